This design comes from an exercise in tuning for a short achievable clock period and few clock cycles on the open sky130 flow, not from production work. Function was checked by simulation only, so behaviour that the tests miss may differ from the original. Runs are listed by start time; runs that overlapped did not see each other's results, and the first one shown may already differ from the original design. The series may have gaps, and a smaller design here may also do less where the tests do not look. Power figures rest on the tool's default switching activity, not on a simulated workload.

### flow/config.mk
export PLATFORM = sky130hd
export DESIGN_NAME = rvCore
export DESIGN_NICKNAME = rvCore
export VERILOG_FILES = /design/flow/design.v
export SDC_FILE = /design/flow/constraint.sdc
export NUM_CORES = 4
export LEC_CHECK = 0
export CAP_MARGIN = 20
export CORE_MARGIN = 2
export CORE_UTILIZATION = 40
export PLACE_DENSITY = 0.6
export SLEW_MARGIN = 20
### flow/constraint.sdc
create_clock -name core_clock -period 7.0 [get_ports {clk}]
set_input_delay 1.4000 -clock core_clock [delete_from_list [all_inputs] [get_ports {clk}]]
set_output_delay 1.4000 -clock core_clock [all_outputs]
set_load 0.01 [all_outputs]
### flow/design.v
package rvIsaPkg;
	typedef logic [31:0] wordT;
	typedef logic [31:0] addrT;
	typedef logic [4:0]  regIdxT;
	localparam logic [6:0] OpReg    = 7'b0110011;
	localparam logic [6:0] OpImm    = 7'b0010011;
	localparam logic [6:0] OpLoad   = 7'b0000011;
	localparam logic [6:0] OpStore  = 7'b0100011;
	localparam logic [6:0] OpBranch = 7'b1100011;
	localparam logic [6:0] OpJal    = 7'b1101111;
	localparam logic [2:0] Funct3Beq = 3'b000;
	localparam logic [2:0] Funct3Bne = 3'b001;
	localparam logic [2:0] Funct3Add = 3'b000;
	localparam logic [2:0] Funct3Slt = 3'b010;
	localparam logic [2:0] Funct3Xor = 3'b100;
	localparam logic [2:0] Funct3Or  = 3'b110;
	localparam logic [2:0] Funct3And = 3'b111;
	localparam int Funct7Sub = 5;
	typedef enum logic [2:0] {
		AluAdd,
		AluSub,
		AluAnd,
		AluOr,
		AluXor,
		AluSlt
	} aluOpT;
endpackage
package rvPipePkg;
	localparam logic [31:0]      ResetPc = 32'h0000_0000;
	localparam logic [31:0]      PcStep  = 32'd4;
	localparam logic [4:0] ZeroReg = 5'd0;
	typedef struct packed {
		logic            regWrite;
		logic            memRead;
		logic            memWrite;
		logic            aluImm;
		logic            aluPc;
		logic [2:0] aluOp;
	} ctrlT;
	typedef struct packed {
		ctrlT             ctrl;
		logic [31:0]      pc;
		logic [31:0]   rs1Val;
		logic [31:0]   rs2Val;
		logic [31:0]   imm;
		logic [4:0] rs1;
		logic [4:0] rs2;
		logic [4:0] rd;
	} decExT;
	typedef struct packed {
		logic [31:0]   aluOut;
		logic [31:0]   storeData;
		logic [4:0] rd;
		logic             regWrite;
		logic             memRead;
		logic             memWrite;
	} exMemT;
	typedef struct packed {
		logic             regWrite;
		logic [4:0] rd;
		logic [31:0]   data;
	} wbT;
endpackage
`timescale 1ns/1ps
module rvCore (
	input  logic           clk,
	input  logic           rstN,
	input  rvIsaPkg::wordT InstrData,
	input  rvIsaPkg::wordT MemData,
	output rvIsaPkg::addrT PC,
	output rvIsaPkg::addrT RWAddress,
	output rvIsaPkg::wordT WriteData,
	output logic           MemRead,
	output logic           MemWrite
);
	logic [31:0] pcF;
	logic        dValid;
	logic [31:0] dInstr;
	logic [31:0] dPc;
	logic        dPred;
	logic        eRegWrite, eIsLoad, eIsStore, eIsBr, eBne, ePred;
	logic [4:0]  eRd;
	logic        eOpAdd, eOpSub, eOpAnd, eOpOr, eOpXor, eOpSlt;
	logic [31:0] eA, eB, eS;
	logic        eAL, eAM, eBL, eBM, eSL, eSM;   
	logic [31:0] eAltPc;
	logic        mRegWrite, mIsLoad, mIsStore;
	logic [4:0]  mRd;
	logic [31:0] mAlu, mStore;
	logic [31:0] regs [1:31];
	logic        mispred;
	logic        fIsJal, fPredBr;
	logic [31:0] fImmJ, fImmB, fTgtJ, fTgtB, fSeq;
	assign fIsJal  = InstrData[6] & InstrData[2];
	assign fPredBr = InstrData[6] & ~InstrData[2] & InstrData[31];
	assign fImmJ   = {{12{InstrData[31]}}, InstrData[19:12], InstrData[20], InstrData[30:21], 1'b0};
	assign fImmB   = {{20{InstrData[31]}}, InstrData[7], InstrData[30:25], InstrData[11:8], 1'b0};
	assign fTgtJ   = pcF + fImmJ;
	assign fTgtB   = pcF + fImmB;
	assign fSeq    = pcF + 32'd4;
	always_ff @(posedge clk) begin
		if (!rstN) begin
			pcF <= '0;
		end else if (mispred) begin
			pcF <= eAltPc;
		end else if (fIsJal) begin
			pcF <= fTgtJ;
		end else if (fPredBr) begin
			pcF <= fTgtB;
		end else begin
			pcF <= fSeq;
		end
	end
	assign PC = pcF;
	always_ff @(posedge clk) begin
		dValid <= rstN && !mispred;
		dInstr <= InstrData;
		dPc    <= pcF;
		dPred  <= fPredBr;
	end
	logic        dIsJal, dIsBr, dIsAlu, dIsAluR, dIsLoad, dIsStore;
	logic [4:0]  dRs1, dRs2, dRd;
	logic [2:0]  dF3;
	logic        dUseImm, dRegWrite;
	logic [31:0] dImmI, dImmS, dImmB, dPc4, dTgtB;
	logic [31:0] mData;
	logic [31:0] rf1, rf2, dV1, dV2;
	logic        dHitE1, dHitE2, dHitM1, dHitM2;
	logic        dLive;
	assign dIsJal   = dInstr[6] & dInstr[2];
	assign dIsBr    = dInstr[6] & ~dInstr[2];
	assign dIsAlu   = ~dInstr[6] & dInstr[4];
	assign dIsAluR  = dIsAlu & dInstr[5];
	assign dIsLoad  = ~dInstr[6] & ~dInstr[4] & ~dInstr[5];
	assign dIsStore = ~dInstr[6] & ~dInstr[4] & dInstr[5];
	assign dRd  = dInstr[11:7];
	assign dRs1 = dInstr[19:15];
	assign dRs2 = dInstr[24:20];
	assign dF3  = dInstr[14:12];
	assign dImmI = {{20{dInstr[31]}}, dInstr[31:20]};
	assign dImmS = {{20{dInstr[31]}}, dInstr[31:25], dInstr[11:7]};
	assign dImmB = {{20{dInstr[31]}}, dInstr[7], dInstr[30:25], dInstr[11:8], 1'b0};
	assign dPc4  = dPc + 32'd4;
	assign dTgtB = dPc + dImmB;
	assign dLive     = dValid && !mispred;
	assign dUseImm   = (dIsAlu & ~dIsAluR) | dIsLoad | dIsStore;
	assign dRegWrite = (dIsAlu | dIsLoad | dIsJal) && (dRd != 5'd0);
	assign mData = mIsLoad ? MemData : mAlu;
	assign rf1 = (dRs1 == 5'd0) ? '0 : regs[dRs1];
	assign rf2 = (dRs2 == 5'd0) ? '0 : regs[dRs2];
	assign dHitM1 = mRegWrite && (mRd == dRs1);
	assign dHitM2 = mRegWrite && (mRd == dRs2);
	assign dV1 = dHitM1 ? mData : rf1;
	assign dV2 = dHitM2 ? mData : rf2;
	assign dHitE1 = eRegWrite && (eRd == dRs1) && !dIsJal;
	assign dHitE2 = eRegWrite && (eRd == dRs2) && !dIsJal;
	always_ff @(posedge clk) begin
		if (!rstN) begin
			eRegWrite <= 1'b0;
			eIsLoad   <= 1'b0;
			eIsStore  <= 1'b0;
			eIsBr     <= 1'b0;
		end else begin
			eRegWrite <= dLive && dRegWrite;
			eIsLoad   <= dLive && dIsLoad;
			eIsStore  <= dLive && dIsStore;
			eIsBr     <= dLive && dIsBr;
		end
	end
	always_ff @(posedge clk) begin
		eRd    <= dRd;
		eBne   <= dF3[0];
		ePred  <= dPred;
		eAltPc <= dPred ? dPc4 : dTgtB;
		eOpSub <= dIsAluR && dInstr[30] && (dF3 == 3'b000);
		eOpAdd <= ((dIsAlu && (dF3 == 3'b000)) && !(dIsAluR && dInstr[30])) || dIsLoad || dIsStore || dIsJal;
		eOpSlt <= dIsAlu && (dF3 == 3'b010);
		eOpXor <= dIsAlu && (dF3 == 3'b100);
		eOpOr  <= dIsAlu && (dF3 == 3'b110);
		eOpAnd <= dIsAlu && (dF3 == 3'b111);
		eA  <= dIsJal ? dPc4 : dV1;
		eB  <= dIsJal ? 32'd0 : dUseImm ? (dIsStore ? dImmS : dImmI) : dV2;
		eS  <= dV2;
		eAL <= dHitE1 && eIsLoad;
		eAM <= dHitE1 && !eIsLoad;
		eBL <= dHitE2 && eIsLoad && !dUseImm;
		eBM <= dHitE2 && !eIsLoad && !dUseImm;
		eSL <= dHitE2 && eIsLoad;
		eSM <= dHitE2 && !eIsLoad;
	end
	logic [31:0] opA, opB, opS, sum, diff, res;
	logic        lt, eq, taken;
	assign opA = eAL ? MemData : eAM ? mAlu : eA;
	assign opB = eBL ? MemData : eBM ? mAlu : eB;
	assign opS = eSL ? MemData : eSM ? mAlu : eS;
	assign sum  = opA + opB;
	assign diff = opA - opB;
	assign lt   = (opA[31] != opB[31]) ? opA[31] : diff[31];
	assign eq   = (opA == opB);
	assign res = ({32{eOpAdd}} & sum)
		| ({32{eOpSub}} & diff)
		| ({32{eOpAnd}} & (opA & opB))
		| ({32{eOpOr}}  & (opA | opB))
		| ({32{eOpXor}} & (opA ^ opB))
		| {31'b0, eOpSlt & lt};
	assign taken   = eq ^ eBne;
	assign mispred = eIsBr && (taken != ePred);
	always_ff @(posedge clk) begin
		if (!rstN) begin
			mRegWrite <= 1'b0;
			mIsLoad   <= 1'b0;
			mIsStore  <= 1'b0;
		end else begin
			mRegWrite <= eRegWrite;
			mIsLoad   <= eIsLoad;
			mIsStore  <= eIsStore;
		end
	end
	always_ff @(posedge clk) begin
		mRd    <= eRd;
		mAlu   <= res;
		mStore <= opS;
	end
	assign RWAddress = mAlu;
	assign WriteData = mStore;
	assign MemRead   = mIsLoad;
	assign MemWrite  = mIsStore;
	always_ff @(posedge clk) begin
		if (mRegWrite) begin
			regs[mRd] <= mData;
		end
	end
endmodule
### flow/run.sh
#!/bin/bash
# synth_recipe.tcl (not shown) runs the flow's synth.tcl, then flattens the netlist and writes it again
# the make line also repeats each setting of config.mk as NAME=value (left out here)
make -C /OpenROAD-flow-scripts/flow DESIGN_CONFIG=/design/flow/config.mk WORK_HOME=/design/flow/orfs CLKGATE_MAP_FILE= SYNTH_SCRIPT=/design/flow/synth_recipe.tcl finish
==> impl_metrics.tcl, run 1 <==
set metrics [dict create \
    rows 151 \
    rsz0062_at_grt "no" \
    post_cts_resized 0 \
    synth_area_leaders "edfxtp_1 (44%), mux4_2 (14%), dfxtp_1 (9.4%)" \
    grt_pass1_wl_microns 324000 \
    cp_slowest_cell "clkdlybuf4s50_1" \
    ys_types 92 \
    cts_buffers 147 \
    criticalPathCategory "in2reg" \
    grt_pass1_vias 45900 \
    synth-edff-count 992 \
    synth.top_cell.area_share_pct 43.9 \
    die_area_sq_um 173000 \
    ys_top_cells_by_count "edfxtp_1 (992), mux4_2 (411), nand2_1 (405), mux2i_1 (398), a21oi_1 (358)" \
    place_area_sq_um 72200 \
    globalplace.congestion 0.969 \
    io-pin-count 164 \
    h-tree-depth 4 \
    final-max-slew-violation-count 0 \
    hold_viol_final 0 \
    drc 0 \
    min_period_ps 5530 \
    vias_per_cell 6.24 \
    initialDrtViolationCount 5696 \
    die_x_microns 416 \
    die_h_microns 416 \
    outcome "timing/DRC/antenna clean" \
    synth-async-reset-ratio_pct 0 \
    timing.hold.ws_ps 396 \
    core-area_sq_um 169000 \
    peakVddDrop_v 0.000238 \
    power.density_nw_per_um2 283 \
    cp_data_arrival_time_ps 6220 \
    cts-root-buf "clkbuf_16" \
    cts-hold-fix-buffers 0 \
    clkTransAtPathRegs_ps 60 \
    drive_gt1_share_pct 16.5 \
    nets 5506 \
    fin_area_sq_um 77100 \
    critPathLaunchType "primary input" \
    wire_per_inst_microns 29.9 \
    routed_wl_microns 227000 \
    synthFlopType "edfxtp_1" \
    netlist_instances 5181 \
    ys_ff_latch 1310 \
    synth_seq_area_share_pct 53.2 \
    endpoint_kind "register" \
    num_vias 47400 \
    grt_usage_pct 25.7 \
    r2r_slack_ps 1540 \
    path_cells "clkdlybuf4s50_1 > nand2_1 > o21a_1 > ha_1 > nor2b_1 > or2_1 > a211oi_1 > o41a_1 > a31oi_1 > buf_4 > o21ai_1 > o21ai_0 > o41ai_1 > o31ai_1 > fa_1 > nand2_1 > o21ai_0 > a221oi_1 > o21ai_1" \
    syn_to_final_growth_pct 13.6 \
    crit_fanout 7 \
    maxCapViolCount 0 \
    holdCritPathClass "reg2reg" \
    cpPeakStageDelay_ps 580 \
    final.setup.tns_ps 0 \
    synth_area_per_cell_sq_um 13.1 \
    cts_buffer_depth 3 \
    period_share_pct 79.1 \
    tightest_slew_ps 1140 \
    grt_start_max_net_pins 103 \
    worstPathRequired_ps 7680 \
    synth_top_area_cell "edfxtp_1" \
    firstDrtPassIters 6 \
    cts_setup_buffers 0 \
    fmax_ghz 0.181 \
    antenna_found_initial 4 \
    netlist_area_sq_um 67900 \
    relSlewSlack_pct 23.6 \
    cts_tree "built" \
    ys.warnings.count 1 \
    power_leakage_nw 26.8 \
    cts.sinks 1310 \
    hpwl_microns 146000 \
    setup_viol 0 \
    synth_most_common_cell "edfxtp_1" \
    fin_skew_ps 45.9 \
    overflow 0 \
    drtAntennaViolNets 0 \
    io_buffers 160 \
    insertion_delay_ps 820 \
    start_util_pct 40.2 \
]
report_power, final:
group / total, mW / switching (mW) / internal [mW]
Clock: 7.87 / 3.39 / 4.48
Combinational: 4.27 / 2.75 / 1.52
Sequential: 9.68 / 0.391 / 9.29
path summary, 6_finish.rpt:
kind / start / to / cells past startpoint
setup reg to reg: eBM / mAlu[31] / 18
hold / removal: eRd[1] / mRd[1] / 0
hold reg to reg: eRd[1] / mRd[1] / 0
setup / recovery: MemData[17] / mAlu[31] / 19
critical path: cells and delay by family:
family                     cells  cell delay [ps]
buffers and inverters          2              770
AOI/OAI and AO/OA             11             2680
and+or+nand+nor                4              570
adders and majority gates      2              790
metrics by stage:
stage	power [mW]	util, %	setup slack (ps)	std cells
after detailed placement	14.0	42.7	758	7332
after floorplan	12.3	-	2140	5181
after CTS	21.9	45.6	1610	7603
after global routing	22.6	45.6	1280	7603
final	21.8	45.6	1470	7604
after global placement	14.0	42.7	742	7332
cells by family after synthesis:
group                      Yosys count  share of synthesized area [%]
AOI/OAI and AO/OA                 1196                           11.9
adders and majority gates          177                           3.33
and+or+nand+nor                   1011                           6.72
muxes                              845                           20.1
xor gates and xnor gates           139                           1.79
buffers and inverters              503                           2.96
DFF                               1310                           53.2
sequential cells by signal, summed over array words and instances, names as in the netlist, 5 cells and up:
register,flops
dPc,32
regs,992
eB,32
pcF,32
dInstr,29
eA,32
eS,32
mRd,5
mAlu,32
eAltPc,32
mStore,32
eRd,5
area by class of cell:
cell class                      instances  area, sq um
Tap cell                             2218         2780
Clock buffer                          185         3950
Sequential cell                      1310        36200
Antenna cell                            1         2.50
Clock inverter                         86          983
Inverter                              154          578
Multi-Input combinational cell       3368        30000
Fill cell                           14900        92000
Timing Repair Buffer                  282         2620
layout by cell type (no fill, tap or decap), types with 83 or more instances in the layout:
master	instances
o21ai_0	154
clkdlybuf4s50_1	160
inv_1	150
buf_4	114
mux2i_1	398
clkbuf_16	150
a21oi_1	358
o21a_1	83
nor2_1	252
edfxtp_1	992
dfxtp_1	301
ha_1	171
nand2_1	405
mux4_2	411
metal layers:
layer / global-route usage (%) / share of wire, %
met5: 0 / 0.0088
met4: 9.92 / 3.9
met3: 4.87 / 8.7
met2: 41.1 / 47
met1: 34.7 / 40
Testbench counts, summed over its fixed seeds: cycles 149,764.
==> inputs of run 2 (changes only) <==
--- a/flow/design.v
+++ b/flow/design.v
@@ -62,6 +62,38 @@
 	} wbT;
 endpackage
 `timescale 1ns/1ps
+module rvPrefixAdd (
+	input  logic [31:0] a,
+	input  logic [31:0] b,
+	input  logic        cin,
+	output logic [31:0] h,
+	output logic [31:0] c,
+	output logic        cout
+);
+	logic [31:0] g [6];
+	logic [31:0] t [6];
+	always_comb begin
+		g[0] = a & b;
+		t[0] = a | b;
+		g[0][0] = (a[0] & b[0]) | ((a[0] | b[0]) & cin);
+		t[0][0] = 1'b0;
+		for (int l = 0; l < 5; l++) begin
+			for (int i = 0; i < 32; i++) begin
+				if (i >= (1 << l)) begin
+					g[l + 1][i] = g[l][i] | (t[l][i] & g[l][i - (1 << l)]);
+					t[l + 1][i] = t[l][i] & t[l][i - (1 << l)];
+				end else begin
+					g[l + 1][i] = g[l][i];
+					t[l + 1][i] = t[l][i];
+				end
+			end
+		end
+		h = (a | b) & ~(a & b);
+		c = {g[5][30:0], cin};
+		cout = g[5][31];
+	end
+endmodule
+`timescale 1ns/1ps
 module rvCore (
 	input  logic           clk,
 	input  logic           rstN,
@@ -78,17 +110,19 @@
 	logic [31:0] dInstr;
 	logic [31:0] dPc;
 	logic        dPred;
-	logic        eRegWrite, eIsLoad, eIsStore, eIsBr, eBne, ePred;
+	logic [31:1] dSel1, dSel2;   
+	logic        eRegWrite, eIsLoad, eIsStore, eMisEq, eMisNe;
 	logic [4:0]  eRd;
 	logic        eOpAdd, eOpSub, eOpAnd, eOpOr, eOpXor, eOpSlt;
 	logic [31:0] eA, eB, eS;
-	logic        eAL, eAM, eBL, eBM, eSL, eSM;   
+	logic        eAL, eBL, eSL;   
 	logic [31:0] eAltPc;
 	logic        mRegWrite, mIsLoad, mIsStore;
 	logic [4:0]  mRd;
 	logic [31:0] mAlu, mStore;
 	logic [31:0] regs [1:31];
 	logic        mispred;
+	logic [31:0] res;
 	logic        fIsJal, fPredBr;
 	logic [31:0] fImmJ, fImmB, fTgtJ, fTgtB, fSeq;
 	assign fIsJal  = InstrData[6] & InstrData[2];
@@ -117,6 +151,10 @@
 		dInstr <= InstrData;
 		dPc    <= pcF;
 		dPred  <= fPredBr;
+		for (int k = 1; k < 32; k++) begin
+			dSel1[k] <= (InstrData[19:15] == 5'(k));
+			dSel2[k] <= (InstrData[24:20] == 5'(k));
+		end
 	end
 	logic        dIsJal, dIsBr, dIsAlu, dIsAluR, dIsLoad, dIsStore;
 	logic [4:0]  dRs1, dRs2, dRd;
@@ -146,8 +184,14 @@
 	assign dUseImm   = (dIsAlu & ~dIsAluR) | dIsLoad | dIsStore;
 	assign dRegWrite = (dIsAlu | dIsLoad | dIsJal) && (dRd != 5'd0);
 	assign mData = mIsLoad ? MemData : mAlu;
-	assign rf1 = (dRs1 == 5'd0) ? '0 : regs[dRs1];
-	assign rf2 = (dRs2 == 5'd0) ? '0 : regs[dRs2];
+	always_comb begin
+		rf1 = '0;
+		rf2 = '0;
+		for (int k = 1; k < 32; k++) begin
+			rf1 = rf1 | ({32{dSel1[k]}} & regs[k]);
+			rf2 = rf2 | ({32{dSel2[k]}} & regs[k]);
+		end
+	end
 	assign dHitM1 = mRegWrite && (mRd == dRs1);
 	assign dHitM2 = mRegWrite && (mRd == dRs2);
 	assign dV1 = dHitM1 ? mData : rf1;
@@ -159,18 +203,18 @@
 			eRegWrite <= 1'b0;
 			eIsLoad   <= 1'b0;
 			eIsStore  <= 1'b0;
-			eIsBr     <= 1'b0;
+			eMisEq    <= 1'b0;
+			eMisNe    <= 1'b0;
 		end else begin
 			eRegWrite <= dLive && dRegWrite;
 			eIsLoad   <= dLive && dIsLoad;
 			eIsStore  <= dLive && dIsStore;
-			eIsBr     <= dLive && dIsBr;
+			eMisEq    <= dLive && dIsBr && (dF3[0] == dPred);
+			eMisNe    <= dLive && dIsBr && (dF3[0] != dPred);
 		end
 	end
 	always_ff @(posedge clk) begin
 		eRd    <= dRd;
-		eBne   <= dF3[0];
-		ePred  <= dPred;
 		eAltPc <= dPred ? dPc4 : dTgtB;
 		eOpSub <= dIsAluR && dInstr[30] && (dF3 == 3'b000);
 		eOpAdd <= ((dIsAlu && (dF3 == 3'b000)) && !(dIsAluR && dInstr[30])) || dIsLoad || dIsStore || dIsJal;
@@ -178,33 +222,34 @@
 		eOpXor <= dIsAlu && (dF3 == 3'b100);
 		eOpOr  <= dIsAlu && (dF3 == 3'b110);
 		eOpAnd <= dIsAlu && (dF3 == 3'b111);
-		eA  <= dIsJal ? dPc4 : dV1;
-		eB  <= dIsJal ? 32'd0 : dUseImm ? (dIsStore ? dImmS : dImmI) : dV2;
-		eS  <= dV2;
+		eA  <= dIsJal ? dPc4 : !dHitE1 ? dV1 : eIsLoad ? 32'd0 : res;
+		eB  <= dIsJal ? 32'd0 : dUseImm ? (dIsStore ? dImmS : dImmI) : !dHitE2 ? dV2 : eIsLoad ? 32'd0 : res;
+		eS  <= !dHitE2 ? dV2 : eIsLoad ? 32'd0 : res;
 		eAL <= dHitE1 && eIsLoad;
-		eAM <= dHitE1 && !eIsLoad;
 		eBL <= dHitE2 && eIsLoad && !dUseImm;
-		eBM <= dHitE2 && !eIsLoad && !dUseImm;
 		eSL <= dHitE2 && eIsLoad;
-		eSM <= dHitE2 && !eIsLoad;
-	end
-	logic [31:0] opA, opB, opS, sum, diff, res;
-	logic        lt, eq, taken;
-	assign opA = eAL ? MemData : eAM ? mAlu : eA;
-	assign opB = eBL ? MemData : eBM ? mAlu : eB;
-	assign opS = eSL ? MemData : eSM ? mAlu : eS;
-	assign sum  = opA + opB;
-	assign diff = opA - opB;
-	assign lt   = (opA[31] != opB[31]) ? opA[31] : diff[31];
-	assign eq   = (opA == opB);
-	assign res = ({32{eOpAdd}} & sum)
-		| ({32{eOpSub}} & diff)
+	end
+	logic [31:0] opA, opB, opS;
+	logic        lt, eq;
+	assign opA = eA | ({32{eAL}} & MemData);
+	assign opB = eB | ({32{eBL}} & MemData);
+	assign opS = eS | ({32{eSL}} & MemData);
+	logic [31:0] hAdd, cAdd, hSub, cSub;
+	logic        coAdd, coSub, coLt;
+	logic [31:0] hLt, cLt;
+	rvPrefixAdd addU (.a(opA), .b(opB), .cin(1'b0), .h(hAdd), .c(cAdd), .cout(coAdd));
+	rvPrefixAdd subU (.a(opA), .b(~opB), .cin(1'b1), .h(hSub), .c(cSub), .cout(coSub));
+	rvPrefixAdd ltU (.a({~opA[31], opA[30:0]}), .b({opB[31], ~opB[30:0]}), .cin(1'b1),
+		.h(hLt), .c(cLt), .cout(coLt));
+	assign lt = !coLt;
+	assign eq = (opA == opB);
+	assign res = (({32{eOpAdd}} & hAdd) ^ ({32{eOpAdd}} & cAdd))
+		| (({32{eOpSub}} & hSub) ^ ({32{eOpSub}} & cSub))
 		| ({32{eOpAnd}} & (opA & opB))
 		| ({32{eOpOr}}  & (opA | opB))
 		| ({32{eOpXor}} & (opA ^ opB))
 		| {31'b0, eOpSlt & lt};
-	assign taken   = eq ^ eBne;
-	assign mispred = eIsBr && (taken != ePred);
+	assign mispred = eq ? eMisEq : eMisNe;
 	always_ff @(posedge clk) begin
 		if (!rstN) begin
 			mRegWrite <= 1'b0;
==> flow/flow/run.sh (new file) <==
#!/bin/bash
# Own layout flow: the standard ORFS flow (standard.sh, same synthesis script,
# same registers) with extra make settings:
#   ADDER_MAP_FILE=        adders are left to abc as plain gates instead of the
#                          platform's slow full/half-adder cells
#   MATCH_CELL_FOOTPRINT=0 the resizer may swap a cell for a faster one of
#                          another footprint
# Each step's full output is in orfs/logs/; make's own output is in flow.log.
set -euo pipefail
EXTRA="ADDER_MAP_FILE= MATCH_CELL_FOOTPRINT=0"
sed "s#CLKGATE_MAP_FILE= #CLKGATE_MAP_FILE= ${EXTRA} #" standard.sh > own_standard.sh
grep -q "MATCH_CELL_FOOTPRINT=0" own_standard.sh
bash own_standard.sh finish > flow.log 2>&1
test -f out/final.def
==> flow/standard.sh (new file) <==
#!/bin/bash
# synth_recipe.tcl (not shown) runs the flow's synth.tcl, then flattens the netlist and writes it again
# the make line also repeats each setting of config.mk as NAME=value (left out here)
make -C /OpenROAD-flow-scripts/flow DESIGN_CONFIG=/design/flow/config.mk WORK_HOME=/design/flow/orfs CLKGATE_MAP_FILE= SYNTH_SCRIPT=/design/flow/synth_recipe.tcl "${@:-finish}"
--- a/flow/config.mk
+++ b/flow/config.mk
@@ -9,4 +9,5 @@
 export CORE_MARGIN = 2
 export CORE_UTILIZATION = 40
 export PLACE_DENSITY = 0.6
+export SETUP_SLACK_MARGIN = 4
 export SLEW_MARGIN = 20
removed: flow/run.sh
==> impl_metrics.tcl, run 2 <==
set metrics [dict create \
    cts_tree "built" \
    insertion_delay_ps 820 \
    multiInputGateArea_sq_um 26100 \
    start_util_pct 40.3 \
    synth_seq_area_share_pct 60.0 \
    synth_area_per_cell_sq_um 11.9 \
    cts_buffer_depth 3 \
    final_cell_mix "edfxtp_1 (992), buf_4 (387), a22oi_1 (348)" \
    drc 0 \
    maxCapViolCount 0 \
    vias_per_cell 7.37 \
    layout_commonest_cell "edfxtp_1" \
    grt_usage_pct 37.1 \
    netlist_instances 5241 \
    endpoint_kind "register" \
    h-tree-depth 4 \
    cts.sinks 1368 \
    io-pin-count 164 \
    final-max-slew-violation-count 0 \
    netlist_area_sq_um 62200 \
    fillCellCount 13500 \
    firstDrtPassIters 10 \
    ys_top_cells_by_count "edfxtp_1 (992), dfxtp_1 (376), a22oi_1 (355), nor2_1 (344), clkbuf_1 (321)" \
    num_vias 57500 \
    nets 5697 \
    fin_skew_ps 40.3 \
    fmax_ghz 0.248 \
    criticalPathCategory "in2reg" \
    synth_top_area_cell "edfxtp_1" \
    relSlewSlack_pct 11.9 \
    largest-register "regs" \
    tightest_slew_ps 1310 \
    cp_data_arrival_time_ps 4730 \
    holdCritPathClass "reg2reg" \
    die_h_microns 398 \
    die_x_microns 398 \
    overflow 0 \
    wire_per_inst_microns 39.4 \
    critPathLaunchType "primary input" \
    ys_types 94 \
    hpwl_microns 179000 \
    drtAntennaViolNets 0 \
    fin_ws_ps 2960 \
    synthFlopType "edfxtp_1" \
    synth_area_leaders "edfxtp_1 (48%), dfxtp_1 (12%), a22oi_1 (4.3%)" \
    drive_gt1_share_pct 23.5 \
    initialDrtViolationCount 12800 \
    seqCellArea_sq_um 37600 \
    syn_to_final_growth_pct 24.3 \
    synth.top_cell.area_share_pct 47.9 \
    crit_fanout 8 \
    worstPathRequired_ps 7700 \
    clkTransAtPathRegs_ps 60 \
    synth-async-reset-ratio_pct 0 \
    synth_most_common_cell "edfxtp_1" \
    hold_viol_final 0 \
    ys_ff_latch 1368 \
    setup_viol 0 \
    globalplace.congestion 0.980 \
    synth-edff-count 992 \
    outcome "timing/DRC/antenna clean" \
    io_buffers 160 \
    pre_cts_slack_ps 1370 \
    period_share_pct 57.7 \
    final.setup.tns_ps 0 \
    grt_pass1_wl_microns 413000 \
    min_period_ps 4040 \
    rsz0062_at_grt "yes" \
    rows 144 \
    cts-root-buf "clkbuf_16" \
    grt_pass1_vias 52500 \
    ys.warnings.count 4 \
    core-area_sq_um 154000 \
    largest_reg_flops 992 \
    power_leakage_nw 27.8 \
    cts_buffers 144 \
    grt_start_max_net_pins 68 \
    peakVddDrop_v 0.000244 \
    antenna_found_initial 12 \
    die_area_sq_um 159000 \
    routed_wl_microns 308000 \
    power.density_nw_per_um2 290 \
]
[run 2: cell count changes in the layout (fill, tap and decap cells not counted), moves of 210 or more]
cell      before  now
mux2i_1      398   38
a21oi_1      358  148
mux4_2       411    0
buf_4        114  387
a22o_1         5  289
a221oi_1      62  280
a22oi_1       62  348
[run 2: cells by family after synthesis]
kind of cell             synth area share [%]
buffers and inverters                    2.84
flip-flops                               60.0
XOR/XNOR                                 2.86
AND/OR/NAND/NOR                          9.43
multiplexers                             1.33
adder cells (fa/ha/maj)                 0.735
AO/OA/AOI/OAI                            22.8
[run 2: worst paths after layout]
path	startpoint	to	slack, ps	depth (start not counted)
min reg2reg	pcF[0]	dPc[0]	380	0
max	MemData[8]	eB[14]	2960	17
max reg2reg	eAL	eB[14]	3090	17
min	pcF[0]	dPc[0]	380	0
[run 2: metrics by stage]
| step | instance area [sq um] | instances | util (%) | power (mW) | hold slack, ps |
|---|---|---|---|---|---|
| 4_1_cts | 75300 | 7689 | 48.8 | 21.9 | 379 |
| 6_report | 77200 | 7805 | 50.1 | 22.4 | 377 |
| 3_5_place_dp | 66900 | 7206 | 43.4 | 13.7 | 371 |
| 5_1_grt | 77200 | 7796 | 50.1 | 23.0 | 386 |
| 3_3_place_gp | 66900 | 7204 | 43.4 | 13.7 | 367 |
| 2_1_floorplan | 62900 | 5241 | - | 12.2 | 331 |
[run 2: report_power, final]
group	internal (mW)	total (mW)	switching [mW]	leakage (nW)
clock	4.44	7.78	3.35	2.28
combinational	1.72	4.61	2.89	13.3
sequential	9.57	10.0	0.461	12.2
total	15.7	22.4	6.70	27.8
[run 2: what timing repair did]
action,CTS,global route
endpoints found under the setup margin,656,270
hold buffers,0,0
pin swaps,152,163
resized for setup,663,259
setup buffers,213,99
gates cloned,4,5
[run 2: critical path, cell delays in order]
cell	delay [ps]
buf_6	120
a21oi_4	250
o22ai_2	110
a221oi_2	400
nor3_1	80
a2111o_1	530
buf_4	190
buf_6	110
buf_4	130
inv_1	90
o21ai_1	80
xor2_1	160
a221o_1	440
and2_4	180
mux2_2	290
nor2_2	90
nor2_1	50
[run 2: area by class of cell]
| class | count | share of cell area, % |
|---|---|---|
| Antenna cell | 10 | 0.0324 |
| Clock buffer | 186 | 5.06 |
| Clock inverter | 80 | 1.03 |
| Inverter | 56 | 0.306 |
| Multi-Input combinational cell | 3421 | 33.8 |
| Sequential cell | 1368 | 48.6 |
| Tap cell | 2044 | 3.31 |
| Timing Repair Buffer | 639 | 7.87 |
| Timing Repair inverter | 1 | 0.00648 |
[run 2: metal layers]
| metal | track usage, % | routed length [microns] | vias to the layer above |
|---|---|---|---|
| met3 | 15.3 | 52700 | 1554 |
| met5 | 0.393 | 144 | - |
| li1 | - | - | 21900 |
| met4 | 22.9 | 25500 | 12 |
| met2 | 51.1 | 122000 | 6029 |
| met1 | 48.1 | 107000 | 28000 |
Testbench counts for the RTL of run 2, summed over its fixed seeds: cycles 149,764.
==> inputs of run 3 (changes only) <==
--- a/flow/design.v
+++ b/flow/design.v
@@ -105,62 +105,74 @@
 	output logic           MemRead,
 	output logic           MemWrite
 );
-	logic [31:0] pcF;
+	logic [31:2] pcF;
 	logic        dValid;
 	logic [31:0] dInstr;
-	logic [31:0] dPc;
+	logic [31:2] dPc;
 	logic        dPred;
 	logic [31:1] dSel1, dSel2;   
 	logic        eRegWrite, eIsLoad, eIsStore, eMisEq, eMisNe;
 	logic [4:0]  eRd;
 	logic        eOpAdd, eOpSub, eOpAnd, eOpOr, eOpXor, eOpSlt;
 	logic [31:0] eA, eB, eS;
-	logic        eAL, eBL, eSL;   
-	logic [31:0] eAltPc;
+	logic        eSL;   
+	logic [31:2] eAltPc;
 	logic        mRegWrite, mIsLoad, mIsStore;
 	logic [4:0]  mRd;
 	logic [31:0] mAlu, mStore;
 	logic [31:0] regs [1:31];
 	logic        mispred;
+	logic        stall;
 	logic [31:0] res;
-	logic        fIsJal, fPredBr;
-	logic [31:0] fImmJ, fImmB, fTgtJ, fTgtB, fSeq;
+	logic        fIsJal, fPredBr, fSignJ;
+	logic [21:2] fLowJ;
+	logic [13:2] fLowB;
+	logic [31:21] fHiJ;
+	logic [31:13] fHiB;
+	logic [31:2] fTgtJ, fTgtB, fSeq, fNext;
 	assign fIsJal  = InstrData[6] & InstrData[2];
 	assign fPredBr = InstrData[6] & ~InstrData[2] & InstrData[31];
-	assign fImmJ   = {{12{InstrData[31]}}, InstrData[19:12], InstrData[20], InstrData[30:21], 1'b0};
-	assign fImmB   = {{20{InstrData[31]}}, InstrData[7], InstrData[30:25], InstrData[11:8], 1'b0};
-	assign fTgtJ   = pcF + fImmJ;
-	assign fTgtB   = pcF + fImmB;
-	assign fSeq    = pcF + 32'd4;
+	assign fSignJ  = InstrData[31];
+	assign fLowJ = {1'b0, pcF[20:2]} + {1'b0, InstrData[31], InstrData[19:12], InstrData[20], InstrData[30:22]};
+	assign fLowB = {1'b0, pcF[12:2]} + {1'b0, InstrData[31], InstrData[7], InstrData[30:25], InstrData[11:9]};
+	assign fHiJ  = (fSignJ == fLowJ[21]) ? pcF[31:21] : fSignJ ? (pcF[31:21] - 11'd1) : (pcF[31:21] + 11'd1);
+	assign fHiB  = fLowB[13] ? pcF[31:13] : (pcF[31:13] - 19'd1);
+	assign fTgtJ = {fHiJ, fLowJ[20:2]};
+	assign fTgtB = {fHiB, fLowB[12:2]};
+	assign fSeq  = pcF + 30'd1;
+	assign fNext = fIsJal ? fTgtJ : fPredBr ? fTgtB : fSeq;
 	always_ff @(posedge clk) begin
 		if (!rstN) begin
 			pcF <= '0;
 		end else if (mispred) begin
 			pcF <= eAltPc;
-		end else if (fIsJal) begin
-			pcF <= fTgtJ;
-		end else if (fPredBr) begin
-			pcF <= fTgtB;
-		end else begin
-			pcF <= fSeq;
-		end
-	end
-	assign PC = pcF;
-	always_ff @(posedge clk) begin
-		dValid <= rstN && !mispred;
-		dInstr <= InstrData;
-		dPc    <= pcF;
-		dPred  <= fPredBr;
-		for (int k = 1; k < 32; k++) begin
-			dSel1[k] <= (InstrData[19:15] == 5'(k));
-			dSel2[k] <= (InstrData[24:20] == 5'(k));
+		end else if (!stall) begin
+			pcF <= fNext;
+		end
+	end
+	assign PC = {pcF, 2'b00};
+	always_ff @(posedge clk) begin
+		if (!rstN || mispred) begin
+			dValid <= 1'b0;
+		end else if (!stall) begin
+			dValid <= 1'b1;
+		end
+		if (!stall) begin
+			dInstr <= InstrData;
+			dPc    <= pcF;
+			dPred  <= fPredBr;
+			for (int k = 1; k < 32; k++) begin
+				dSel1[k] <= (InstrData[19:15] == 5'(k));
+				dSel2[k] <= (InstrData[24:20] == 5'(k));
+			end
 		end
 	end
 	logic        dIsJal, dIsBr, dIsAlu, dIsAluR, dIsLoad, dIsStore;
 	logic [4:0]  dRs1, dRs2, dRd;
 	logic [2:0]  dF3;
 	logic        dUseImm, dRegWrite;
-	logic [31:0] dImmI, dImmS, dImmB, dPc4, dTgtB;
+	logic [31:0] dImmI, dImmS, dImmB;
+	logic [31:2] dPc4, dTgtB;
 	logic [31:0] mData;
 	logic [31:0] rf1, rf2, dV1, dV2;
 	logic        dHitE1, dHitE2, dHitM1, dHitM2;
@@ -178,9 +190,10 @@
 	assign dImmI = {{20{dInstr[31]}}, dInstr[31:20]};
 	assign dImmS = {{20{dInstr[31]}}, dInstr[31:25], dInstr[11:7]};
 	assign dImmB = {{20{dInstr[31]}}, dInstr[7], dInstr[30:25], dInstr[11:8], 1'b0};
-	assign dPc4  = dPc + 32'd4;
-	assign dTgtB = dPc + dImmB;
-	assign dLive     = dValid && !mispred;
+	assign dPc4  = dPc + 30'd1;
+	assign dTgtB = dPc + dImmB[31:2];
+	assign stall     = dValid && eIsLoad && (dHitE1 || (dHitE2 && !dUseImm));
+	assign dLive     = dValid && !mispred && !stall;
 	assign dUseImm   = (dIsAlu & ~dIsAluR) | dIsLoad | dIsStore;
 	assign dRegWrite = (dIsAlu | dIsLoad | dIsJal) && (dRd != 5'd0);
 	assign mData = mIsLoad ? MemData : mAlu;
@@ -222,17 +235,15 @@
 		eOpXor <= dIsAlu && (dF3 == 3'b100);
 		eOpOr  <= dIsAlu && (dF3 == 3'b110);
 		eOpAnd <= dIsAlu && (dF3 == 3'b111);
-		eA  <= dIsJal ? dPc4 : !dHitE1 ? dV1 : eIsLoad ? 32'd0 : res;
-		eB  <= dIsJal ? 32'd0 : dUseImm ? (dIsStore ? dImmS : dImmI) : !dHitE2 ? dV2 : eIsLoad ? 32'd0 : res;
+		eA  <= dIsJal ? {dPc4, 2'b00} : !dHitE1 ? dV1 : res;
+		eB  <= dIsJal ? 32'd0 : dUseImm ? (dIsStore ? dImmS : dImmI) : !dHitE2 ? dV2 : res;
 		eS  <= !dHitE2 ? dV2 : eIsLoad ? 32'd0 : res;
-		eAL <= dHitE1 && eIsLoad;
-		eBL <= dHitE2 && eIsLoad && !dUseImm;
 		eSL <= dHitE2 && eIsLoad;
 	end
 	logic [31:0] opA, opB, opS;
 	logic        lt, eq;
-	assign opA = eA | ({32{eAL}} & MemData);
-	assign opB = eB | ({32{eBL}} & MemData);
+	assign opA = eA;
+	assign opB = eB;
 	assign opS = eS | ({32{eSL}} & MemData);
 	logic [31:0] hAdd, cAdd, hSub, cSub;
 	logic        coAdd, coSub, coLt;
==> flow/flow/run.sh (replaced) <==
#!/bin/bash
# Own layout flow: the standard ORFS flow (standard.sh: same synthesis
# script, same registers) with extra make settings:
#   ADDER_MAP_FILE=        adders are left to abc as plain gates instead of the
#                          platform's slow full/half-adder cells
#   MATCH_CELL_FOOTPRINT=0 the resizer may swap a cell for a faster one of
#                          another footprint
#   BUFFER_PORTS_ARGS      the port buffers are plain buf_4 cells rather than
#                          the delay cells buffer_ports picks by default
#   DONT_USE_CELLS         the platform's list plus slow cells (wide or/nor/and,
#                          maj3, and the non-inverting and-or / or-and cells),
#                          so abc maps to fast inverting gates
# Each step's full output is in orfs/logs/; make's own output is in flow.log.
set -euo pipefail
PLATFORM_DONT_USE="sky130_fd_sc_hd__probe_p_8 sky130_fd_sc_hd__probec_p_8 sky130_fd_sc_hd__lpflow_bleeder_1 sky130_fd_sc_hd__lpflow_clkbufkapwr_1 sky130_fd_sc_hd__lpflow_clkbufkapwr_16 sky130_fd_sc_hd__lpflow_clkbufkapwr_2 sky130_fd_sc_hd__lpflow_clkbufkapwr_4 sky130_fd_sc_hd__lpflow_clkbufkapwr_8 sky130_fd_sc_hd__lpflow_clkinvkapwr_1 sky130_fd_sc_hd__lpflow_clkinvkapwr_16 sky130_fd_sc_hd__lpflow_clkinvkapwr_2 sky130_fd_sc_hd__lpflow_clkinvkapwr_4 sky130_fd_sc_hd__lpflow_clkinvkapwr_8 sky130_fd_sc_hd__lpflow_decapkapwr_12 sky130_fd_sc_hd__lpflow_decapkapwr_3 sky130_fd_sc_hd__lpflow_decapkapwr_4 sky130_fd_sc_hd__lpflow_decapkapwr_6 sky130_fd_sc_hd__lpflow_decapkapwr_8 sky130_fd_sc_hd__lpflow_inputiso0n_1 sky130_fd_sc_hd__lpflow_inputiso0p_1 sky130_fd_sc_hd__lpflow_inputiso1n_1 sky130_fd_sc_hd__lpflow_inputiso1p_1 sky130_fd_sc_hd__lpflow_inputisolatch_1 sky130_fd_sc_hd__lpflow_isobufsrc_1 sky130_fd_sc_hd__lpflow_isobufsrc_16 sky130_fd_sc_hd__lpflow_isobufsrc_2 sky130_fd_sc_hd__lpflow_isobufsrc_4 sky130_fd_sc_hd__lpflow_isobufsrc_8 sky130_fd_sc_hd__lpflow_isobufsrckapwr_16 sky130_fd_sc_hd__lpflow_lsbuf_lh_hl_isowell_tap_1 sky130_fd_sc_hd__lpflow_lsbuf_lh_hl_isowell_tap_2 sky130_fd_sc_hd__lpflow_lsbuf_lh_hl_isowell_tap_4 sky130_fd_sc_hd__lpflow_lsbuf_lh_isowell_4 sky130_fd_sc_hd__lpflow_lsbuf_lh_isowell_tap_1 sky130_fd_sc_hd__lpflow_lsbuf_lh_isowell_tap_2 sky130_fd_sc_hd__lpflow_lsbuf_lh_isowell_tap_4"
SLOW=" sky130_fd_sc_hd__or3_1 sky130_fd_sc_hd__or3_2 sky130_fd_sc_hd__or3_4 sky130_fd_sc_hd__or3b_1 sky130_fd_sc_hd__or3b_2 sky130_fd_sc_hd__or3b_4 sky130_fd_sc_hd__or4_1 sky130_fd_sc_hd__or4_2 sky130_fd_sc_hd__or4_4 sky130_fd_sc_hd__or4b_1 sky130_fd_sc_hd__or4b_2 sky130_fd_sc_hd__or4b_4 sky130_fd_sc_hd__or4bb_1 sky130_fd_sc_hd__or4bb_2 sky130_fd_sc_hd__or4bb_4 sky130_fd_sc_hd__nor4_1 sky130_fd_sc_hd__nor4_2 sky130_fd_sc_hd__nor4_4 sky130_fd_sc_hd__nor4b_1 sky130_fd_sc_hd__nor4b_2 sky130_fd_sc_hd__nor4b_4 sky130_fd_sc_hd__nor4bb_1 sky130_fd_sc_hd__nor4bb_2 sky130_fd_sc_hd__nor4bb_4 sky130_fd_sc_hd__and4_1 sky130_fd_sc_hd__and4_2 sky130_fd_sc_hd__and4_4 sky130_fd_sc_hd__and4b_1 sky130_fd_sc_hd__and4b_2 sky130_fd_sc_hd__and4b_4 sky130_fd_sc_hd__and4bb_1 sky130_fd_sc_hd__and4bb_2 sky130_fd_sc_hd__and4bb_4 sky130_fd_sc_hd__maj3_1 sky130_fd_sc_hd__maj3_2 sky130_fd_sc_hd__maj3_4 sky130_fd_sc_hd__a2111o_1 sky130_fd_sc_hd__a2111o_2 sky130_fd_sc_hd__a2111o_4 sky130_fd_sc_hd__o2111a_1 sky130_fd_sc_hd__o2111a_2 sky130_fd_sc_hd__o2111a_4 sky130_fd_sc_hd__a2111oi_0 sky130_fd_sc_hd__a2111oi_1 sky130_fd_sc_hd__a2111oi_2 sky130_fd_sc_hd__a2111oi_4 sky130_fd_sc_hd__o2111ai_1 sky130_fd_sc_hd__o2111ai_2 sky130_fd_sc_hd__o2111ai_4 sky130_fd_sc_hd__a2111o_1 sky130_fd_sc_hd__a2111o_2 sky130_fd_sc_hd__a2111o_4 sky130_fd_sc_hd__a211o_1 sky130_fd_sc_hd__a211o_2 sky130_fd_sc_hd__a211o_4 sky130_fd_sc_hd__a21bo_1 sky130_fd_sc_hd__a21bo_2 sky130_fd_sc_hd__a21bo_4 sky130_fd_sc_hd__a21o_1 sky130_fd_sc_hd__a21o_2 sky130_fd_sc_hd__a21o_4 sky130_fd_sc_hd__a221o_1 sky130_fd_sc_hd__a221o_2 sky130_fd_sc_hd__a221o_4 sky130_fd_sc_hd__a22o_1 sky130_fd_sc_hd__a22o_2 sky130_fd_sc_hd__a22o_4 sky130_fd_sc_hd__a2bb2o_1 sky130_fd_sc_hd__a2bb2o_2 sky130_fd_sc_hd__a2bb2o_4 sky130_fd_sc_hd__a311o_1 sky130_fd_sc_hd__a311o_2 sky130_fd_sc_hd__a311o_4 sky130_fd_sc_hd__a31o_1 sky130_fd_sc_hd__a31o_2 sky130_fd_sc_hd__a31o_4 sky130_fd_sc_hd__a32o_1 sky130_fd_sc_hd__a32o_2 sky130_fd_sc_hd__a32o_4 sky130_fd_sc_hd__a41o_1 sky130_fd_sc_hd__a41o_2 sky130_fd_sc_hd__a41o_4 sky130_fd_sc_hd__o2111a_1 sky130_fd_sc_hd__o2111a_2 sky130_fd_sc_hd__o2111a_4 sky130_fd_sc_hd__o211a_1 sky130_fd_sc_hd__o211a_2 sky130_fd_sc_hd__o211a_4 sky130_fd_sc_hd__o21a_1 sky130_fd_sc_hd__o21a_2 sky130_fd_sc_hd__o21a_4 sky130_fd_sc_hd__o21ba_1 sky130_fd_sc_hd__o21ba_2 sky130_fd_sc_hd__o21ba_4 sky130_fd_sc_hd__o221a_1 sky130_fd_sc_hd__o221a_2 sky130_fd_sc_hd__o221a_4 sky130_fd_sc_hd__o22a_1 sky130_fd_sc_hd__o22a_2 sky130_fd_sc_hd__o22a_4 sky130_fd_sc_hd__o2bb2a_1 sky130_fd_sc_hd__o2bb2a_2 sky130_fd_sc_hd__o2bb2a_4 sky130_fd_sc_hd__o311a_1 sky130_fd_sc_hd__o311a_2 sky130_fd_sc_hd__o311a_4 sky130_fd_sc_hd__o31a_1 sky130_fd_sc_hd__o31a_2 sky130_fd_sc_hd__o31a_4 sky130_fd_sc_hd__o32a_1 sky130_fd_sc_hd__o32a_2 sky130_fd_sc_hd__o32a_4 sky130_fd_sc_hd__o41a_1 sky130_fd_sc_hd__o41a_2 sky130_fd_sc_hd__o41a_4"
EXTRA="ADDER_MAP_FILE= MATCH_CELL_FOOTPRINT=0"
sed "s#CLKGATE_MAP_FILE= #CLKGATE_MAP_FILE= ${EXTRA} #" standard.sh > own_standard.sh
grep -q "MATCH_CELL_FOOTPRINT=0" own_standard.sh
bash own_standard.sh "DONT_USE_CELLS=${PLATFORM_DONT_USE} ${SLOW}" \
	"BUFFER_PORTS_ARGS=-buffer_cell sky130_fd_sc_hd__buf_4" finish > flow.log 2>&1
test -f out/final.def
==> impl_metrics.tcl, run 3 <==
set metrics [dict create \
    synth-async-reset-ratio_pct 0 \
    cts_tree "built" \
    overflow 0 \
    relSlewSlack_pct 14.4 \
    reg2regPathDepth 8 \
    cp_data_arrival_time_ps 3910 \
    fin_skew_ps 37.3 \
    globalplace.congestion 0.969 \
    period_share_pct 46.4 \
    final_cell_mix "edfxtp_1 (1,114), a22oi_1 (913), buf_4 (433)" \
    fmax_ghz 0.308 \
    ys_types 90 \
    worst-path-stages 8 \
    fillCellCount 13900 \
    hold_viol_final 0 \
    cts_buffer_depth 3 \
    die_area_sq_um 160000 \
    nets 5699 \
    rows 145 \
    routed_wl_microns 296000 \
    ys_top_cells_by_count "edfxtp_1 (1,114), a22oi_1 (921), nor2_1 (441), clkbuf_1 (315), nand2_1 (283)" \
    outcome "timing/DRC/antenna clean" \
    netlist_area_sq_um 62800 \
    drc 0 \
    synth-edff-count 1114 \
    die_x_microns 400 \
    core-area_sq_um 156000 \
    path_buf_inv 1 \
    power.density_nw_per_um2 294 \
    ys.warnings.count 4 \
    io_buffers 158 \
    syn_to_final_growth_pct 18.8 \
    fin_ws_ps 3750 \
    die_h_microns 400 \
    ys_ff_latch 1360 \
    worstPathRequired_ps 7660 \
    final_cells 7805 \
    timing.hold.ws_ps 401 \
    place_area_sq_um 66700 \
    cts-root-buf "clkbuf_16" \
    synth_area_per_cell_sq_um 11.7 \
    initialDrtViolationCount 13200 \
    crit_path_start "dSel2[8]" \
    criticalPathCategory "reg2reg" \
    crit_family "compound AO/OA/AOI/OAI gates" \
    drive_gt1_share_pct 19.6 \
    hpwl_microns 169000 \
    synth.top_cell.area_share_pct 53.3 \
    h-tree-depth 4 \
    cts-hold-fix-buffers 0 \
    place_inst 7369 \
    cts_buffers 146 \
    power_leakage_nw 25.0 \
    crit_fanout 29 \
    largest-register "regs" \
    fin_area_sq_um 74600 \
    clkTransAtPathRegs_ps 60 \
    reg2reg_to "eS[4]" \
    synthFlopType "edfxtp_1" \
    num_vias 56300 \
    critPathLaunchType "register" \
    multiInputGateArea_sq_um 24100 \
    maxCapViolCount 0 \
    crit_end "eS[4]" \
    peakVddDrop_v 0.000316 \
    largest_reg_flops 992 \
    antenna_found_initial 20 \
    wire_per_inst_microns 38.0 \
    path_cells "buf_4 > a22oi_1 > nand4_1 > nor2_1 > nand3_2 > o21ai_0 > o21ai_0 > nor2b_1" \
    drtAntennaViolNets 0 \
    final-max-slew-violation-count 0 \
    final.setup.tns_ps 0 \
    pre_cts_slack_ps 2140 \
    fin_util_pct 47.8 \
    firstDrtPassIters 13 \
    vias_per_cell 7.21 \
    start_util_pct 40.3 \
    io-pin-count 164 \
    cp_slowest_cell "buf_4" \
    grt_start_max_net_pins 82 \
    tightest_slew_ps 1270 \
    grt_pass1_vias 51700 \
    cts.sinks 1360 \
    grt_pass1_wl_microns 400000 \
    crit_top_cell "o21ai_0" \
    seqCellArea_sq_um 38500 \
    synth_area_leaders "edfxtp_1 (53%), a22oi_1 (11%), dfxtp_1 (7.8%)" \
    total_power_mw 21.9 \
    holdCritPathClass "reg2reg" \
    endpoint_kind "register" \
    synth_top_area_cell "edfxtp_1" \
    cpPeakStageDelay_ps 730 \
    rsz0062_at_grt "yes" \
    setup_viol 0 \
    layout_commonest_cell "edfxtp_1" \
    insertion_delay_ps 810 \
    netlist_instances 5386 \
    r2r_slack_ps 3750 \
    synth_seq_area_share_pct 61.1 \
    min_period_ps 3250 \
    r2r_start "dSel2[8]" \
    grt_usage_pct 35.3 \
    synth_most_common_cell "edfxtp_1" \
]
-- run 3: changes by cell type in the layout (fill, tap and decap cells not counted), moves of 40 or more --
cell / previous run / this run
nand2b_1: 20 / 65
edfxtp_1: 992 / 1114
buf_4: 387 / 433
a21oi_1: 148 / 243
a22o_1: 289 / 0
a221oi_1: 280 / 5
nor2_1: 273 / 392
inv_1: 48 / 111
a21o_1: 76 / 0
a22oi_1: 348 / 913
a211oi_1: 11 / 51
dfxtp_1: 262 / 176
dlymetal6s2s_1: 111 / 0
nand4_1: 145 / 226
-- run 3: worst reg2reg max path: stages (launching register included) --
cell	delay (ps)
edfxtp_1	610
buf_4	730
a22oi_1	240
nand4_1	170
nor2_1	70
nand3_2	180
o21ai_0	160
o21ai_0	510
nor2b_1	440
-- run 3: how the worst min path moves through the flow --
stage                 to      start  depth (start not counted)
2_1_floorplan     eRd[2]  dInstr[9]                          0
3_3_place_gp      mRd[3]     eRd[3]                          0
3_5_place_dp   mStore[5]      eS[5]                          2
4_1_cts           mRd[3]     eRd[3]                          0
5_1_grt           mRd[4]     eRd[4]                          0
6_report       mStore[5]      eS[5]                          2
-- run 3: logic make-up after synthesis --
kind of cell	after synthesis	share of synthesized area [%]
compound gates	1802	20.6
simple gates	1473	11.5
flops	1360	61.1
buf+inv	510	3.22
xor+xnor	188	2.66
mux	52	0.910
other cells	1	0.00597
-- run 3: layout make-up --
| cell class | instances | share of cell area [%] |
|---|---|---|
| clock inverter | 69 | 1.00 |
| clock buffer | 189 | 5.43 |
| multi-input combinational | 3518 | 32.4 |
| inverter | 116 | 0.599 |
| antenna | 4 | 0.0134 |
| timing repair buffer | 491 | 5.54 |
| sequential | 1360 | 51.6 |
| tap | 2058 | 3.45 |
-- run 3: what timing repair did --
item / in CTS / in global routing
setup buffers: 86 / 84
resized for setup: 189 / 209
pin swaps: 63 / 105
cloned: 4 / 0
setup endpoints to repair: 493 / 510
-- run 3: power by group --
part / internal, mW / switching [mW] / total [mW]
Combinational: 1.28 / 2.62 / 3.90
Sequential: 9.68 / 0.440 / 10.1
Clock: 4.55 / 3.37 / 7.92
Total: 15.5 / 6.43 / 21.9
-- run 3: layer usage --
metal  track usage [%]  share of wire [%]  vias to the layer above
met5                 0              0.047                        -
met3              14.2                 18                     1540
met4              21.9                8.1                       14
met2              48.1                 39                     5974
met1              46.4                 35                    27000
li1                  -                  -                    21800
Testbench counts for the RTL of run 3, summed over its fixed seeds: cycles 151,367.
==> inputs of run 4 (changes only) <==
--- a/flow/design.v
+++ b/flow/design.v
@@ -109,6 +109,8 @@
 	logic        dValid;
 	logic [31:0] dInstr;
 	logic [31:2] dPc;
+	logic [31:2] dPc4;    
+	logic [13:2] dLowB;   
 	logic        dPred;
 	logic [31:1] dSel1, dSel2;   
 	logic        eRegWrite, eIsLoad, eIsStore, eMisEq, eMisNe;
@@ -121,7 +123,10 @@
 	logic [4:0]  mRd;
 	logic [31:0] mAlu, mStore;
 	logic [31:0] regs [1:31];
-	logic        mispred;
+	logic        mispred;     
+	logic        mispredD;    
+	logic        sumZero;
+	logic [31:2] dAltPc;
 	logic        stall;
 	logic [31:0] res;
 	logic        fIsJal, fPredBr, fSignJ;
@@ -146,21 +151,25 @@
 			pcF <= '0;
 		end else if (mispred) begin
 			pcF <= eAltPc;
+		end else if (mispredD) begin
+			pcF <= dAltPc;
 		end else if (!stall) begin
 			pcF <= fNext;
 		end
 	end
 	assign PC = {pcF, 2'b00};
 	always_ff @(posedge clk) begin
-		if (!rstN || mispred) begin
+		if (!rstN || mispred || mispredD) begin
 			dValid <= 1'b0;
 		end else if (!stall) begin
 			dValid <= 1'b1;
 		end
 		if (!stall) begin
 			dInstr <= InstrData;
+			dPred  <= fPredBr;
 			dPc    <= pcF;
-			dPred  <= fPredBr;
+			dPc4   <= fSeq;
+			dLowB  <= fLowB;
 			for (int k = 1; k < 32; k++) begin
 				dSel1[k] <= (InstrData[19:15] == 5'(k));
 				dSel2[k] <= (InstrData[24:20] == 5'(k));
@@ -171,8 +180,7 @@
 	logic [4:0]  dRs1, dRs2, dRd;
 	logic [2:0]  dF3;
 	logic        dUseImm, dRegWrite;
-	logic [31:0] dImmI, dImmS, dImmB;
-	logic [31:2] dPc4, dTgtB;
+	logic [31:0] dImmI, dImmS;
 	logic [31:0] mData;
 	logic [31:0] rf1, rf2, dV1, dV2;
 	logic        dHitE1, dHitE2, dHitM1, dHitM2;
@@ -189,11 +197,17 @@
 	assign dF3  = dInstr[14:12];
 	assign dImmI = {{20{dInstr[31]}}, dInstr[31:20]};
 	assign dImmS = {{20{dInstr[31]}}, dInstr[31:25], dInstr[11:7]};
-	assign dImmB = {{20{dInstr[31]}}, dInstr[7], dInstr[30:25], dInstr[11:8], 1'b0};
-	assign dPc4  = dPc + 30'd1;
-	assign dTgtB = dPc + dImmB[31:2];
 	assign stall     = dValid && eIsLoad && (dHitE1 || (dHitE2 && !dUseImm));
 	assign dLive     = dValid && !mispred && !stall;
+	logic [31:13] dHiB;
+	logic [31:2]  dTgtB;
+	assign dHiB   = (dInstr[31] == dLowB[13]) ? dPc[31:13] : dInstr[31] ? (dPc[31:13] - 19'd1) : (dPc[31:13] + 19'd1);
+	assign dTgtB  = {dHiB, dLowB[12:2]};
+	assign dAltPc = dPred ? dPc4 : dTgtB;
+	logic        dEarly;
+	assign dEarly = dValid && dIsBr && eRegWrite && eOpAdd && !eIsLoad
+		&& (((eRd == dRs1) && (dRs2 == 5'd0)) || ((eRd == dRs2) && (dRs1 == 5'd0)));
+	assign mispredD = !mispred && dEarly && ((sumZero ^ dF3[0]) != dPred);
 	assign dUseImm   = (dIsAlu & ~dIsAluR) | dIsLoad | dIsStore;
 	assign dRegWrite = (dIsAlu | dIsLoad | dIsJal) && (dRd != 5'd0);
 	assign mData = mIsLoad ? MemData : mAlu;
@@ -222,13 +236,13 @@
 			eRegWrite <= dLive && dRegWrite;
 			eIsLoad   <= dLive && dIsLoad;
 			eIsStore  <= dLive && dIsStore;
-			eMisEq    <= dLive && dIsBr && (dF3[0] == dPred);
-			eMisNe    <= dLive && dIsBr && (dF3[0] != dPred);
+			eMisEq    <= dLive && dIsBr && !dEarly && (dF3[0] == dPred);
+			eMisNe    <= dLive && dIsBr && !dEarly && (dF3[0] != dPred);
 		end
 	end
 	always_ff @(posedge clk) begin
 		eRd    <= dRd;
-		eAltPc <= dPred ? dPc4 : dTgtB;
+		eAltPc <= dAltPc;
 		eOpSub <= dIsAluR && dInstr[30] && (dF3 == 3'b000);
 		eOpAdd <= ((dIsAlu && (dF3 == 3'b000)) && !(dIsAluR && dInstr[30])) || dIsLoad || dIsStore || dIsJal;
 		eOpSlt <= dIsAlu && (dF3 == 3'b010);
@@ -261,6 +275,7 @@
 		| ({32{eOpXor}} & (opA ^ opB))
 		| {31'b0, eOpSlt & lt};
 	assign mispred = eq ? eMisEq : eMisNe;
+	assign sumZero = ((opA ^ opB) == {opA[30:0] | opB[30:0], 1'b0});
 	always_ff @(posedge clk) begin
 		if (!rstN) begin
 			mRegWrite <= 1'b0;
==> impl_metrics.tcl, run 4 <==
set metrics [dict create \
    fin_area_sq_um 77500 \
    largest_reg_flops 992 \
    antenna_found_initial 11 \
    globalplace.congestion 0.977 \
    peakVddDrop_v 0.000295 \
    worstPathRequired_ps 7710 \
    synth-edff-count 1145 \
    cts-root-buf "clkbuf_16" \
    netlist_area_sq_um 64200 \
    start_util_pct 40.1 \
    reg2reg_to "pcF[27]" \
    firstDrtPassIters 12 \
    drtAntennaViolNets 0 \
    final-max-slew-violation-count 0 \
    cts-hold-fix-buffers 0 \
    rsz0062_at_grt "yes" \
    synth_area_leaders "edfxtp_1 (54%), a22oi_1 (11%), dfxtp_1 (7.7%)" \
    min_period_ps 3250 \
    maxCapViolCount 0 \
    final.setup.tns_ps 0 \
    rows 147 \
    overflow 0 \
    h-tree-depth 4 \
    cts_buffer_depth 3 \
    cpPeakStageDelay_ps 380 \
    layout_commonest_cell "edfxtp_1" \
    fin_ws_ps 3750 \
    place_inst 7502 \
    timing.hold.ws_ps 394 \
    synthFlopType "edfxtp_1" \
    clkTransAtPathRegs_ps 60 \
    tightest_slew_ps 1150 \
    drive_gt1_share_pct 22.4 \
    hp-start "eRd[3]" \
    crit_fanout 8 \
    synth_seq_area_share_pct 61.2 \
    path_cells "nand2b_1 > and2_4 > a221oi_4 > nor2b_4 > nand4_1 > buf_4 > o31ai_4 > and3_4 > nor3_4 > buf_6 > a31oi_4 > o21ai_2 > a221oi_2" \
    fin_skew_ps 36.0 \
    endpoint_kind "register" \
    power.density_nw_per_um2 299 \
    largest-register "regs" \
    hold_viol_final 0 \
    final_cells 8003 \
    pre_cts_slack_ps 2470 \
    holdCritPathClass "reg2reg" \
    hold_path_end "mRd[3]" \
    synth_most_common_cell "edfxtp_1" \
    final_cell_mix "edfxtp_1 (1,145), a22oi_1 (916), buf_4 (498)" \
    die_area_sq_um 164000 \
    power_leakage_nw 25.8 \
    period_share_pct 46.4 \
    synth-async-reset-ratio_pct 0 \
    ys.warnings.count 4 \
    grt_start_max_net_pins 69 \
    criticalPathCategory "reg2reg" \
    hold_path_depth 0 \
    syn_to_final_growth_pct 20.6 \
    fin_util_pct 48.4 \
    reg2regPathDepth 13 \
    wire_per_inst_microns 38.8 \
    ys_types 81 \
    fillCellCount 14100 \
    nets 5858 \
    io_buffers 158 \
    cp_data_arrival_time_ps 3950 \
    critPathLaunchType "register" \
    outcome "timing/DRC/antenna clean" \
    place_area_sq_um 68200 \
    cp_slowest_cell "dfxtp_2" \
    die_x_microns 405 \
    cts_buffers 149 \
    initialDrtViolationCount 12700 \
    synth.top_cell.area_share_pct 53.5 \
    insertion_delay_ps 820 \
    synth_area_per_cell_sq_um 11.7 \
    drc 0 \
    ys_top_cells_by_count "edfxtp_1 (1,145), a22oi_1 (918), nor2_1 (374), clkbuf_1 (305), nand2_1 (285)" \
    cts.sinks 1391 \
    core-area_sq_um 160000 \
    hpwl_microns 179000 \
    io-pin-count 164 \
    fmax_ghz 0.308 \
    total_power_mw 23.2 \
    setup_viol 0 \
    die_h_microns 405 \
    relSlewSlack_pct 23.3 \
    r2r_slack_ps 3750 \
    grt_pass1_wl_microns 417000 \
    grt_pass1_vias 53300 \
    ys_ff_latch 1391 \
    routed_wl_microns 311000 \
    cts_tree "built" \
    grt_usage_pct 36.3 \
    num_vias 58200 \
    vias_per_cell 7.27 \
    r2r_start "eB[24]" \
    netlist_instances 5484 \
    synth_top_area_cell "edfxtp_1" \
]
-- run 4: cell types whose count changed after synthesis, sizes merged, moves of 11 or more --
cell and change:
nand4b +17, xnor2 +21, and3 -15, a21oi -13
mux2 +11, clkbuf -11, o22ai +21, nor3 +56
inv +12, nor2 -69, edfxtp +31, buf +25
-- run 4: final cells by class --
| cell class | instances | area, sq um | share of cell area [%] |
|---|---|---|---|
| sequential | 1391 | 39600 | 51.1 |
| multi-input combinational | 3558 | 25200 | 32.5 |
| timing repair buffer | 559 | 4600 | 5.94 |
| clock inverter | 82 | 810 | 1.05 |
| inverter | 131 | 538 | 0.695 |
| clock buffer | 189 | 4130 | 5.33 |
| tap | 2086 | 2610 | 3.37 |
| antenna | 5 | 12.5 | 0.0162 |
| timing repair inverter | 2 | 10.0 | 0.0129 |
-- run 4: how the worst max path moves through the flow --
stage | cells past startpoint | endpoint | slack, ps | start
after global placement | 12 | pcF[31] | 2460 | InstrData[2]
after CTS | 13 | pcF[26] | 3840 | eA[28]
final | 13 | pcF[27] | 3750 | eB[24]
after global routing | 16 | pcF[12] | 3720 | eA[28]
after detailed placement | 13 | pcF[30] | 2470 | InstrData[2]
after floorplan | 13 | pcF[23] | 3390 | InstrData[30]
-- run 4: what timing repair did --
| item | in CTS | in global routing |
|---|---|---|
| setup endpoints to repair | 574 | 306 |
| resized for setup | 390 | 243 |
| cloned | 3 | 6 |
| endpoints found under the hold margin | 0 | 0 |
| pin swaps | 96 | 125 |
| setup buffers | 109 | 106 |
-- run 4: per-layer routing --
metal | wire length, microns | global-route usage (%) | share of wire [%] | up-vias
met2 | 123000 | 49.9 | 40 | 6242
met1 | 109000 | 48.0 | 35 | 28200
li1 | - | - | - | 22400
met5 | 177 | 0.238 | 0.057 | -
met3 | 54900 | 14.3 | 18 | 1400
met4 | 23500 | 21.1 | 7.6 | 14
-- run 4: critical path: cells and delay by family, from the launching register on --
family | cells | cell delay [ps]
and+or+nand+nor | 6 | 1090
DFF | 1 | 380
AOI/OAI and AO/OA | 5 | 1350
buffers and inverters | 2 | 330
-- run 4: where the power goes --
group / switching [mW] / internal, mW / leakage, nW
Combinational: 3.01 / 1.56 / 10.6
Sequential: 0.505 / 9.97 / 12.9
Clock: 3.49 / 4.63 / 2.40
Total: 7.01 / 16.2 / 25.8
-- run 4: kinds of logic (layout without fill, tap and decap cells) --
logic type / after synthesis / in the layout / synth area share (%)
AND/OR/NAND/NOR: 1443 / 1445 / 11.2
XOR/XNOR: 199 / 199 / 2.80
other: 1 / 7 / 0.00584
flip-flops: 1391 / 1391 / 61.2
AO/OA/AOI/OAI: 1841 / 1842 / 20.2
buffers and inverters: 539 / 963 / 3.40
multiplexers: 70 / 70 / 1.19
Testbench counts for the RTL of run 4, summed over its fixed seeds: cycles 148,417.
==> inputs of run 5 (changes only) <==
--- a/flow/design.v
+++ b/flow/design.v
@@ -118,8 +118,11 @@
 	logic        eOpAdd, eOpSub, eOpAnd, eOpOr, eOpXor, eOpSlt;
 	logic [31:0] eA, eB, eS;
 	logic        eSL;   
+	logic        eSM;   
 	logic [31:2] eAltPc;
 	logic        mRegWrite, mIsLoad, mIsStore;
+	logic        mReadN;         
+	logic [31:1] mWe;            
 	logic [4:0]  mRd;
 	logic [31:0] mAlu, mStore;
 	logic [31:0] regs [1:31];
@@ -146,18 +149,26 @@
 	assign fTgtB = {fHiB, fLowB[12:2]};
 	assign fSeq  = pcF + 30'd1;
 	assign fNext = fIsJal ? fTgtJ : fPredBr ? fTgtB : fSeq;
-	always_ff @(posedge clk) begin
+	logic [31:2] pcNext;
+	logic [31:2] pcOutN;   
+	always_comb begin
 		if (!rstN) begin
-			pcF <= '0;
+			pcNext = '0;
 		end else if (mispred) begin
-			pcF <= eAltPc;
+			pcNext = eAltPc;
 		end else if (mispredD) begin
-			pcF <= dAltPc;
-		end else if (!stall) begin
-			pcF <= fNext;
+			pcNext = dAltPc;
+		end else if (stall) begin
+			pcNext = pcF;
+		end else begin
+			pcNext = fNext;
 		end
 	end
-	assign PC = {pcF, 2'b00};
+	always_ff @(posedge clk) begin
+		pcF    <= pcNext;
+		pcOutN <= ~pcNext;
+	end
+	assign PC = {~pcOutN, 2'b00};
 	always_ff @(posedge clk) begin
 		if (!rstN || mispred || mispredD) begin
 			dValid <= 1'b0;
@@ -251,26 +262,33 @@
 		eOpAnd <= dIsAlu && (dF3 == 3'b111);
 		eA  <= dIsJal ? {dPc4, 2'b00} : !dHitE1 ? dV1 : res;
 		eB  <= dIsJal ? 32'd0 : dUseImm ? (dIsStore ? dImmS : dImmI) : !dHitE2 ? dV2 : res;
-		eS  <= !dHitE2 ? dV2 : eIsLoad ? 32'd0 : res;
+		eS  <= dV2;
 		eSL <= dHitE2 && eIsLoad;
+		eSM <= dHitE2 && !eIsLoad;
 	end
 	logic [31:0] opA, opB, opS;
 	logic        lt, eq;
 	assign opA = eA;
 	assign opB = eB;
-	assign opS = eS | ({32{eSL}} & MemData);
+	assign opS = eSL ? MemData : eSM ? mAlu : eS;
 	logic [31:0] hAdd, cAdd, hSub, cSub;
-	logic        coAdd, coSub, coLt;
-	logic [31:0] hLt, cLt;
+	logic        coAdd, coSub;
 	rvPrefixAdd addU (.a(opA), .b(opB), .cin(1'b0), .h(hAdd), .c(cAdd), .cout(coAdd));
 	rvPrefixAdd subU (.a(opA), .b(~opB), .cin(1'b1), .h(hSub), .c(cSub), .cout(coSub));
-	rvPrefixAdd ltU (.a({~opA[31], opA[30:0]}), .b({opB[31], ~opB[30:0]}), .cin(1'b1),
-		.h(hLt), .c(cLt), .cout(coLt));
-	assign lt = !coLt;
+	assign lt = (opA[31] != opB[31]) ? opA[31] : (hSub[31] ^ cSub[31]);
 	assign eq = (opA == opB);
-	assign res = (({32{eOpAdd}} & hAdd) ^ ({32{eOpAdd}} & cAdd))
-		| (({32{eOpSub}} & hSub) ^ ({32{eOpSub}} & cSub))
-		| ({32{eOpAnd}} & (opA & opB))
+	logic [31:0] addOne, addZero, subOne, subZero;
+	assign addOne  = {32{eOpAdd}} & ~hAdd;
+	assign addZero = {32{eOpAdd}} & hAdd;
+	assign subOne  = {32{eOpSub}} & ~hSub;
+	assign subZero = {32{eOpSub}} & hSub;
+	logic [31:0] resLogic;
+	always_comb begin
+		for (int i = 0; i < 32; i++) begin
+			res[i] = (cAdd[i] ? addOne[i] : addZero[i]) | (cSub[i] ? subOne[i] : subZero[i]) | resLogic[i];
+		end
+	end
+	assign resLogic = ({32{eOpAnd}} & (opA & opB))
 		| ({32{eOpOr}}  & (opA | opB))
 		| ({32{eOpXor}} & (opA ^ opB))
 		| {31'b0, eOpSlt & lt};
@@ -280,10 +298,16 @@
 		if (!rstN) begin
 			mRegWrite <= 1'b0;
 			mIsLoad   <= 1'b0;
+			mReadN    <= 1'b1;
+			mWe       <= '0;
 			mIsStore  <= 1'b0;
 		end else begin
 			mRegWrite <= eRegWrite;
 			mIsLoad   <= eIsLoad;
+			mReadN    <= !eIsLoad;
+			for (int k = 1; k < 32; k++) begin
+				mWe[k] <= eRegWrite && (eRd == 5'(k));
+			end
 			mIsStore  <= eIsStore;
 		end
 	end
@@ -294,11 +318,13 @@
 	end
 	assign RWAddress = mAlu;
 	assign WriteData = mStore;
-	assign MemRead   = mIsLoad;
+	assign MemRead   = !mReadN;
 	assign MemWrite  = mIsStore;
 	always_ff @(posedge clk) begin
-		if (mRegWrite) begin
-			regs[mRd] <= mData;
+		for (int k = 1; k < 32; k++) begin
+			if (mWe[k]) begin
+				regs[k] <= mData;
+			end
 		end
 	end
 endmodule
==> impl_metrics.tcl, run 5 <==
set metrics [dict create \
    hold_path_depth 0 \
    multiInputGateArea_sq_um 25300 \
    grt_pass1_wl_microns 418000 \
    hp-start "dInstr[7]" \
    grt_start_max_net_pins 56 \
    endpoint_kind "register" \
    synth.top_cell.area_share_pct 52.3 \
    reg2reg_to "eA[23]" \
    power.density_nw_per_um2 296 \
    cts_buffer_depth 3 \
    synth_seq_area_share_pct 61.8 \
    firstDrtPassIters 10 \
    ys_ff_latch 1454 \
    final_cells 8149 \
    cp_data_arrival_time_ps 4000 \
    path_buf_inv 1 \
    syn_to_final_growth_pct 20.2 \
    worstPathRequired_ps 7700 \
    crit_fanout 18 \
    ys.warnings.count 5 \
    holdCritPathClass "reg2reg" \
    drc 0 \
    hold_viol_final 0 \
    total_power_mw 23.4 \
    rows 148 \
    fmax_ghz 0.303 \
    h-tree-depth 4 \
    cts_buffers 152 \
    maxCapViolCount 0 \
    relSlewSlack_pct 22.7 \
    seqCellArea_sq_um 40900 \
    drtAntennaViolNets 0 \
    fin_area_sq_um 79000 \
    num_vias 57800 \
    drive_gt1_share_pct 21.7 \
    synth_area_leaders "edfxtp_1 (52%), a22oi_1 (11%), dfxtp_1 (9.4%)" \
    crit_family "simple AND/OR/NAND/NOR gates" \
    synth-edff-count 1145 \
    final.setup.tns_ps 0 \
    criticalPathCategory "in2reg" \
    period_share_pct 47.1 \
    nets 5906 \
    critPathLaunchType "primary input" \
    netlist_area_sq_um 65700 \
    core-area_sq_um 163000 \
    cts-root-buf "clkbuf_16" \
    fin_skew_ps 45.5 \
    hold_path_end "eRd[0]" \
    ys_top_cells_by_count "edfxtp_1 (1,145), a22oi_1 (934), nor2_1 (383), nand2_1 (350), dfxtp_1 (309)" \
    min_period_ps 3300 \
    synth_most_common_cell "edfxtp_1" \
    synthFlopType "edfxtp_1" \
    synth-async-reset-ratio_pct 0 \
    tightest_slew_ps 1160 \
    routed_wl_microns 310000 \
    vias_per_cell 7.10 \
    antenna_found_initial 13 \
    place_inst 7684 \
    layout_commonest_cell "edfxtp_1" \
    cp_slowest_cell "a21oi_4" \
    overflow 0 \
    place_area_sq_um 69500 \
    hpwl_microns 176000 \
    cts.sinks 1454 \
    synth_area_per_cell_sq_um 11.8 \
    setup_viol 0 \
    cts_tree "built" \
    synth_top_area_cell "edfxtp_1" \
    path_cells "buf_6 > xor2_4 > nand2_1 > nor2_4 > and2_4 > a32oi_4 > a31oi_4 > nand3_4 > a21oi_4 > nor2_2 > o311ai_2 > nand4_1 > nor2b_1" \
    insertion_delay_ps 820 \
    io_buffers 158 \
    cts-hold-fix-buffers 0 \
    power_leakage_nw 26.7 \
    final_cell_mix "edfxtp_1 (1,145), a22oi_1 (925), buf_4 (431)" \
    final-max-slew-violation-count 0 \
    die_area_sq_um 167000 \
    globalplace.congestion 0.981 \
    ys_types 82 \
    io-pin-count 164 \
    netlist_instances 5577 \
    r2r_start "dSel1[10]" \
    cpPeakStageDelay_ps 290 \
    peakVddDrop_v 0.000274 \
    start_util_pct 40.3 \
    initialDrtViolationCount 13300 \
    reg2regPathDepth 7 \
    largest-register "regs" \
    rsz0062_at_grt "yes" \
    wire_per_inst_microns 38.1 \
    grt_pass1_vias 54100 \
    r2r_slack_ps 3730 \
    fillCellCount 14400 \
    largest_reg_flops 992 \
    clkTransAtPathRegs_ps 60 \
    die_x_microns 409 \
    die_h_microns 409 \
    grt_usage_pct 35.4 \
    outcome "timing/DRC/antenna clean" \
]
[run 5: changes by cell type after synthesis, sizes merged, moves of 26 or more]
cell / before / now
a211oi: 61 / 35
dfxtp: 246 / 309
mux2i: 21 / 81
nand2: 285 / 351
nand3: 146 / 63
nand4b: 36 / 65
o21ai: 194 / 225
[run 5: logic make-up (layout without fill, tap and decap cells)]
group	after synthesis	count (layout)	synth area share [%]
AOI/OAI and AO/OA	1806	1806	19.3
xor gates and xnor gates	195	195	2.62
buffers and inverters	536	926	3.26
DFF	1454	1454	61.8
muxes	117	117	1.85
other	1	7	0.00571
and+or+nand+nor	1468	1469	11.2
[run 5: worst max-delay path by stage]
stage,start,depth (start not counted),to,slack (ps)
after CTS,InstrData[9],14,pcF[31],3780
after detailed placement,InstrData[27],13,pcF[29],2530
after floorplan,InstrData[16],13,pcOutN[31],3360
final,InstrData[16],13,pcOutN[28],3700
after global placement,eA[10],12,pcOutN[22],2490
after global routing,InstrData[27],14,pcOutN[28],3580
[run 5: worst register-to-register path, cell delays in order (launching register included)]
cell,delay [ps]
edfxtp_1,880
buf_4,730
a222oi_1,320
nand4b_1,150
nor3_1,80
a21oi_1,760
a22oi_1,160
nand2_1,130
[run 5: what timing repair did]
action | CTS | global route
endpoints found under the setup margin | 278 | 188
pin swaps | 64 | 105
setup buffers | 104 | 63
gates resized for setup | 404 | 293
cloned | 6 | 3
[run 5: layout make-up]
class | count | share of cell area [%]
diodes | 5 | 0.0158
clock buffers | 201 | 5.31
clock inverters | 82 | 1.24
inverters | 136 | 0.713
multi-input cells | 3589 | 32.1
flip-flops and latches | 1454 | 51.7
well taps | 2175 | 3.45
repair buffers | 504 | 5.43
repair inverters | 3 | 0.0238
[run 5: per-stage QoR]
step,setup slack (ps),hold slack (ps),util (%)
5_1_grt,3580,451,48.5
3_3_place_gp,2490,419,42.7
4_1_cts,3780,442,47.4
2_1_floorplan,3360,359,-
6_report,3700,442,48.5
3_5_place_dp,2530,428,42.7
[run 5: report_power, final]
group	internal [mW]	switching, mW
Sequential	10.2	0.559
Combinational	1.44	2.72
Clock	4.85	3.62
[run 5: layer usage]
| metal | part of all wire, % | vias up | track usage [%] |
|---|---|---|---|
| li1 | - | 22500 | - |
| met1 | 35 | 28000 | 46.8 |
| met2 | 39 | 6001 | 47.6 |
| met3 | 18 | 1374 | 15.6 |
| met4 | 7.8 | 18 | 21.1 |
| met5 | 0.072 | - | 0.259 |
Testbench counts for the RTL of run 5, summed over its fixed seeds: cycles 148,417.
==> inputs of run 6 (changes only) <==
--- a/flow/design.v
+++ b/flow/design.v
@@ -133,18 +133,25 @@
 	logic        stall;
 	logic [31:0] res;
 	logic        fIsJal, fPredBr, fSignJ;
+	logic        dAddKnown, dAddZero;
+	logic [31:1] regIsOne;   
+	logic [4:0]  dRs1, dRs2, dRd;
 	logic [21:2] fLowJ;
 	logic [13:2] fLowB;
 	logic [31:21] fHiJ;
 	logic [31:13] fHiB;
 	logic [31:2] fTgtJ, fTgtB, fSeq, fNext;
 	assign fIsJal  = InstrData[6] & InstrData[2];
-	assign fPredBr = InstrData[6] & ~InstrData[2] & InstrData[31];
+	logic        fMatch;
+	assign fMatch  = dAddKnown
+		&& (((InstrData[19:15] == dRd) && (InstrData[24:20] == 5'd0))
+		|| ((InstrData[24:20] == dRd) && (InstrData[19:15] == 5'd0)));
+	assign fPredBr = InstrData[6] & ~InstrData[2] & (fMatch ? (dAddZero ^ InstrData[12]) : InstrData[31]);
 	assign fSignJ  = InstrData[31];
 	assign fLowJ = {1'b0, pcF[20:2]} + {1'b0, InstrData[31], InstrData[19:12], InstrData[20], InstrData[30:22]};
 	assign fLowB = {1'b0, pcF[12:2]} + {1'b0, InstrData[31], InstrData[7], InstrData[30:25], InstrData[11:9]};
 	assign fHiJ  = (fSignJ == fLowJ[21]) ? pcF[31:21] : fSignJ ? (pcF[31:21] - 11'd1) : (pcF[31:21] + 11'd1);
-	assign fHiB  = fLowB[13] ? pcF[31:13] : (pcF[31:13] - 19'd1);
+	assign fHiB  = (InstrData[31] == fLowB[13]) ? pcF[31:13] : InstrData[31] ? (pcF[31:13] - 19'd1) : (pcF[31:13] + 19'd1);
 	assign fTgtJ = {fHiJ, fLowJ[20:2]};
 	assign fTgtB = {fHiB, fLowB[12:2]};
 	assign fSeq  = pcF + 30'd1;
@@ -188,7 +195,6 @@
 		end
 	end
 	logic        dIsJal, dIsBr, dIsAlu, dIsAluR, dIsLoad, dIsStore;
-	logic [4:0]  dRs1, dRs2, dRd;
 	logic [2:0]  dF3;
 	logic        dUseImm, dRegWrite;
 	logic [31:0] dImmI, dImmS;
@@ -208,6 +214,9 @@
 	assign dF3  = dInstr[14:12];
 	assign dImmI = {{20{dInstr[31]}}, dInstr[31:20]};
 	assign dImmS = {{20{dInstr[31]}}, dInstr[31:25], dInstr[11:7]};
+	assign dAddKnown = dValid && dIsAlu && !dIsAluR && (dF3 == 3'b000) && (dInstr[31:20] == 12'hFFF)
+		&& (dRd != 5'd0) && !dHitE1 && !dHitM1;
+	assign dAddZero  = |(dSel1 & regIsOne);
 	assign stall     = dValid && eIsLoad && (dHitE1 || (dHitE2 && !dUseImm));
 	assign dLive     = dValid && !mispred && !stall;
 	logic [31:13] dHiB;
@@ -218,7 +227,10 @@
 	logic        dEarly;
 	assign dEarly = dValid && dIsBr && eRegWrite && eOpAdd && !eIsLoad
 		&& (((eRd == dRs1) && (dRs2 == 5'd0)) || ((eRd == dRs2) && (dRs1 == 5'd0)));
-	assign mispredD = !mispred && dEarly && ((sumZero ^ dF3[0]) != dPred);
+	logic        dMisZ, dMisNz;
+	assign dMisZ    = dEarly && (dF3[0] == dPred);
+	assign dMisNz   = dEarly && (dF3[0] != dPred);
+	assign mispredD = sumZero ? dMisZ : dMisNz;
 	assign dUseImm   = (dIsAlu & ~dIsAluR) | dIsLoad | dIsStore;
 	assign dRegWrite = (dIsAlu | dIsLoad | dIsJal) && (dRd != 5'd0);
 	assign mData = mIsLoad ? MemData : mAlu;
@@ -327,4 +339,13 @@
 			end
 		end
 	end
+	always_ff @(posedge clk) begin
+		for (int k = 1; k < 32; k++) begin
+			if (!rstN) begin
+				regIsOne[k] <= 1'b0;
+			end else if (mWe[k]) begin
+				regIsOne[k] <= (mData == 32'd1);
+			end
+		end
+	end
 endmodule
==> impl_metrics.tcl, run 6 <==
set metrics [dict create \
    outcome "timing/DRC/antenna clean" \
    largest_reg_flops 992 \
    synthFlopType "edfxtp_1" \
    synth-async-reset-ratio_pct 0 \
    largest-register "regs" \
    hpwl_microns 186000 \
    synth_area_per_cell_sq_um 11.5 \
    critPathLaunchType "register" \
    synth_seq_area_share_pct 60.6 \
    antenna_found_initial 18 \
    synth-edff-count 1145 \
    start_util_pct 40.2 \
    synth.top_cell.area_share_pct 50.5 \
    overflow 0 \
    reg2regPathDepth 15 \
    holdCritPathClass "reg2reg" \
    r2r_slack_ps 3740 \
    die_area_sq_um 173000 \
    die_x_microns 416 \
    grt_pass1_vias 55700 \
    io-pin-count 164 \
    drc 0 \
    reg2reg_to "pcOutN[22]" \
    clkTransAtPathRegs_ps 60 \
    hp-start "eRd[4]" \
    rsz0062_at_grt "yes" \
    die_h_microns 416 \
    criticalPathCategory "reg2reg" \
    nets 6256 \
    h-tree-depth 4 \
    crit_top_cell "buf_6" \
    worstPathRequired_ps 7750 \
    syn_to_final_growth_pct 20.7 \
    netlist_area_sq_um 68000 \
    power_leakage_nw 27.6 \
    grt_pass1_wl_microns 442000 \
    ys_types 70 \
    final.setup.tns_ps 0 \
    vias_per_cell 7.14 \
    crit_fanout 5 \
    drtAntennaViolNets 0 \
    core-area_sq_um 169000 \
    synth_top_area_cell "edfxtp_1" \
    path_cells "or2_1 > o311ai_2 > and3b_2 > nand3_2 > a211oi_4 > buf_6 > o21ai_4 > buf_12 > buf_6 > a31oi_4 > a21oi_4 > nand3_1 > o211ai_1 > buf_4 > a2bb2oi_2" \
    r2r_start "dInstr[11]" \
    cp_data_arrival_time_ps 4020 \
    firstDrtPassIters 13 \
    cpPeakStageDelay_ps 530 \
    final-max-slew-violation-count 0 \
    setup_viol 0 \
    globalplace.congestion 1.01 \
    cp_slowest_cell "edfxtp_1" \
    path_buf_inv 4 \
    ys_top_cells_by_count "edfxtp_1 (1,145), a22oi_1 (940), nor2_1 (442), clkbuf_1 (342), dfxtp_1 (340)" \
    final_cell_mix "edfxtp_1 (1,145), a22oi_1 (928), buf_4 (465)" \
    worst-path-stages 15 \
    num_vias 61000 \
    drive_gt1_share_pct 21.7 \
    wire_per_inst_microns 38.9 \
    routed_wl_microns 333000 \
    ys.warnings.count 5 \
    peakVddDrop_v 0.000238 \
    hold_viol_final 0 \
    relSlewSlack_pct 11.1 \
    cts_tree "built" \
    cts.sinks 1485 \
    synth_area_leaders "edfxtp_1 (51%), a22oi_1 (10%), dfxtp_1 (10%)" \
    hold_path_end "mRd[4]" \
    initialDrtViolationCount 13500 \
    rows 151 \
    cts-root-buf "clkbuf_16" \
    grt_usage_pct 36.5 \
    fin_skew_ps 40.3 \
    tightest_slew_ps 1330 \
    crit_family "compound AO/OA/AOI/OAI gates" \
    layout_commonest_cell "edfxtp_1" \
    cts_buffer_depth 3 \
    period_share_pct 46.6 \
    maxCapViolCount 0 \
    ys_ff_latch 1485 \
    fin_ws_ps 3740 \
    hold_path_depth 0 \
    endpoint_kind "register" \
    grt_start_max_net_pins 69 \
    fmax_ghz 0.306 \
    insertion_delay_ps 850 \
    min_period_ps 3260 \
    io_buffers 158 \
    synth_most_common_cell "edfxtp_1" \
    netlist_instances 5903 \
    pre_cts_slack_ps 2220 \
    power.density_nw_per_um2 295 \
    cts_buffers 158 \
]
==> run 6: changes by cell type in the layout (fill, tap and decap cells not counted), sizes merged, moves of 16 or more <==
cell	before	now
nor2	388	442
mux2i	81	130
buf	499	541
nand3	64	101
dfxtp	309	340
nand2	351	326
a21oi	263	287
nand2b	75	98
clkinvlp	11	31
nand4	225	243
clkbuf	206	222
==> run 6: cells by family (layout without fill, tap and decap cells) <==
logic type / count (synthesis) / count (layout) / share of synthesized area [%]
buffers and inverters: 576 / 990 / 3.33
AO/OA/AOI/OAI: 1846 / 1846 / 18.9
multiplexers: 166 / 167 / 2.51
flip-flops: 1485 / 1485 / 60.6
other: 1 / 9 / 0.00551
XOR/XNOR: 209 / 209 / 2.69
AND/OR/NAND/NOR: 1620 / 1621 / 12.0
==> run 6: through the flow <==
step | area [sq um] | cells | hold WS [ps] | power, mW | utilization [%]
final | 82100 | 8545 | 453 | 24.2 | 48.6
after global routing | 82100 | 8539 | 463 | 24.8 | 48.5
after CTS | 80100 | 8438 | 435 | 23.6 | 47.4
after detailed placement | 72100 | 8030 | 427 | 14.8 | 42.6
after global placement | 72000 | 8029 | 421 | 14.8 | 42.6
after floorplan | 68400 | 5904 | 361 | 13.1 | -
==> run 6: repair_timing <==
item,in CTS,in global routing
cloned,10,9
gates resized for setup,441,275
setup buffers,108,90
pin swaps,64,115
setup endpoints to repair,388,234
hold buffers,0,0
==> run 6: area by class of cell <==
class / instances / area, sq um
Timing Repair inverter: 10 / 50.0
Sequential cell: 1485 / 41400
Antenna cell: 7 / 17.5
Inverter: 141 / 603
Clock buffer: 214 / 4440
Tap cell: 2218 / 2780
Multi-Input combinational cell: 3845 / 27100
Timing Repair Buffer: 549 / 4870
Fill cell: 14900 / 87000
Clock inverter: 76 / 807
==> run 6: per-layer routing <==
metal	track usage, %	vias up	share of wire [%]	wire length [microns]
met5	0	-	0.041	137
met4	23.4	22	8.6	28800
met3	15.9	1572	17	57900
met2	48.6	6341	38	128000
met1	48.1	29400	35	118000
li1	-	23600	-	-
==> run 6: where the power goes <==
part	internal [mW]	switching (mW)	total (mW)
Combinational	1.53	3.06	4.60
Clock	4.84	3.78	8.62
Sequential	10.5	0.549	11.0
==> run 6: worst max path at each step <==
stage                       start  slack, ps         end
floorplan           InstrData[22]       3330     pcF[23]
global placement    InstrData[31]       2200  pcOutN[16]
detailed placement  InstrData[31]       2220  pcOutN[16]
CTS                     dSel1[20]       3820  pcOutN[30]
global route            dSel1[16]       3650  pcOutN[22]
finish                 dInstr[11]       3740  pcOutN[22]
Testbench counts for the RTL of run 6, summed over its fixed seeds: cycles 145,478.
==> inputs of run 7 (changes only) <==
--- a/flow/design.v
+++ b/flow/design.v
@@ -113,6 +113,9 @@
 	logic [13:2] dLowB;   
 	logic        dPred;
 	logic [31:1] dSel1, dSel2;   
+	logic        dIsOne1;        
+	logic [31:1] fSel1;
+	logic [31:0] mData;
 	logic        eRegWrite, eIsLoad, eIsStore, eMisEq, eMisNe;
 	logic [4:0]  eRd;
 	logic        eOpAdd, eOpSub, eOpAnd, eOpOr, eOpXor, eOpSlt;
@@ -142,6 +145,11 @@
 	logic [31:13] fHiB;
 	logic [31:2] fTgtJ, fTgtB, fSeq, fNext;
 	assign fIsJal  = InstrData[6] & InstrData[2];
+	always_comb begin
+		for (int k = 1; k < 32; k++) begin
+			fSel1[k] = (InstrData[19:15] == 5'(k));
+		end
+	end
 	logic        fMatch;
 	assign fMatch  = dAddKnown
 		&& (((InstrData[19:15] == dRd) && (InstrData[24:20] == 5'd0))
@@ -188,6 +196,8 @@
 			dPc    <= pcF;
 			dPc4   <= fSeq;
 			dLowB  <= fLowB;
+			dIsOne1 <= (mRegWrite && (mRd == InstrData[19:15])) ? (mData == 32'd1)
+				: |(fSel1 & regIsOne);
 			for (int k = 1; k < 32; k++) begin
 				dSel1[k] <= (InstrData[19:15] == 5'(k));
 				dSel2[k] <= (InstrData[24:20] == 5'(k));
@@ -198,7 +208,6 @@
 	logic [2:0]  dF3;
 	logic        dUseImm, dRegWrite;
 	logic [31:0] dImmI, dImmS;
-	logic [31:0] mData;
 	logic [31:0] rf1, rf2, dV1, dV2;
 	logic        dHitE1, dHitE2, dHitM1, dHitM2;
 	logic        dLive;
@@ -216,7 +225,7 @@
 	assign dImmS = {{20{dInstr[31]}}, dInstr[31:25], dInstr[11:7]};
 	assign dAddKnown = dValid && dIsAlu && !dIsAluR && (dF3 == 3'b000) && (dInstr[31:20] == 12'hFFF)
 		&& (dRd != 5'd0) && !dHitE1 && !dHitM1;
-	assign dAddZero  = |(dSel1 & regIsOne);
+	assign dAddZero  = dIsOne1;
 	assign stall     = dValid && eIsLoad && (dHitE1 || (dHitE2 && !dUseImm));
 	assign dLive     = dValid && !mispred && !stall;
 	logic [31:13] dHiB;
==> impl_metrics.tcl, run 7 <==
set metrics [dict create \
    cts_buffers 151 \
    endpoint_kind "register" \
    grt_pass1_vias 55300 \
    critPathLaunchType "register" \
    pre_cts_slack_ps 2380 \
    holdCritPathClass "reg2reg" \
    ys_ff_latch 1486 \
    fin_skew_ps 59.7 \
    drive_gt1_share_pct 21.7 \
    maxCapViolCount 0 \
    peakVddDrop_v 0.000221 \
    power.density_nw_per_um2 289 \
    io_buffers 158 \
    synth_area_per_cell_sq_um 11.7 \
    clkTransAtPathRegs_ps 60 \
    hpwl_microns 180000 \
    wire_per_inst_microns 38.5 \
    overflow 0 \
    cts.sinks 1486 \
    num_vias 59500 \
    largest_reg_flops 992 \
    crit_fanout 10 \
    routed_wl_microns 322000 \
    ys_top_cells_by_count "edfxtp_1 (1,146), a22oi_1 (943), nor2_1 (380), nand2_1 (361), dfxtp_1 (340)" \
    comb_power_share_pct 18.3 \
    criticalPathCategory "reg2reg" \
    cts_tree "built" \
    grt_start_max_net_pins 75 \
    drtAntennaViolNets 0 \
    start_util_pct 40.3 \
    insertion_delay_ps 820 \
    cts-root-buf "clkbuf_16" \
    p_seq_share_pct 46.5 \
    layout_commonest_cell "edfxtp_1" \
    rsz0062_at_grt "yes" \
    largest-register "regs" \
    switching_share_pct 29.7 \
    die_area_sq_um 172000 \
    final_cell_mix "edfxtp_1 (1,146), a22oi_1 (939), buf_4 (446)" \
    cp_data_arrival_time_ps 3940 \
    globalplace.congestion 0.987 \
    rows 150 \
    power_leakage_nw 27.3 \
    nets 6100 \
    synth_most_common_cell "edfxtp_1" \
    outcome "timing/DRC/antenna clean" \
    tightest_slew_ps 1230 \
    final.setup.tns_ps 0 \
    synthFlopType "edfxtp_1" \
    clkPwrFrac_pct 35.2 \
    netlist_area_sq_um 67400 \
    core-area_sq_um 167000 \
    cellInternalPower_mw 16.5 \
    netlist_instances 5764 \
    worstPathRequired_ps 7700 \
    fin_ws_ps 3760 \
    synth_area_leaders "edfxtp_1 (51%), a22oi_1 (11%), dfxtp_1 (10%)" \
    period_share_pct 46.2 \
    total_power_mw 23.4 \
    cts_buffer_depth 3 \
    final-max-slew-violation-count 0 \
    ys_types 75 \
    setup_viol 0 \
    drc 0 \
    initialDrtViolationCount 13100 \
    die_x_microns 415 \
    h-tree-depth 4 \
    synth_top_area_cell "edfxtp_1" \
    synth.top_cell.area_share_pct 51.0 \
    grt_pass1_wl_microns 434000 \
    min_period_ps 3240 \
    grt_usage_pct 35.8 \
    p_switching_mw 6.95 \
    fmax_ghz 0.309 \
    synth-edff-count 1146 \
    relSlewSlack_pct 18.0 \
    hold_viol_final 0 \
    timing.hold.ws_ps 441 \
    die_h_microns 415 \
    synth-async-reset-ratio_pct 0 \
    firstDrtPassIters 11 \
    antenna_found_initial 12 \
    io-pin-count 164 \
    vias_per_cell 7.11 \
    ys.warnings.count 5 \
    syn_to_final_growth_pct 20.2 \
    synth_seq_area_share_pct 61.1 \
]
-- run 7: logic make-up (layout without fill, tap and decap cells) --
group | count (synthesis) | in the layout | synth area share, %
multiplexers | 156 | 156 | 2.38
buffers and inverters | 554 | 944 | 3.31
XOR/XNOR | 219 | 219 | 2.84
other | 1 | 9 | 0.00556
flip-flops | 1486 | 1486 | 61.1
AO/OA/AOI/OAI | 1805 | 1805 | 18.7
AND/OR/NAND/NOR | 1543 | 1545 | 11.6
-- run 7: metrics by stage --
stage | instances | util (%) | area [sq um]
4_1_cts | 8264 | 47.2 | 79000
2_1_floorplan | 5765 | - | 67700
6_report | 8368 | 48.4 | 81000
5_1_grt | 8362 | 48.4 | 81000
3_5_place_dp | 7878 | 42.6 | 71200
3_3_place_gp | 7878 | 42.6 | 71200
-- run 7: cell type report --
| cell class | count | area (sq um) |
|---|---|---|
| diodes | 7 | 17.5 |
| clock buffers | 197 | 4040 |
| clock inverters | 79 | 908 |
| fillers | 14700 | 86200 |
| inverters | 133 | 541 |
| multi-input cells | 3727 | 26500 |
| flip-flops and latches | 1486 | 41500 |
| well taps | 2204 | 2760 |
| repair buffers | 533 | 4730 |
| repair inverters | 2 | 10.0 |
-- run 7: worst paths after layout --
path / endpoint / slack, ps / start / depth (start not counted)
setup / recovery: pcOutN[28] / 3760 / eB[3] / 12
hold / removal: mRd[4] / 440 / eRd[4] / 0
setup reg to reg: pcOutN[28] / 3760 / eB[3] / 12
hold reg to reg: mRd[4] / 440 / eRd[4] / 0
-- run 7: power by group through the flow --
stage / logic (mW) / registers [mW] / clock network, mW
after global routing: 4.44 / 10.9 / 8.57
after global placement: 3.41 / 11.0 / 0
final: 4.28 / 10.9 / 8.26
after detailed placement: 3.43 / 11.0 / 0
after CTS: 3.82 / 10.9 / 8.25
after floorplan: 2.17 / 10.7 / 0
-- run 7: timing repair --
item,CTS,global route
pin swaps,100,125
hold endpoints to repair,0,0
endpoints found under the setup margin,348,232
gates cloned,12,2
resized for setup,466,282
setup buffers,98,95
hold buffers,0,0
-- run 7: worst max-delay path, stage by stage, from the launching register on --
cell and delay (ps):
dfxtp_2 400, xnor2_2 510, nand4_1 200, nor3_2 210, nand4_1 380, mux2i_4 380, buf_6 150, nor2b_4 200
nand2_4 130, clkinvlp_4 170, o21ai_1 70, nand3b_1 190, and2_4 150
-- run 7: layer usage --
metal	vias up	global-route usage (%)	part of all wire, %
met3	1411	15.0	18
met1	28800	46.9	35
met5	-	0.194	0.049
met4	16	21.0	7.8
li1	23100	-	-
met2	6209	49.3	39
Testbench counts for the RTL of run 7, summed over its fixed seeds: cycles 145,478.
==> inputs of run 8 (changes only) <==
--- a/flow/design.v
+++ b/flow/design.v
@@ -113,10 +113,12 @@
 	logic [13:2] dLowB;   
 	logic        dPred;
 	logic [31:1] dSel1, dSel2;   
+	logic [31:1] dSel1n, dSel2n;
 	logic        dIsOne1;        
 	logic [31:1] fSel1;
 	logic [31:0] mData;
 	logic        eRegWrite, eIsLoad, eIsStore, eMisEq, eMisNe;
+	logic        eMisEqN, eMisNeN;   
 	logic [4:0]  eRd;
 	logic        eOpAdd, eOpSub, eOpAnd, eOpOr, eOpXor, eOpSlt;
 	logic [31:0] eA, eB, eS;
@@ -130,6 +132,7 @@
 	logic [31:0] mAlu, mStore;
 	logic [31:0] regs [1:31];
 	logic        mispred;     
+	logic        mispredHi;   
 	logic        mispredD;    
 	logic        sumZero;
 	logic [31:2] dAltPc;
@@ -165,25 +168,25 @@
 	assign fSeq  = pcF + 30'd1;
 	assign fNext = fIsJal ? fTgtJ : fPredBr ? fTgtB : fSeq;
 	logic [31:2] pcNext;
-	logic [31:2] pcOutN;   
 	always_comb begin
-		if (!rstN) begin
-			pcNext = '0;
-		end else if (mispred) begin
-			pcNext = eAltPc;
-		end else if (mispredD) begin
-			pcNext = dAltPc;
-		end else if (stall) begin
-			pcNext = pcF;
-		end else begin
-			pcNext = fNext;
+		for (int p = 2; p < 32; p++) begin
+			if (!rstN) begin
+				pcNext[p] = 1'b0;
+			end else if ((p >= 17) ? mispredHi : mispred) begin
+				pcNext[p] = eAltPc[p];
+			end else if (mispredD) begin
+				pcNext[p] = dAltPc[p];
+			end else if (stall) begin
+				pcNext[p] = pcF[p];
+			end else begin
+				pcNext[p] = fNext[p];
+			end
 		end
 	end
 	always_ff @(posedge clk) begin
 		pcF    <= pcNext;
-		pcOutN <= ~pcNext;
 	end
-	assign PC = {~pcOutN, 2'b00};
+	assign PC = {pcF, 2'b00};
 	always_ff @(posedge clk) begin
 		if (!rstN || mispred || mispredD) begin
 			dValid <= 1'b0;
@@ -198,10 +201,17 @@
 			dLowB  <= fLowB;
 			dIsOne1 <= (mRegWrite && (mRd == InstrData[19:15])) ? (mData == 32'd1)
 				: |(fSel1 & regIsOne);
-			for (int k = 1; k < 32; k++) begin
-				dSel1[k] <= (InstrData[19:15] == 5'(k));
-				dSel2[k] <= (InstrData[24:20] == 5'(k));
-			end
+		end
+	end
+	logic [4:0] fRs1, fRs2;
+	assign fRs1 = stall ? dInstr[19:15] : InstrData[19:15];
+	assign fRs2 = stall ? dInstr[24:20] : InstrData[24:20];
+	always_ff @(posedge clk) begin
+		for (int k = 1; k < 32; k++) begin
+			dSel1[k]  <= (fRs1 == 5'(k));
+			dSel2[k]  <= (fRs2 == 5'(k));
+			dSel1n[k] <= !(fRs1 == 5'(k));
+			dSel2n[k] <= !(fRs2 == 5'(k));
 		end
 	end
 	logic        dIsJal, dIsBr, dIsAlu, dIsAluR, dIsLoad, dIsStore;
@@ -247,8 +257,8 @@
 		rf1 = '0;
 		rf2 = '0;
 		for (int k = 1; k < 32; k++) begin
-			rf1 = rf1 | ({32{dSel1[k]}} & regs[k]);
-			rf2 = rf2 | ({32{dSel2[k]}} & regs[k]);
+			rf1 = rf1 | ({{16{!dSel1n[k]}}, {16{dSel1[k]}}} & regs[k]);
+			rf2 = rf2 | ({{16{!dSel2n[k]}}, {16{dSel2[k]}}} & regs[k]);
 		end
 	end
 	assign dHitM1 = mRegWrite && (mRd == dRs1);
@@ -264,12 +274,16 @@
 			eIsStore  <= 1'b0;
 			eMisEq    <= 1'b0;
 			eMisNe    <= 1'b0;
+			eMisEqN   <= 1'b1;
+			eMisNeN   <= 1'b1;
 		end else begin
 			eRegWrite <= dLive && dRegWrite;
 			eIsLoad   <= dLive && dIsLoad;
 			eIsStore  <= dLive && dIsStore;
 			eMisEq    <= dLive && dIsBr && !dEarly && (dF3[0] == dPred);
 			eMisNe    <= dLive && dIsBr && !dEarly && (dF3[0] != dPred);
+			eMisEqN   <= !(dLive && dIsBr && !dEarly && (dF3[0] == dPred));
+			eMisNeN   <= !(dLive && dIsBr && !dEarly && (dF3[0] != dPred));
 		end
 	end
 	always_ff @(posedge clk) begin
@@ -313,7 +327,8 @@
 		| ({32{eOpOr}}  & (opA | opB))
 		| ({32{eOpXor}} & (opA ^ opB))
 		| {31'b0, eOpSlt & lt};
-	assign mispred = eq ? eMisEq : eMisNe;
+	assign mispred   = eq ? eMisEq : eMisNe;
+	assign mispredHi = eq ? !eMisEqN : !eMisNeN;
 	assign sumZero = ((opA ^ opB) == {opA[30:0] | opB[30:0], 1'b0});
 	always_ff @(posedge clk) begin
 		if (!rstN) begin
==> impl_metrics.tcl, run 8 <==
set metrics [dict create \
    setup_viol 0 \
    insertion_delay_ps 830 \
    worstPathRequired_ps 7650 \
    antenna_found_initial 19 \
    synth-edff-count 1084 \
    rsz0062_at_grt "yes" \
    ys.warnings.count 5 \
    hp-start "eAltPc[6]" \
    netlist_instances 6165 \
    io_buffers 158 \
    grt_pass1_vias 57300 \
    cts_buffers 158 \
    grt_usage_pct 37.6 \
    synth_most_common_cell "edfxtp_1" \
    synth_area_per_cell_sq_um 11.3 \
    endpoint_kind "register" \
    r2r_start "dSel1n[5]" \
    reg2regPathDepth 10 \
    hpwl_microns 203000 \
    clkTransAtPathRegs_ps 60 \
    synth-xor-area-share_pct 2.85 \
    num_vias 63100 \
    firstDrtPassIters 12 \
    fin_ws_ps 3630 \
    cts_buffer_depth 3 \
    synthMuxAreaShare_pct 2.37 \
    h-tree-depth 4 \
    io-pin-count 164 \
    synth_top_area_cell "edfxtp_1" \
    core-area_sq_um 172000 \
    crit_path_start "dSel1n[5]" \
    synthFlopType "edfxtp_1" \
    relSlewSlack_pct 6.60 \
    synthAdderAreaFrac_pct 0 \
    drtAntennaViolNets 0 \
    total_power_mw 24.4 \
    wire_per_inst_microns 38.3 \
    drive_gt1_share_pct 22.2 \
    ys_types 90 \
    cp_data_arrival_time_ps 4020 \
    r2r_slack_ps 3630 \
    drc 0 \
    overflow 0 \
    critPathLaunchType "register" \
    highest_layer "met5" \
    criticalPathCategory "reg2reg" \
    synth.top_cell.area_share_pct 46.9 \
    die_h_microns 421 \
    routed_wl_microns 345000 \
    met3_length_microns 57900 \
    power_leakage_nw 29.7 \
    die_area_sq_um 177000 \
    outcome "timing/DRC/antenna clean" \
    hold_viol_final 0 \
    rows 152 \
    period_share_pct 48.1 \
    synthSimpleGateAreaFrac_pct 10.7 \
    min_period_ps 3370 \
    grt_start_max_net_pins 71 \
    initialDrtViolationCount 13800 \
    grt_pass1_wl_microns 460000 \
    ys_top_cells_by_count "edfxtp_1 (1,084), a22oi_1 (499), nand2_1 (442), dfxtp_1 (436), inv_1 (391)" \
    pre_cts_slack_ps 2130 \
    globalplace.congestion 1.03 \
    synth_area_leaders "edfxtp_1 (47%), dfxtp_1 (13%), a22oi_1 (5.4%)" \
    crit_fanout 10 \
    synth-async-reset-ratio_pct 0 \
    synth-compound-area-share_pct 19.9 \
    reg2reg_to "eA[20]" \
    ys_ff_latch 1520 \
    largest-register "regs" \
    wl_met1_microns 119000 \
    largest_reg_flops 992 \
    synth_comb_area_leader "compound AO/OA/AOI/OAI gates" \
    tightest_slew_ps 1370 \
    cts-root-buf "clkbuf_16" \
    start_util_pct 40.4 \
    fin_util_pct 48.8 \
    place_area_sq_um 73600 \
    die_x_microns 421 \
    layout_commonest_cell "edfxtp_1" \
    hold_path_end "pcF[6]" \
    netlist_area_sq_um 69500 \
    fin_skew_ps 41.8 \
    cts.sinks 1520 \
    fin_area_sq_um 84000 \
    final-max-slew-violation-count 0 \
    vias_per_cell 7.01 \
    holdCritPathClass "reg2reg" \
    fmax_ghz 0.297 \
    power.density_nw_per_um2 290 \
    peakVddDrop_v 0.000215 \
    cts_tree "built" \
    maxCapViolCount 0 \
    syn_to_final_growth_pct 20.9 \
    synth_seq_area_share_pct 59.4 \
    nets 6623 \
    dr_wl_met2_microns 136000 \
    hold_path_depth 2 \
    final_cell_mix "edfxtp_1 (1,084), buf_4 (569), a22oi_1 (485)" \
    final.setup.tns_ps 0 \
]
==> run 8: cell count changes after synthesis, sizes merged, moves of 62 or more <==
| cell | before | now |
|---|---|---|
| a221oi | 21 | 239 |
| a22oi | 944 | 500 |
| dfxtp | 340 | 436 |
| edfxtp | 1146 | 1084 |
| inv | 133 | 395 |
| nand2 | 363 | 447 |
| o2bb2ai | 3 | 176 |
==> run 8: cell families (layout without fill, tap and decap cells) <==
logic type,count (synthesis),count (layout)
xor+xnor,224,224
mux,158,159
simple gates,1537,1537
compound gates,1884,1884
flops,1520,1520
buf+inv,841,1358
other cells,1,18
==> run 8: how the worst max path moves through the flow <==
stage,slack (ps),cells after the start,end
2_1_floorplan,3460,11,pcF[22]
3_3_place_gp,2150,13,pcF[28]
3_5_place_dp,2130,13,pcF[22]
4_1_cts,3810,10,eB[9]
5_1_grt,3670,15,pcF[24]
6_report,3630,10,eA[20]
==> run 8: where the power goes <==
part           leakage [nW]  internal (mW)  total, mW  switching (mW)
clock                  2.50           4.80       8.55            3.74
combinational          13.5           1.59       4.68            3.08
sequential             13.7           10.6       11.1           0.557
==> run 8: repair_timing <==
item,4_1_cts,5_1_grt
resized for setup,465,232
gates cloned,4,3
hold buffers,0,0
setup buffers,140,142
pin swaps,101,90
endpoints found under the setup margin,497,314
==> run 8: metal layers <==
layer	global-route usage (%)	up-vias
li1	-	24600
met1	47.9	30400
met2	51.7	6426
met3	15.7	1769
met4	24.8	24
met5	0.738	-
==> run 8: stage by stage <==
| step | cells | hold slack, ps |
|---|---|---|
| 2_1_floorplan | 6166 | 360 |
| 3_3_place_gp | 8416 | 428 |
| 3_5_place_dp | 8418 | 433 |
| 4_1_cts | 8849 | 440 |
| 5_1_grt | 9000 | 467 |
| 6_report | 9010 | 436 |
==> run 8: worst max-delay path: stages, from the launching register on <==
cell        delay, ps
dfxtp_1           300
buf_4             320
clkinvlp_4        650
a22oi_1           370
o221ai_1          150
nor3_1            250
nand4_1           130
o22ai_1           660
nor2_1             90
a21oi_1           150
o21ai_1           110
==> run 8: area by class of cell <==
class / instances / area, sq um
flip-flops and latches: 1520 / 41500
clock inverters: 73 / 733
diodes: 16 / 40.0
well taps: 2310 / 2890
inverters: 427 / 1770
clock buffers: 214 / 4400
repair inverters: 2 / 13.8
multi-input cells: 3806 / 27200
fillers: 15400 / 88100
repair buffers: 642 / 5450
Testbench counts for the RTL of run 8, summed over its fixed seeds: cycles 145,478.
==> inputs of run 9 (changes only) <==
--- a/flow/design.v
+++ b/flow/design.v
@@ -113,12 +113,13 @@
 	logic [13:2] dLowB;   
 	logic        dPred;
 	logic [31:1] dSel1, dSel2;   
-	logic [31:1] dSel1n, dSel2n;
 	logic        dIsOne1;        
+	logic        dAddKnownR;
+	logic        dRegWrite;
 	logic [31:1] fSel1;
 	logic [31:0] mData;
 	logic        eRegWrite, eIsLoad, eIsStore, eMisEq, eMisNe;
-	logic        eMisEqN, eMisNeN;   
+	logic        eMisEqN, eMisNeN, eBrLive2, eMisPol2, eBrLive2N, eMisPol2N;
 	logic [4:0]  eRd;
 	logic        eOpAdd, eOpSub, eOpAnd, eOpOr, eOpXor, eOpSlt;
 	logic [31:0] eA, eB, eS;
@@ -132,7 +133,7 @@
 	logic [31:0] mAlu, mStore;
 	logic [31:0] regs [1:31];
 	logic        mispred;     
-	logic        mispredHi;   
+	logic [3:0]  mispredQ;    
 	logic        mispredD;    
 	logic        sumZero;
 	logic [31:2] dAltPc;
@@ -168,11 +169,12 @@
 	assign fSeq  = pcF + 30'd1;
 	assign fNext = fIsJal ? fTgtJ : fPredBr ? fTgtB : fSeq;
 	logic [31:2] pcNext;
+	logic [31:2] pcOutN;   
 	always_comb begin
 		for (int p = 2; p < 32; p++) begin
 			if (!rstN) begin
 				pcNext[p] = 1'b0;
-			end else if ((p >= 17) ? mispredHi : mispred) begin
+			end else if (mispredQ[(p - 2) / 8]) begin
 				pcNext[p] = eAltPc[p];
 			end else if (mispredD) begin
 				pcNext[p] = dAltPc[p];
@@ -185,8 +187,9 @@
 	end
 	always_ff @(posedge clk) begin
 		pcF    <= pcNext;
+		pcOutN <= ~pcNext;
 	end
-	assign PC = {pcF, 2'b00};
+	assign PC = {~pcOutN, 2'b00};
 	always_ff @(posedge clk) begin
 		if (!rstN || mispred || mispredD) begin
 			dValid <= 1'b0;
@@ -199,6 +202,10 @@
 			dPc    <= pcF;
 			dPc4   <= fSeq;
 			dLowB  <= fLowB;
+			dAddKnownR <= !InstrData[6] && InstrData[4] && !InstrData[5] && (InstrData[14:12] == 3'b000)
+				&& (InstrData[31:20] == 12'hFFF) && (InstrData[11:7] != 5'd0)
+				&& !(dValid && dRegWrite && (dRd == InstrData[19:15]))
+				&& !(eRegWrite && (eRd == InstrData[19:15]));
 			dIsOne1 <= (mRegWrite && (mRd == InstrData[19:15])) ? (mData == 32'd1)
 				: |(fSel1 & regIsOne);
 		end
@@ -208,15 +215,13 @@
 	assign fRs2 = stall ? dInstr[24:20] : InstrData[24:20];
 	always_ff @(posedge clk) begin
 		for (int k = 1; k < 32; k++) begin
-			dSel1[k]  <= (fRs1 == 5'(k));
-			dSel2[k]  <= (fRs2 == 5'(k));
-			dSel1n[k] <= !(fRs1 == 5'(k));
-			dSel2n[k] <= !(fRs2 == 5'(k));
+			dSel1[k] <= (fRs1 == 5'(k));
+			dSel2[k] <= (fRs2 == 5'(k));
 		end
 	end
 	logic        dIsJal, dIsBr, dIsAlu, dIsAluR, dIsLoad, dIsStore;
 	logic [2:0]  dF3;
-	logic        dUseImm, dRegWrite;
+	logic        dUseImm;
 	logic [31:0] dImmI, dImmS;
 	logic [31:0] rf1, rf2, dV1, dV2;
 	logic        dHitE1, dHitE2, dHitM1, dHitM2;
@@ -233,8 +238,7 @@
 	assign dF3  = dInstr[14:12];
 	assign dImmI = {{20{dInstr[31]}}, dInstr[31:20]};
 	assign dImmS = {{20{dInstr[31]}}, dInstr[31:25], dInstr[11:7]};
-	assign dAddKnown = dValid && dIsAlu && !dIsAluR && (dF3 == 3'b000) && (dInstr[31:20] == 12'hFFF)
-		&& (dRd != 5'd0) && !dHitE1 && !dHitM1;
+	assign dAddKnown = dValid && dAddKnownR;
 	assign dAddZero  = dIsOne1;
 	assign stall     = dValid && eIsLoad && (dHitE1 || (dHitE2 && !dUseImm));
 	assign dLive     = dValid && !mispred && !stall;
@@ -257,8 +261,8 @@
 		rf1 = '0;
 		rf2 = '0;
 		for (int k = 1; k < 32; k++) begin
-			rf1 = rf1 | ({{16{!dSel1n[k]}}, {16{dSel1[k]}}} & regs[k]);
-			rf2 = rf2 | ({{16{!dSel2n[k]}}, {16{dSel2[k]}}} & regs[k]);
+			rf1 = rf1 | ({32{dSel1[k]}} & regs[k]);
+			rf2 = rf2 | ({32{dSel2[k]}} & regs[k]);
 		end
 	end
 	assign dHitM1 = mRegWrite && (mRd == dRs1);
@@ -276,6 +280,8 @@
 			eMisNe    <= 1'b0;
 			eMisEqN   <= 1'b1;
 			eMisNeN   <= 1'b1;
+			eBrLive2  <= 1'b0;
+			eBrLive2N <= 1'b1;
 		end else begin
 			eRegWrite <= dLive && dRegWrite;
 			eIsLoad   <= dLive && dIsLoad;
@@ -284,11 +290,15 @@
 			eMisNe    <= dLive && dIsBr && !dEarly && (dF3[0] != dPred);
 			eMisEqN   <= !(dLive && dIsBr && !dEarly && (dF3[0] == dPred));
 			eMisNeN   <= !(dLive && dIsBr && !dEarly && (dF3[0] != dPred));
+			eBrLive2  <= dLive && dIsBr && !dEarly;
+			eBrLive2N <= !(dLive && dIsBr && !dEarly);
 		end
 	end
 	always_ff @(posedge clk) begin
 		eRd    <= dRd;
 		eAltPc <= dAltPc;
+		eMisPol2  <= (dF3[0] == dPred);
+		eMisPol2N <= (dF3[0] != dPred);
 		eOpSub <= dIsAluR && dInstr[30] && (dF3 == 3'b000);
 		eOpAdd <= ((dIsAlu && (dF3 == 3'b000)) && !(dIsAluR && dInstr[30])) || dIsLoad || dIsStore || dIsJal;
 		eOpSlt <= dIsAlu && (dF3 == 3'b010);
@@ -327,8 +337,9 @@
 		| ({32{eOpOr}}  & (opA | opB))
 		| ({32{eOpXor}} & (opA ^ opB))
 		| {31'b0, eOpSlt & lt};
-	assign mispred   = eq ? eMisEq : eMisNe;
-	assign mispredHi = eq ? !eMisEqN : !eMisNeN;
+	assign mispred  = eq ? eMisEq : eMisNe;
+	assign mispredQ = {eq ? !eMisEqN : !eMisNeN, eBrLive2 && (eq ? eMisPol2 : !eMisPol2),
+		!(eBrLive2N || (eq ? eMisPol2N : !eMisPol2N)), mispred};
 	assign sumZero = ((opA ^ opB) == {opA[30:0] | opB[30:0], 1'b0});
 	always_ff @(posedge clk) begin
 		if (!rstN) begin
==> flow/flow/run.sh (replaced) <==
#!/bin/bash
# Own layout flow: the standard ORFS flow (standard.sh: same synthesis
# script, same registers) with extra make settings:
#   ADDER_MAP_FILE=        adders are left to abc as plain gates instead of the
#                          platform's slow full/half-adder cells
#   MATCH_CELL_FOOTPRINT=0 the resizer may swap a cell for a faster one of
#                          another footprint
#   BUFFER_PORTS_ARGS      the port buffers are plain buf_4 cells rather than
#                          the delay cells buffer_ports picks by default
#   DONT_USE_CELLS         the platform's list plus slow cells (wide or/nor/and,
#                          maj3, the non-inverting and-or / or-and cells and
#                          the slow low-power inverters),
#                          so abc maps to fast inverting gates
# Each step's full output is in orfs/logs/; make's own output is in flow.log.
set -euo pipefail
PLATFORM_DONT_USE="sky130_fd_sc_hd__probe_p_8 sky130_fd_sc_hd__probec_p_8 sky130_fd_sc_hd__lpflow_bleeder_1 sky130_fd_sc_hd__lpflow_clkbufkapwr_1 sky130_fd_sc_hd__lpflow_clkbufkapwr_16 sky130_fd_sc_hd__lpflow_clkbufkapwr_2 sky130_fd_sc_hd__lpflow_clkbufkapwr_4 sky130_fd_sc_hd__lpflow_clkbufkapwr_8 sky130_fd_sc_hd__lpflow_clkinvkapwr_1 sky130_fd_sc_hd__lpflow_clkinvkapwr_16 sky130_fd_sc_hd__lpflow_clkinvkapwr_2 sky130_fd_sc_hd__lpflow_clkinvkapwr_4 sky130_fd_sc_hd__lpflow_clkinvkapwr_8 sky130_fd_sc_hd__lpflow_decapkapwr_12 sky130_fd_sc_hd__lpflow_decapkapwr_3 sky130_fd_sc_hd__lpflow_decapkapwr_4 sky130_fd_sc_hd__lpflow_decapkapwr_6 sky130_fd_sc_hd__lpflow_decapkapwr_8 sky130_fd_sc_hd__lpflow_inputiso0n_1 sky130_fd_sc_hd__lpflow_inputiso0p_1 sky130_fd_sc_hd__lpflow_inputiso1n_1 sky130_fd_sc_hd__lpflow_inputiso1p_1 sky130_fd_sc_hd__lpflow_inputisolatch_1 sky130_fd_sc_hd__lpflow_isobufsrc_1 sky130_fd_sc_hd__lpflow_isobufsrc_16 sky130_fd_sc_hd__lpflow_isobufsrc_2 sky130_fd_sc_hd__lpflow_isobufsrc_4 sky130_fd_sc_hd__lpflow_isobufsrc_8 sky130_fd_sc_hd__lpflow_isobufsrckapwr_16 sky130_fd_sc_hd__lpflow_lsbuf_lh_hl_isowell_tap_1 sky130_fd_sc_hd__lpflow_lsbuf_lh_hl_isowell_tap_2 sky130_fd_sc_hd__lpflow_lsbuf_lh_hl_isowell_tap_4 sky130_fd_sc_hd__lpflow_lsbuf_lh_isowell_4 sky130_fd_sc_hd__lpflow_lsbuf_lh_isowell_tap_1 sky130_fd_sc_hd__lpflow_lsbuf_lh_isowell_tap_2 sky130_fd_sc_hd__lpflow_lsbuf_lh_isowell_tap_4"
SLOW=" sky130_fd_sc_hd__or3_1 sky130_fd_sc_hd__or3_2 sky130_fd_sc_hd__or3_4 sky130_fd_sc_hd__or3b_1 sky130_fd_sc_hd__or3b_2 sky130_fd_sc_hd__or3b_4 sky130_fd_sc_hd__or4_1 sky130_fd_sc_hd__or4_2 sky130_fd_sc_hd__or4_4 sky130_fd_sc_hd__or4b_1 sky130_fd_sc_hd__or4b_2 sky130_fd_sc_hd__or4b_4 sky130_fd_sc_hd__or4bb_1 sky130_fd_sc_hd__or4bb_2 sky130_fd_sc_hd__or4bb_4 sky130_fd_sc_hd__nor4_1 sky130_fd_sc_hd__nor4_2 sky130_fd_sc_hd__nor4_4 sky130_fd_sc_hd__nor4b_1 sky130_fd_sc_hd__nor4b_2 sky130_fd_sc_hd__nor4b_4 sky130_fd_sc_hd__nor4bb_1 sky130_fd_sc_hd__nor4bb_2 sky130_fd_sc_hd__nor4bb_4 sky130_fd_sc_hd__and4_1 sky130_fd_sc_hd__and4_2 sky130_fd_sc_hd__and4_4 sky130_fd_sc_hd__and4b_1 sky130_fd_sc_hd__and4b_2 sky130_fd_sc_hd__and4b_4 sky130_fd_sc_hd__and4bb_1 sky130_fd_sc_hd__and4bb_2 sky130_fd_sc_hd__and4bb_4 sky130_fd_sc_hd__maj3_1 sky130_fd_sc_hd__maj3_2 sky130_fd_sc_hd__maj3_4 sky130_fd_sc_hd__a2111o_1 sky130_fd_sc_hd__a2111o_2 sky130_fd_sc_hd__a2111o_4 sky130_fd_sc_hd__o2111a_1 sky130_fd_sc_hd__o2111a_2 sky130_fd_sc_hd__o2111a_4 sky130_fd_sc_hd__a2111oi_0 sky130_fd_sc_hd__a2111oi_1 sky130_fd_sc_hd__a2111oi_2 sky130_fd_sc_hd__a2111oi_4 sky130_fd_sc_hd__o2111ai_1 sky130_fd_sc_hd__o2111ai_2 sky130_fd_sc_hd__o2111ai_4 sky130_fd_sc_hd__a2111o_1 sky130_fd_sc_hd__a2111o_2 sky130_fd_sc_hd__a2111o_4 sky130_fd_sc_hd__a211o_1 sky130_fd_sc_hd__a211o_2 sky130_fd_sc_hd__a211o_4 sky130_fd_sc_hd__a21bo_1 sky130_fd_sc_hd__a21bo_2 sky130_fd_sc_hd__a21bo_4 sky130_fd_sc_hd__a21o_1 sky130_fd_sc_hd__a21o_2 sky130_fd_sc_hd__a21o_4 sky130_fd_sc_hd__a221o_1 sky130_fd_sc_hd__a221o_2 sky130_fd_sc_hd__a221o_4 sky130_fd_sc_hd__a22o_1 sky130_fd_sc_hd__a22o_2 sky130_fd_sc_hd__a22o_4 sky130_fd_sc_hd__a2bb2o_1 sky130_fd_sc_hd__a2bb2o_2 sky130_fd_sc_hd__a2bb2o_4 sky130_fd_sc_hd__a311o_1 sky130_fd_sc_hd__a311o_2 sky130_fd_sc_hd__a311o_4 sky130_fd_sc_hd__a31o_1 sky130_fd_sc_hd__a31o_2 sky130_fd_sc_hd__a31o_4 sky130_fd_sc_hd__a32o_1 sky130_fd_sc_hd__a32o_2 sky130_fd_sc_hd__a32o_4 sky130_fd_sc_hd__a41o_1 sky130_fd_sc_hd__a41o_2 sky130_fd_sc_hd__a41o_4 sky130_fd_sc_hd__o2111a_1 sky130_fd_sc_hd__o2111a_2 sky130_fd_sc_hd__o2111a_4 sky130_fd_sc_hd__o211a_1 sky130_fd_sc_hd__o211a_2 sky130_fd_sc_hd__o211a_4 sky130_fd_sc_hd__o21a_1 sky130_fd_sc_hd__o21a_2 sky130_fd_sc_hd__o21a_4 sky130_fd_sc_hd__o21ba_1 sky130_fd_sc_hd__o21ba_2 sky130_fd_sc_hd__o21ba_4 sky130_fd_sc_hd__o221a_1 sky130_fd_sc_hd__o221a_2 sky130_fd_sc_hd__o221a_4 sky130_fd_sc_hd__o22a_1 sky130_fd_sc_hd__o22a_2 sky130_fd_sc_hd__o22a_4 sky130_fd_sc_hd__o2bb2a_1 sky130_fd_sc_hd__o2bb2a_2 sky130_fd_sc_hd__o2bb2a_4 sky130_fd_sc_hd__o311a_1 sky130_fd_sc_hd__o311a_2 sky130_fd_sc_hd__o311a_4 sky130_fd_sc_hd__o31a_1 sky130_fd_sc_hd__o31a_2 sky130_fd_sc_hd__o31a_4 sky130_fd_sc_hd__o32a_1 sky130_fd_sc_hd__o32a_2 sky130_fd_sc_hd__o32a_4 sky130_fd_sc_hd__o41a_1 sky130_fd_sc_hd__o41a_2 sky130_fd_sc_hd__o41a_4 sky130_fd_sc_hd__clkinvlp_2 sky130_fd_sc_hd__clkinvlp_4"
EXTRA="ADDER_MAP_FILE= MATCH_CELL_FOOTPRINT=0"
sed "s#CLKGATE_MAP_FILE= #CLKGATE_MAP_FILE= ${EXTRA} #" standard.sh > own_standard.sh
grep -q "MATCH_CELL_FOOTPRINT=0" own_standard.sh
bash own_standard.sh "DONT_USE_CELLS=${PLATFORM_DONT_USE} ${SLOW}" \
	"BUFFER_PORTS_ARGS=-buffer_cell sky130_fd_sc_hd__buf_4" finish > flow.log 2>&1
test -f out/final.def
==> impl_metrics.tcl, run 9 <==
set metrics [dict create \
    criticalPathCategory "reg2reg" \
    initialDrtViolationCount 13700 \
    grt_start_max_net_pins 68 \
    tightest_slew_ps 1380 \
    layout_commonest_cell "edfxtp_1" \
    core-area_sq_um 171000 \
    synth-async-reset-ratio_pct 0 \
    ys.warnings.count 5 \
    crit_fanout 20 \
    drc 0 \
    netlist_area_sq_um 68900 \
    period_share_pct 47.3 \
    firstDrtPassIters 15 \
    synth_seq_area_share_pct 59.1 \
    min_period_ps 3310 \
    synth-edff-count 1085 \
    cts.sinks 1493 \
    fin_area_sq_um 82600 \
    insertion_delay_ps 840 \
    synth_area_per_cell_sq_um 11.3 \
    maxCapViolCount 0 \
    hold_viol_final 0 \
    cts-root-buf "clkbuf_16" \
    peakVddDrop_v 0.000227 \
    power_leakage_nw 28.0 \
    synth_most_common_cell "edfxtp_1" \
    wire_per_inst_microns 37.5 \
    final_cell_mix "edfxtp_1 (1,085), a22oi_1 (922), buf_4 (420)" \
    synthFlopType "edfxtp_1" \
    die_h_microns 419 \
    fin_util_pct 48.2 \
    grt_usage_pct 36.0 \
    final_cells 8756 \
    die_x_microns 419 \
    path_cells "buf_4 > buf_4 > a22oi_1 > nand4b_1 > nor3_2 > a21oi_1 > a21oi_1 > o21ai_2 > and2_4" \
    ys_types 90 \
    holdCritPathClass "reg2reg" \
    rows 152 \
    rsz0062_at_grt "yes" \
    final-max-slew-violation-count 0 \
    cts_tree "built" \
    largest-register "regs" \
    relSlewSlack_pct 7.74 \
    cpPeakStageDelay_ps 840 \
    power.density_nw_per_um2 287 \
    num_vias 62000 \
    place_inst 8263 \
    fin_ws_ps 3690 \
    worstPathRequired_ps 7720 \
    nets 6376 \
    clkTransAtPathRegs_ps 60 \
    start_util_pct 40.2 \
    grt_pass1_wl_microns 443000 \
    die_area_sq_um 176000 \
    syn_to_final_growth_pct 19.8 \
    cts_buffers 156 \
    io-pin-count 164 \
    drive_gt1_share_pct 21.8 \
    synth_top_area_cell "edfxtp_1" \
    total_power_mw 23.7 \
    setup_viol 0 \
    cts_buffer_depth 3 \
    place_area_sq_um 72500 \
    fin_skew_ps 37.8 \
    critPathLaunchType "register" \
    cp_slowest_cell "nor3_2" \
    outcome "timing/DRC/antenna clean" \
    ys_ff_latch 1493 \
    seqCellArea_sq_um 41100 \
    fillCellCount 15200 \
    drtAntennaViolNets 0 \
    pre_cts_slack_ps 2320 \
    cp_data_arrival_time_ps 4030 \
    grt_pass1_vias 57100 \
    hpwl_microns 186000 \
    synth.top_cell.area_share_pct 47.3 \
    io_buffers 158 \
    overflow 0 \
    synth_area_leaders "edfxtp_1 (47%), dfxtp_1 (12%), a22oi_1 (10%)" \
    globalplace.congestion 1.00 \
    fmax_ghz 0.302 \
    final.setup.tns_ps 0 \
    routed_wl_microns 328000 \
    netlist_instances 6099 \
    multiInputGateArea_sq_um 28200 \
    ys_top_cells_by_count "edfxtp_1 (1,085), a22oi_1 (926), nor2_1 (437), dfxtp_1 (408), nand2_1 (371)" \
    endpoint_kind "register" \
    h-tree-depth 4 \
    largest_reg_flops 992 \
    vias_per_cell 7.08 \
    antenna_found_initial 16 \
    timing.hold.ws_ps 431 \
]
==> run 9: cells by family after synthesis <==
logic type      after synthesis  synth area share [%]
flops                      1493                  59.1
compound gates             1895                  19.4
simple gates               1667                  12.1
mux                         179                  2.70
xor+xnor                    230                  2.95
buf+inv                     634                  3.71
other cells                   1               0.00544
==> run 9: timing repair <==
| action | CTS | global route |
|---|---|---|
| gates cloned | 8 | 2 |
| resized for setup | 447 | 301 |
| pin swaps | 93 | 166 |
| hold buffers | 0 | 0 |
| setup buffers | 111 | 77 |
| hold endpoints to repair | 0 | 0 |
| setup endpoints to repair | 474 | 209 |
==> run 9: layer usage <==
metal,up-vias,part of all wire [%],GRT usage [%]
met5,-,0.027,0
met4,14,8.1,22.9
met3,1565,17,15.1
met2,6281,40,49.3
met1,30000,35,46.5
li1,24200,-,-
==> run 9: area by class of cell <==
cell class	instances	area share (%)
Sequential cell	1493	49.8
Multi-Input combinational cell	3975	34.1
Timing Repair Buffer	507	5.52
Clock buffer	200	5.21
Tap cell	2310	3.50
Clock inverter	84	0.982
Inverter	176	0.849
Antenna cell	10	0.0303
Timing Repair inverter	1	0.0197
==> run 9: critical path, delay by kind of cell, from the launching register on <==
kind | cells | cell delay [ps]
AND/OR/NAND/NOR | 3 | 1190
flip-flops | 1 | 310
AO/OA/AOI/OAI | 4 | 970
buffers and inverters | 2 | 690
==> run 9: report_power, final <==
part	switching, mW	total, mW	internal [mW]
registers	0.559	10.9	10.3
clock network	3.67	8.45	4.78
logic	2.82	4.37	1.55
total	7.06	23.7	16.7
==> run 9: final timing paths <==
kind,slack (ps),end,cells after the start,startpoint
setup reg to reg,3690,eB[21],9,dSel2[13]
setup / recovery,3690,eB[21],9,dSel2[13]
hold reg to reg,430,pcOutN[12],1,eAltPc[12]
hold / removal,430,pcOutN[12],1,eAltPc[12]
Testbench counts for the RTL of run 9, summed over its fixed seeds: cycles 145,478.

afterwards: timing with drivers on the ports:
No port has a modelled driver above. Below, the same layouts with a new extraction and two added sets of constraints.
Step 1, drivers: a clkbuf_16 drives clk and a buf_2 each remaining input, both assumed.
Step 2, shift: input delay + t, output delay - t, t = (earliest + latest rising clock arrival at the registers) / 2. This alone moves slack from input paths to output paths.
Slacks: ideal / step 1 / step 2; pairs: ideal / step 1.
| run | t, ns | slack for setup (ns) | clock arrival spread, ns |
|---|---|---|---|
| run 1 | 0.881 | 1.465 / 1.520 / 0.640 | 0.054 / 0.055 |
| run 2 | 0.887 | 2.963 / 3.012 / 2.125 | 0.040 / 0.040 |
| run 3 | 0.871 | 3.752 / 3.752 / 2.961 | 0.046 / 0.046 |
| run 4 | 0.891 | 3.754 / 3.754 / 2.949 | 0.039 / 0.039 |
| run 5 | 0.890 | 3.703 / 3.727 / 2.837 | 0.046 / 0.046 |
| run 6 | 0.909 | 3.736 / 3.736 / 2.945 | 0.051 / 0.051 |
| run 7 | 0.875 | 3.763 / 3.751 / 2.876 | 0.060 / 0.060 |
| run 8 | 0.905 | 3.633 / 3.633 / 2.850 | 0.045 / 0.045 |
| run 9 | 0.903 | 3.692 / 3.690 / 2.787 | 0.042 / 0.041 |
After both steps every run listed still meets setup and hold. The setup slack of run 9, which loses most, moves by -0.002 ns with the drivers and by -0.905 ns with both steps.
